What follows belongs to an exercise in optimizing a design on an open flow for small area; a production flow would make more cautious choices. Where RTL was checked, it was by simulation tests only, not by an equivalence proof against the original. Runs are listed by start time; runs that overlapped did not see each other's results, and the first one shown may already differ from the original design. Not every run is shown, and edits may drop behaviour that the tests do not exercise. No functional check of the RTL was part of runs 3, 4 and 9.

[flow/constraint.sdc]
create_clock -name core_clock -period 10.0 [get_ports {Ck}]
set_input_delay 2.0000 -clock core_clock [delete_from_list [all_inputs] [get_ports {Ck}]]
set_output_delay 2.0000 -clock core_clock [all_outputs]
set_load 0.01 [all_outputs]
[flow/run.sh]
#!/bin/bash
# synth_recipe.tcl (not shown) runs the flow's synth.tcl, then flattens the netlist and writes it again
# the make line also repeats each setting of config.mk as NAME=value (left out here)
make -C /OpenROAD-flow-scripts/flow DESIGN_CONFIG=/design/flow/config.mk WORK_HOME=/design/flow/orfs CLKGATE_MAP_FILE= SYNTH_SCRIPT=/design/flow/synth_recipe.tcl finish
[flow/config.mk]
export PLATFORM = sky130hd
export DESIGN_NAME = rx_e1_byte_pack
export DESIGN_NICKNAME = rx_e1_byte_pack
export VERILOG_FILES = /design/flow/design.v
export SDC_FILE = /design/flow/constraint.sdc
export NUM_CORES = 4
export LEC_CHECK = 0
export CAP_MARGIN = 20
export CORE_MARGIN = 2
export CORE_UTILIZATION = 40
export SLEW_MARGIN = 20
[flow/design.v]
package rx_e1_pkg;
   localparam int E1_SLOTS = 14;
   localparam int MF_LEN   = 16;
   localparam int MFI_W    = $clog2(MF_LEN);
   localparam int CH_W     = 6;
   typedef struct packed {
      logic [CH_W-1:0] ch;
      logic [7:0]      dat_byte;
   } e1_word_t;
   function automatic int gn(input int ch_n);
      gn = (ch_n + E1_SLOTS - 1) / E1_SLOTS;
   endfunction
endpackage
module rx_e1_sync_fifo #(
   parameter int W  = 14,
   parameter int AW = 4
) (
   input  logic         clk,
   input  logic         rst,
   input  logic         wr_en,
   input  logic [W-1:0] wr_data,
   input  logic         rd_en,
   output logic [W-1:0] rd_data,
   output logic         full,
   output logic         empty
);
   logic [W-1:0]  mem_q [2**AW];
   logic [AW-1:0] wp_q, wp_d, rp_q, rp_d;
   logic [AW:0]   cnt_q, cnt_d;
   logic          do_wr, do_rd;
   assign full    = cnt_q[AW];
   assign empty   = (cnt_q == '0);
   assign rd_data = empty ? '0 : mem_q[rp_q];
   always_comb begin
      do_rd = rd_en & ~empty;
      do_wr = wr_en & (~full | do_rd);
      wp_d  = wp_q + AW'(do_wr);
      rp_d  = rp_q + AW'(do_rd);
      cnt_d = cnt_q + (AW+1)'(do_wr) - (AW+1)'(do_rd);
   end
   always_ff @(posedge clk or posedge rst) begin
      if (rst) begin
         wp_q  <= '0;
         rp_q  <= '0;
         cnt_q <= '0;
      end else begin
         wp_q  <= wp_d;
         rp_q  <= rp_d;
         cnt_q <= cnt_d;
      end
   end
   always_ff @(posedge clk) begin
      if (do_wr) mem_q[wp_q] <= wr_data;
   end
endmodule
module rx_e1_byte_pack #(
   parameter int CH_N    = 42,
   parameter int FIFO_AW = 4
) (
   input  logic             Ck,
   input  logic             Rs,
   input  logic [rx_e1_pkg::MFI_W-1:0] E1_MFI,
   input  logic [5:0]       Dv_Dat,
   input  logic [CH_N-1:0]  Ch_En,
   output logic             Out_Vld,
   input  logic             Out_Rdy,
   output logic [rx_e1_pkg::CH_W-1:0] Out_Ch,
   output logic [7:0]       Out_Byte,
   output logic [CH_N-1:0]  Ovr_Flag,
   input  logic             Ovr_Clr
);
   localparam int GN = (CH_N + rx_e1_pkg::E1_SLOTS - 1) / rx_e1_pkg::E1_SLOTS;
   logic [2*GN-1:0] grp;
   logic [CH_N-1:0] hit, dat, done, take, full_q, full_d;
   logic [2:0]      cnt_q  [CH_N];
   logic [2:0]      cnt_d  [CH_N];
   logic [6:0]      sh_q   [CH_N];
   logic [6:0]      sh_d   [CH_N];
   logic [7:0]      hold_q [CH_N];
   logic [7:0]      hold_d [CH_N];
   logic [rx_e1_pkg::CH_W-1:0] ptr_q, ptr_d;
   logic            sel_full, fifo_full, fifo_empty, fifo_wr;
   logic [7:0]      sel_hold;
   rx_e1_pkg::e1_word_t wr_word;
   rx_e1_pkg::e1_word_t rd_word;
   assign grp = Dv_Dat[2*GN-1:0];
   always_comb begin
      hit  = '0;
      dat  = '0;
      done = '0;
      for (int c = 0; c < CH_N; c++) begin
         hit[c]    = (E1_MFI == rx_e1_pkg::MFI_W'(c % rx_e1_pkg::E1_SLOTS)) && grp[2*(c / rx_e1_pkg::E1_SLOTS) + 1];
         dat[c]    = grp[2*(c / rx_e1_pkg::E1_SLOTS)];
         cnt_d[c]  = cnt_q[c];
         sh_d[c]   = sh_q[c];
         hold_d[c] = hold_q[c];
         if (!Ch_En[c]) begin
            cnt_d[c] = '0;
            sh_d[c]  = '0;
         end else if (hit[c]) begin
            sh_d[c]  = {sh_q[c][5:0], dat[c]};
            cnt_d[c] = cnt_q[c] + 3'd1;
            if (cnt_q[c] == 3'd7) begin
               hold_d[c] = {sh_q[c], dat[c]};
               done[c]   = 1'b1;
            end
         end
      end
   end
   always_comb begin
      sel_full = 1'b0;
      sel_hold = '0;
      take     = '0;
      full_d   = full_q;
      for (int c = 0; c < CH_N; c++) begin
         if (ptr_q == rx_e1_pkg::CH_W'(c)) begin
            sel_full = full_q[c];
            sel_hold = hold_q[c];
         end
         take[c] = full_q[c] && (ptr_q == rx_e1_pkg::CH_W'(c)) && !fifo_full;
         if (!Ch_En[c])    full_d[c] = 1'b0;
         else if (done[c]) full_d[c] = 1'b1;
         else if (take[c]) full_d[c] = 1'b0;
      end
      begin : fifo_full_stall
         fifo_wr          = sel_full && !fifo_full;
         wr_word.ch       = ptr_q;
         wr_word.dat_byte = sel_hold;
         if (sel_full && fifo_full)          ptr_d = ptr_q;
         else if (ptr_q == rx_e1_pkg::CH_W'(CH_N - 1))  ptr_d = '0;
         else                                ptr_d = ptr_q + 1'b1;
      end
   end
   always_ff @(posedge Ck or posedge Rs) begin
      if (Rs) begin
         for (int c = 0; c < CH_N; c++) begin
            cnt_q[c]  <= '0;
            sh_q[c]   <= '0;
            hold_q[c] <= '0;
         end
         full_q <= '0;
         ptr_q  <= '0;
      end else begin
         for (int c = 0; c < CH_N; c++) begin
            cnt_q[c]  <= cnt_d[c];
            sh_q[c]   <= sh_d[c];
            hold_q[c] <= hold_d[c];
         end
         full_q <= full_d;
         ptr_q  <= ptr_d;
      end
   end
   logic [CH_N-1:0] ovr_q, ovr_d;
   always_comb ovr_d = (ovr_q & ~{CH_N{Ovr_Clr}}) | (done & full_q & ~take);
   always_ff @(posedge Ck or posedge Rs) begin
      if (Rs) ovr_q <= '0;
      else    ovr_q <= ovr_d;
   end
   assign Ovr_Flag = ovr_q;
   rx_e1_sync_fifo #(
      .W  (rx_e1_pkg::CH_W + 8),
      .AW (FIFO_AW)
   ) u_fifo (
      .clk     (Ck),
      .rst     (Rs),
      .wr_en   (fifo_wr),
      .wr_data (wr_word),
      .rd_en   (Out_Rdy),
      .rd_data (rd_word),
      .full    (fifo_full),
      .empty   (fifo_empty)
   );
   assign Out_Vld  = ~fifo_empty;
   assign Out_Ch   = rd_word.ch;
   assign Out_Byte = rd_word.dat_byte;
endmodule
==> out/metrics.cfg, run 1 <==
[logic_synthesis]
ys_seq_area_share_pct = 58.8
synth_cell_types = 87
synthArstFlopShare_pct = 79.3
synth_nets = 4396
synth_top_area_cell = dfrtp_1
ys_ff_latch = 1083
synth_cells = 4241
syn_area_mm2 = 0.0480
synth_edf_count = 224
avgSynthCellArea_um2 = 11.3
yosys_warnings = 8
synth_ff_type = dfrtp_1
synth.area.top_cells = dfrtp_1, edfxtp_1, nand2_1
yosysTopAreaCellShare_pct = 44.8

[sta]
hold_ws_ps = 470
fmax_mhz = 170
fin_skew_ps = 51.0
rsz0062_at_grt = false
setup_violations = 0
post-route-min-period_ps = 5870
slew_viol_final = 0
hold_viol_final = 0
maxSlewHeadroom_pct = 14.1
worstMarginPinSlew_ps = 1280
period_share_pct = 58.7

[clock_network]
cts_max_path_buffers = 3
cts_hold_buf = 0
cts_tree = done
cts_resized = 0
cts_buffers = 110
cts_max_level = 3
clock_sinks = 1083
clk_pin_slew_ps = 60
post_cts_buffers = 0
insertion_delay_ps = 730
cts_root_buffer = clkbuf_16

[drt]
wl_per_cell_um = 23.1
final_antenna_net_count = 0
drtPass1Iterations = 6
wl_um = 139000
drc = 0
drt_iter0_drc = 3337
vias = 33856
vias_per_cell = 5.63

[placed_design]
finalWeightedCongestion = 0.971
dp_hpwl_um = 95000
io_buffers = 112

[critical_path]
path_max_fanout = 44
cp.arrival_ps = 3870
worstSetupPathType = flip-flop to output port
worstSetupStartpointType = flip-flop
required_ps = 8000
end_kind = output port

[floorplanning]
die_y_um = 350
fp.dieW_um = 350
rows = 127
core-area_mm2 = 0.119
start_util_pct = 40.2
io_pins = 113
dieArea_mm2 = 0.123

[grt]
gr-usage-all-layers_pct = 22.7
antenna_found_initial = 4
grt_pass1_wl_um = 212000
grt_max_degree = 169
grt-ovfl-total = 0
grt_pass1_vias = 32974

[final_layout]
final_nets = 4461
drive_gt1_share_pct = 14.3
area_delta_synth_final_pct = 13.8
multiInputGateArea_mm2 = 0.0188
regArea_mm2 = 0.0282
fill_cells = 11059

[outcome]
outcome = no timing/DRC/antenna violations

[run]
cap_violations = 0

[min_path]
hp-class = flip-flop to flip-flop

## final timing paths
| check | start | end | slack (ps) | cells past startpoint |
|---|---|---|---|---|
| max reg2reg | ptr_q[0] | u_fifo.cnt_q[4] | 4720 | 16 |
| min reg2reg | sh_q[7][6] | hold_q[7][7] | 470 | 2 |
| max | u_fifo.rp_q[0] | Out_Byte[6] | 4130 | 5 |
| min in group asynchronous | Rs | sh_q[20][6] | 1670 | 2 |
| max in group asynchronous | Rs | hold_q[29][2] | 6220 | 4 |
| min | sh_q[7][6] | hold_q[7][7] | 470 | 2 |
## kinds of logic (layout without fill, tap and decap cells)
family,count (synthesis),after routing,share of synthesized area (%)
muxes,314,314,9.01
DFF,1083,1083,58.8
xor gates and xnor gates,48,48,0.876
and+or+nand+nor,1616,1616,14.5
other,0,1,0
buffers and inverters,264,423,2.34
AOI/OAI and AO/OA,817,817,11.9
adders and majority gates,99,99,2.60
## stage by stage
stage / setup WS [ps] / util (%) / TNS [ps] / std cells / cell area (um^2)
6_report: 4130 / 45.7 / 0 / 6013 / 54600
5_1_grt: 3900 / 45.7 / 0 / 6012 / 54600
3_3_place_gp: 4590 / 42.5 / 0 / 5805 / 50800
4_1_cts: 4040 / 45.7 / 0 / 6012 / 54600
2_1_floorplan: -3810 / - / -3269350 / 4241 / 48000
3_5_place_dp: 4530 / 42.5 / 0 / 5806 / 50800
## flip-flops by register name, summed over array words and instances (netlist names)
name and flops:
sh_q 294, u_fifo.rp_q 4, u_fifo.mem_q 224, full_q 42, u_fifo.cnt_q 5, ptr_q 6, cnt_q 126, ovr_q 42
hold_q 336, u_fifo.wp_q 4
## placed cells by master (no fill, tap or decap), types with 31 or more instances in the layout
| master | instances |
|---|---|
| nand2_1 | 1119 |
| dfrtp_1 | 854 |
| mux2_2 | 241 |
| a21boi_0 | 226 |
| edfxtp_1 | 224 |
| a21oi_1 | 181 |
| nor2_1 | 140 |
| nand3_1 | 116 |
| clkbuf_16 | 112 |
| clkdlybuf4s50_1 | 112 |
| ha_1 | 94 |
| o21ai_0 | 84 |
| mux4_2 | 70 |
| and2_1 | 59 |
| buf_4 | 59 |
| and3_1 | 43 |
| o22ai_1 | 39 |
| inv_1 | 38 |
| a22o_1 | 32 |
| xnor2_1 | 31 |
| clkbuf_1 | 31 |
## critical path, stage by stage (launching register included)
cell and delay, ps:
dfrtp_4 610, buf_4 730, mux4_2 610, mux4_2 510, and2_1 180, clkdlybuf4s50_1 470
## cells in the mapped netlist (13+ instances only)
master and count:
nand2_1 1119, dfrtp_1 859, mux2_2 241, a21boi_0 226
edfxtp_1 224, a21oi_1 181, clkbuf_1 162, nor2_1 141
nand3_1 116, ha_1 98, o21ai_0 85, mux4_2 70
and2_1 59, and3_1 43, inv_1 39, o22ai_1 39
a22o_1 32, xnor2_1 31, buf_2 27, a31o_2 24
o211ai_1 24, nor3_1 23, a221oi_1 22, a32o_1 22
o2bb2ai_1 21, a31oi_1 20, a211oi_1 18, nand4_1 18
buf_1 17, xor2_1 17, a22oi_1 16, a221o_1 14
nor4_1 14, nand2b_1 13, o221ai_1 13
## routing by layer
layer	global-route usage, %	routed length [um]	up-vias
met2	35.4	63800	1221
met3	3.31	8770	300
li1	-	-	15153
met4	9.50	6190	4
met5	0	18	-
met1	31.7	60200	17178
## final cells by class
type	instances	area share (%)
Timing Repair Buffer	175	3.01
Tap cell	1612	3.69
Clock inverter	39	0.949
Multi-Input combinational cell	2894	34.4
Antenna cell	1	0.00458
Clock buffer	167	5.95
Sequential cell	1083	51.7
Inverter	42	0.298
Power of run 1 is not shown: the default activity estimate is doubtful for this run.
==> inputs of run 2 (changes only) <==
==> flow/design.v (replaced) <==
package rx_e1_pkg;
   localparam int E1_SLOTS = 14;
   localparam int MF_LEN   = 16;
   localparam int MFI_W    = $clog2(MF_LEN);
   localparam int CH_W     = 6;
   typedef struct packed {
      logic [CH_W-1:0] ch;
      logic [7:0]      dat_byte;
   } e1_word_t;
   function automatic int gn(input int ch_n);
      gn = (ch_n + E1_SLOTS - 1) / E1_SLOTS;
   endfunction
endpackage
module rx_e1_sync_fifo #(
   parameter int W  = 14,
   parameter int AW = 4
) (
   input  logic         clk,
   input  logic         rst,
   input  logic         wr_en,
   input  logic [W-1:0] wr_data,
   input  logic         rd_en,
   output logic [W-1:0] rd_data,
   output logic         full,
   output logic         empty
);
   logic [W-1:0] mem_q [2**AW];
   logic [AW:0]  wp_q, rp_q;
   logic         same, do_rd;
   assign same    = (wp_q[AW-1:0] == rp_q[AW-1:0]);
   assign full    = same & (wp_q[AW] ^ rp_q[AW]);
   assign empty   = same & ~(wp_q[AW] ^ rp_q[AW]);
   assign rd_data = empty ? '0 : mem_q[rp_q[AW-1:0]];
   assign do_rd   = rd_en & ~empty;
   always_ff @(posedge clk or posedge rst) begin
      if (rst) begin
         wp_q <= '0;
         rp_q <= '0;
      end else begin
         if (wr_en) wp_q <= wp_q + 1'b1;
         if (do_rd) rp_q <= rp_q + 1'b1;
      end
   end
   always_ff @(posedge clk) begin
      if (wr_en) mem_q[wp_q[AW-1:0]] <= wr_data;
   end
endmodule
module rx_e1_byte_pack #(
   parameter int CH_N    = 42,
   parameter int FIFO_AW = 4
) (
   input  logic             Ck,
   input  logic             Rs,
   input  logic [rx_e1_pkg::MFI_W-1:0] E1_MFI,
   input  logic [5:0]       Dv_Dat,
   input  logic [CH_N-1:0]  Ch_En,
   output logic             Out_Vld,
   input  logic             Out_Rdy,
   output logic [rx_e1_pkg::CH_W-1:0] Out_Ch,
   output logic [7:0]       Out_Byte,
   output logic [CH_N-1:0]  Ovr_Flag,
   input  logic             Ovr_Clr
);
   localparam int SL = rx_e1_pkg::E1_SLOTS;
   logic [SL-1:0]   slot;
   logic [CH_N-1:0] hit, dat, done, take, full_q, ovr_q;
   logic [7:0]      sr_q   [CH_N];
   logic [7:0]      hold_q [CH_N];
   logic [rx_e1_pkg::CH_W-1:0] ptr_q;
   logic            sel_full, fifo_full, fifo_empty, fifo_wr;
   logic [7:0]      sel_hold;
   logic [rx_e1_pkg::CH_W+7:0] rd_word;
   logic            rs_seen;
   always_ff @(posedge Ck or posedge Rs)
      if (Rs) rs_seen <= 1'b1;
      else    rs_seen <= 1'b0;
   always_comb
      for (int m = 0; m < SL; m++) slot[m] = (E1_MFI == rx_e1_pkg::MFI_W'(m));
   for (genvar c = 0; c < CH_N; c++) begin : g_ch
      assign hit[c]  = slot[c % SL] & Dv_Dat[2*(c / SL) + 1];
      assign dat[c]  = Dv_Dat[2*(c / SL)];
      logic       en, sh, kp, full;
      logic [7:0] sr_d;
      assign en      = Ch_En[c] & ~rs_seen;
      assign sh      = en & hit[c] & ~sr_q[c][7];
      assign kp      = en & ~hit[c];
      assign full    = full_q[c] & ~rs_seen;
      assign done[c] = en & hit[c] & sr_q[c][7];
      assign take[c] = full & (ptr_q == rx_e1_pkg::CH_W'(c)) & ~fifo_full;
      always_comb begin
         for (int i = 2; i < 8; i++) sr_d[i] = (sh & sr_q[c][i-1]) | (kp & sr_q[c][i]);
         sr_d[1] = rs_seen ? (Ch_En[c] & hit[c]) : ((sh & sr_q[c][0]) | (kp & sr_q[c][1]));
         sr_d[0] = rs_seen ? (~Ch_En[c] | ~hit[c] | dat[c])
                           : (~en | (hit[c] & (sr_q[c][7] | dat[c])) | (kp & sr_q[c][0]));
      end
      always_ff @(posedge Ck) begin
         sr_q[c]   <= sr_d;
         full_q[c] <= en & (done[c] | (full & ~take[c]));
      end
      always_ff @(posedge Ck or posedge Rs) begin
         if (Rs) ovr_q[c] <= 1'b0;
         else    ovr_q[c] <= (ovr_q[c] & ~Ovr_Clr) | (done[c] & full & ~take[c]);
      end
      always_ff @(posedge Ck)
         if (done[c]) hold_q[c] <= {sr_q[c][6:0], dat[c]};
   end
   always_comb begin
      sel_full = 1'b0;
      sel_hold = '0;
      for (int c = 0; c < CH_N; c++)
         if (ptr_q == rx_e1_pkg::CH_W'(c)) begin
            sel_full = full_q[c] & ~rs_seen;
            sel_hold = hold_q[c];
         end
   end
   assign fifo_wr = sel_full & ~fifo_full;
   always_ff @(posedge Ck or posedge Rs) begin
      if (Rs)                                         ptr_q <= '0;
      else if (!(sel_full && fifo_full)) begin
         if (ptr_q == rx_e1_pkg::CH_W'(CH_N - 1))     ptr_q <= '0;
         else                                         ptr_q <= ptr_q + 1'b1;
      end
   end
   assign Ovr_Flag = ovr_q;
   rx_e1_sync_fifo #(
      .W  (rx_e1_pkg::CH_W + 8),
      .AW (FIFO_AW)
   ) u_fifo (
      .clk     (Ck),
      .rst     (Rs),
      .wr_en   (fifo_wr),
      .wr_data ({ptr_q, sel_hold}),
      .rd_en   (Out_Rdy),
      .rd_data (rd_word),
      .full    (fifo_full),
      .empty   (fifo_empty)
   );
   assign Out_Vld  = ~fifo_empty;
   assign Out_Ch   = rd_word[rx_e1_pkg::CH_W+7:8];
   assign Out_Byte = rd_word[7:0];
endmodule
--- a/flow/config.mk
+++ b/flow/config.mk
@@ -5,7 +5,8 @@
 export SDC_FILE = /design/flow/constraint.sdc
 export NUM_CORES = 4
 export LEC_CHECK = 0
+export ABC_AREA = 1
 export CAP_MARGIN = 20
 export CORE_MARGIN = 2
-export CORE_UTILIZATION = 40
+export CORE_UTILIZATION = 65
 export SLEW_MARGIN = 20
==> run 2 against run 1 <==
  * Via count fell by 15%
  * Clock skew shrank 29 ps
  * Routed wire length is 28% lower
  * Register-to-register slack got worse by 1800 ps
  * Synthesized cell count shrank 5.4%
  * Utilization increased by 29 points
  * First-iteration DRC count fell by 13%
  * Die area decreased by 49%
  * Hold slack lost 47 ps
  * Cell count shrank 17%
  * Area after synthesis fell by 17%
  * Cell area fell by 17%
==> out/metrics.cfg, run 2 <==
[critical_path]
worstReg2RegStart = rs_seen
path_max_fanout = 39
slowest_delay_ps = 990
startpoint = rs_seen
cp_slowest_cell = dfstp_4
crit_buf_inv = 4
worst_path_most_repeated_cell = nand2_1
cpLargestDelayFamily = simple AND/OR/NAND/NOR gates
end_kind = flip-flop
worstSetupStartpointType = flip-flop
worstSetupPathType = flip-flop to flip-flop
required_ps = 10400
ff2ff_setup_slack_ps = 2880
cp.arrival_ps = 7530

[drt]
drc = 0
vias_per_cell = 5.76
drtPass1Iterations = 5
wl_per_cell_um = 19.9
vias = 28794
final_antenna_net_count = 0
wl_um = 99700
drt_iter0_drc = 2899

[final_layout]
regArea_mm2 = 0.0259
mostFrequentLayoutCells = nand2_1, inv_1, edfxtp_1
drive_gt1_share_pct = 6.02
layout_commonest_cell = nand2_1
diodes = 0
final_area_mm2 = 0.0451
final_nets = 4202
area_delta_synth_final_pct = 13.4
multiInputGateArea_mm2 = 0.0108
fill_cells = 4308

[clock_network]
cts_max_path_buffers = 3
insertion_delay_ps = 650
cts_buffers = 97
clock_sinks = 997
cts_resized = 0
cts_root_buffer = clkbuf_16
cts_max_level = 3
cts_tree = done
cts_hold_buf = 0
post_cts_buffers = 0
clk_pin_slew_ps = 60

[logic_synthesis]
yosysMostFrequentCell = nand2_1
yosys_warnings = 4
synth_top_area_cell = edfxtp_1
syn_area_mm2 = 0.0398
avgSynthCellArea_um2 = 9.91
yosysTopAreaCellShare_pct = 42.3
synth_edf_count = 560
synth_cells = 4013
synth_ff_type = edfxtp_1
yosys-top-cells-count = nand2_1, inv_1, edfxtp_1
synthArstFlopShare_pct = 5.92
ys_seq_area_share_pct = 65.0
synth_nets = 4078
synth.area.top_cells = edfxtp_1, dfxtp_1, nand2_1
ys_ff_latch = 997
synth_cell_types = 43

[grt]
grt_max_degree = 63
grt-ovfl-total = 0
grt_pass1_wl_um = 151000
gr-usage-all-layers_pct = 31.5
antenna_found_initial = 0
grt_pass1_vias = 27316

[floorplanning]
io_pins = 113
core-area_mm2 = 0.0605
die_y_um = 251
start_util_pct = 65.8
dieArea_mm2 = 0.0632
fp.dieW_um = 251
rows = 90

[placed_design]
dp_hpwl_um = 67100
io_buffers = 112
dpl_cell_area_mm2 = 0.0416
finalWeightedCongestion = 0.944

[sta]
fmax_mhz = 140
fin_skew_ps = 22.3
slew_viol_final = 0
worstMarginPinSlew_ps = 1060
hold_viol_final = 0
setup_violations = 0
maxSlewHeadroom_pct = 29.6
setup_tns_ps = 0
post-route-min-period_ps = 7120
period_share_pct = 71.2
rsz0062_at_grt = false

[outcome]
outcome = no timing/DRC/antenna violations

[min_path]
hold_start = sr_q[2][2]
hp-class = flip-flop to flip-flop

[run]
cap_violations = 0

[run 2: cells by family (layout without fill, tap and decap cells)]
group | Yosys count | after routing | synth area share, %
other | 1 | 1 | 0.00943
AO/OA/AOI/OAI | 773 | 773 | 11.9
AND/OR/NAND/NOR | 1375 | 1375 | 14.1
buffers and inverters | 822 | 1029 | 7.84
multiplexers | 23 | 23 | 0.579
flip-flops | 997 | 997 | 65.0
XOR/XNOR | 13 | 13 | 0.286
adder cells (fa/ha/maj) | 9 | 9 | 0.283
[run 2: final timing paths]
check,end,cells after the start
min in group asynchronous,ovr_q[1],2
worst max-delay path,u_fifo.mem_q[2][5],47
worst max register to register,u_fifo.mem_q[2][5],47
worst min-delay path,hold_q[2][3],0
max in group asynchronous,ovr_q[27],3
worst min register to register,hold_q[2][3],0
[run 2: stage by stage]
| step | utilization, % | instances | worst slack (ps) | hold WS (ps) |
|---|---|---|---|---|
| final | 74.6 | 5002 | 2880 | 423 |
| after global routing | 74.6 | 5002 | 2310 | 431 |
| after CTS | 74.5 | 5001 | 2970 | 426 |
| after detailed placement | 68.9 | 4819 | 3000 | 414 |
| after global placement | 68.8 | 4818 | 3110 | 411 |
| after floorplan | - | 4013 | 5470 | 408 |
[run 2: area by class of cell]
class	count	share of cell area [%]
flip-flops and latches	997	57.4
multi-input cells	2194	24.0
clock buffers	129	6.01
inverters	707	5.89
repair buffers	140	2.95
well taps	782	2.17
clock inverters	53	1.57
[run 2: routing by layer]
layer / GRT usage, % / vias up / wire, um
met5: 0 / - / 0
met4: 12.8 / 0 / 3930
met3: 5.49 / 239 / 7540
met2: 51.1 / 1170 / 46600
met1: 42.6 / 13596 / 41600
li1: - / 13789 / -
Power of run 2 is not shown: the default activity estimate is doubtful for this run.
==> inputs of run 3 (changes only) <==
==> flow/design.v (replaced) <==
package rx_e1_pkg;
   localparam int E1_SLOTS = 14;
   localparam int MF_LEN   = 16;
   localparam int MFI_W    = $clog2(MF_LEN);
   localparam int CH_W     = 6;
   typedef struct packed {
      logic [CH_W-1:0] ch;
      logic [7:0]      dat_byte;
   } e1_word_t;
   function automatic int gn(input int ch_n);
      gn = (ch_n + E1_SLOTS - 1) / E1_SLOTS;
   endfunction
endpackage
module rx_e1_sync_fifo #(
   parameter int W  = 14,
   parameter int AW = 4
) (
   input  logic         clk,
   input  logic         rst,
   input  logic         wr_en,
   input  logic [W-1:0] wr_data,
   input  logic         rd_en,
   output logic [W-1:0] rd_data,
   output logic         full,
   output logic         empty
);
   localparam int N = 2**AW;
   logic [W-1:0] mem_q [N];
   logic [AW:0]  wp_q, rp_q;
   logic         same, do_rd;
   logic [N-1:0] rsel;
   assign same  = (wp_q[AW-1:0] == rp_q[AW-1:0]);
   assign full  = same & (wp_q[AW] ^ rp_q[AW]);
   assign empty = same & ~(wp_q[AW] ^ rp_q[AW]);
   assign do_rd = rd_en & ~empty;
   always_comb begin
      rd_data = '0;
      for (int k = 0; k < N; k++) begin
         rsel[k] = (rp_q[AW-1:0] == AW'(k)) & ~empty;
         rd_data = rd_data | ({W{rsel[k]}} & mem_q[k]);
      end
   end
   always_ff @(posedge clk or posedge rst) begin
      if (rst) begin
         wp_q <= '0;
         rp_q <= '0;
      end else begin
         if (wr_en) wp_q <= wp_q + 1'b1;
         if (do_rd) rp_q <= rp_q + 1'b1;
      end
   end
   always_ff @(posedge clk)
      for (int k = 0; k < N; k++)
         if (wr_en && wp_q[AW-1:0] == AW'(k)) mem_q[k] <= wr_data;
endmodule
module rx_e1_byte_pack #(
   parameter int CH_N    = 42,
   parameter int FIFO_AW = 4
) (
   input  logic             Ck,
   input  logic             Rs,
   input  logic [rx_e1_pkg::MFI_W-1:0] E1_MFI,
   input  logic [5:0]       Dv_Dat,
   input  logic [CH_N-1:0]  Ch_En,
   output logic             Out_Vld,
   input  logic             Out_Rdy,
   output logic [rx_e1_pkg::CH_W-1:0] Out_Ch,
   output logic [7:0]       Out_Byte,
   output logic [CH_N-1:0]  Ovr_Flag,
   input  logic             Ovr_Clr
);
   localparam int SL = rx_e1_pkg::E1_SLOTS;
   logic [SL-1:0]   slot;
   logic [CH_N-1:0] psel, pwr, full_q, ovr_q;
   logic [7:0]      sr_q   [CH_N];
   logic [7:0]      hold_q [CH_N];
   logic [rx_e1_pkg::CH_W-1:0] ptr_q;
   logic            rs_seen, sel_full, fifo_full, fifo_empty, fifo_wr;
   logic [7:0]      sel_hold;
   logic [rx_e1_pkg::CH_W+7:0] rd_word;
   always_ff @(posedge Ck or posedge Rs)
      if (Rs) rs_seen <= 1'b1;
      else    rs_seen <= 1'b0;
   always_comb
      for (int m = 0; m < SL; m++) slot[m] = (E1_MFI == rx_e1_pkg::MFI_W'(m));
   always_comb
      for (int c = 0; c < CH_N; c++) begin
         psel[c] = (ptr_q == rx_e1_pkg::CH_W'(c)) & ~rs_seen;
         pwr[c]  = psel[c] & ~fifo_full;
      end
   for (genvar c = 0; c < CH_N; c++) begin : g_ch
      logic       hit, dat, en, hen, sh, kp, done;
      logic [7:0] sr, sr_d;
      assign sr   = sr_q[c];
      assign hit  = slot[c % SL] & Dv_Dat[2*(c / SL) + 1];
      assign dat  = Dv_Dat[2*(c / SL)];
      assign en   = Ch_En[c] & ~rs_seen;
      assign hen  = en & hit;
      assign sh   = hen & ~sr[7];
      assign kp   = en & ~hit;
      assign done = hen & sr[7];
      always_comb begin
         for (int i = 2; i < 8; i++) sr_d[i] = (sh & sr[i-1]) | (kp & sr[i]);
         sr_d[1] = rs_seen ? (Ch_En[c] & hit) : ((sh & sr[0]) | (kp & sr[1]));
         sr_d[0] = rs_seen ? (~Ch_En[c] | ~hit | dat) : (~en | (hit & (sr[7] | dat)) | (kp & sr[0]));
      end
      always_ff @(posedge Ck) begin
         sr_q[c]   <= sr_d;
         full_q[c] <= en & (done | (full_q[c] & ~pwr[c]));
         if (done) hold_q[c] <= {sr[6:0], dat};
      end
      always_ff @(posedge Ck or posedge Rs)
         if (Rs) ovr_q[c] <= 1'b0;
         else    ovr_q[c] <= (ovr_q[c] & ~Ovr_Clr) | (done & full_q[c] & ~pwr[c]);
   end
   always_comb begin
      sel_full = 1'b0;
      sel_hold = '0;
      for (int c = 0; c < CH_N; c++) begin
         sel_full = sel_full | (psel[c] & full_q[c]);
         sel_hold = sel_hold | ({8{psel[c]}} & hold_q[c]);
      end
   end
   assign fifo_wr = sel_full & ~fifo_full;
   always_ff @(posedge Ck or posedge Rs) begin
      if (Rs)                                         ptr_q <= '0;
      else if (!(sel_full && fifo_full)) begin
         if (ptr_q == rx_e1_pkg::CH_W'(CH_N - 1))     ptr_q <= '0;
         else                                         ptr_q <= ptr_q + 1'b1;
      end
   end
   assign Ovr_Flag = ovr_q;
   rx_e1_sync_fifo #(
      .W  (rx_e1_pkg::CH_W + 8),
      .AW (FIFO_AW)
   ) u_fifo (
      .clk     (Ck),
      .rst     (Rs),
      .wr_en   (fifo_wr),
      .wr_data ({ptr_q, sel_hold}),
      .rd_en   (Out_Rdy),
      .rd_data (rd_word),
      .full    (fifo_full),
      .empty   (fifo_empty)
   );
   assign Out_Vld  = ~fifo_empty;
   assign Out_Ch   = rd_word[rx_e1_pkg::CH_W+7:8];
   assign Out_Byte = rd_word[7:0];
endmodule
--- a/flow/config.mk
+++ b/flow/config.mk
@@ -9,4 +9,6 @@
 export CAP_MARGIN = 20
 export CORE_MARGIN = 2
 export CORE_UTILIZATION = 65
+export CTS_BUF_LIST = sky130_fd_sc_hd__clkbuf_4
+export CTS_CLUSTER_SIZE = 10
 export SLEW_MARGIN = 20
==> run 3 against run 2 <==
  * Largest cell class unchanged
  * Routed wire length rose by 17%
  * Cell area fell by 2.6%
  * Clock skew rose by 46 ps
  * Count of clock-buffer cells in the layout rose by 244
  * Via count rose by 5.1%
  * Critical endpoint is now Out_Byte[4]
  * Area after synthesis fell by 2.8%
  * Hold slack got worse by 28 ps
  * Non-clock buffer count fell by 5
==> out/metrics.cfg, run 3 <==
[logic_synthesis]
synth.area.top_cells = edfxtp_1, dfxtp_1, nand2_1
avgSynthCellArea_um2 = 10.0
yosysTopAreaCellShare_pct = 43.5
synth_cells = 3857
synth-adder-area-share_pct = 0.388
yosys_warnings = 5
synth_edf_count = 560
synth_comb_area_leader = simple AND/OR/NAND/NOR gates
synth_compound_area_share_pct = 7.06
synth_top_area_cell = edfxtp_1
yosysMostFrequentCell = nand2_1
synth_ff_type = edfxtp_1
syn_area_mm2 = 0.0387
synth_cell_types = 39
synthArstFlopShare_pct = 5.92
ys_ff_latch = 997
synthMuxAreaShare_pct = 0
ys_seq_area_share_pct = 66.9
synthXorXnorAreaFrac_pct = 0.294
yosys-top-cells-count = nand2_1, inv_1, edfxtp_1
synth_nets = 3925
synthSimpleGateAreaFrac_pct = 18.4

[sta]
worstMarginPinSlew_ps = 1170
setup_violations = 0
post-route-min-period_ps = 6170
period_share_pct = 61.7
rsz0062_at_grt = false
setup_tns_ps = 0
hold_ws_ps = 394
fmax_mhz = 162
maxSlewHeadroom_pct = 21.5
hold_viol_final = 0
setup_slack_ps = 3830
fin_skew_ps = 68.3
slew_viol_final = 0

[clock_network]
clock_sinks = 997
cts_hold_buf = 0
cts_max_level = 4
cts_max_path_buffers = 3
clk_pin_slew_ps = 70
cts_tree = done
cts_root_buffer = clkbuf_4
cts_resized = 0
insertion_delay_ps = 1090
post_cts_buffers = 0
cts_buffers = 234

[grt]
grt_pass1_vias = 28924
gr-usage-all-layers_pct = 38.5
grt_max_degree = 75
antenna_found_initial = 5
grt_pass1_wl_um = 171000
grt-ovfl-total = 0

[drt]
final_antenna_net_count = 0
drt_iter0_drc = 3647
wl_um = 117000
drtPass1Iterations = 6
vias = 30249
wl_per_cell_um = 22.7
drc = 0
vias_per_cell = 5.87

[critical_path]
worstSetupPathType = flip-flop to output port
path_cells = xor2_1 -> nor2_1 -> nand3_2 -> buf_4 -> nand2_1 -> clkinv_1 -> nand2_1 -> nand4_1 -> nor2_1 -> nand2_1 -> clkdlybuf4s50_1
end_kind = output port
crit_buf_inv = 3
slowest_delay_ps = 480
required_ps = 8000
cpLargestDelayFamily = buffers and inverters
path_max_fanout = 74
cp_slowest_cell = clkdlybuf4s50_1
worst_path_most_repeated_cell = nand2_1
worstSetupStartpointType = flip-flop
cp.arrival_ps = 4170

[final_layout]
mostFrequentLayoutCells = nand2_1, inv_1, edfxtp_1
final_nets = 4238
final_area_mm2 = 0.0439
layout_commonest_cell = nand2_1
drive_gt1_share_pct = 11.1
area_delta_synth_final_pct = 13.5

[placed_design]
io_buffers = 112
finalWeightedCongestion = 1.04
pre_cts_slack_ps = 4950
dpl_cell_area_mm2 = 0.0407
dp_hpwl_um = 82800

[min_path]
hp-class = flip-flop to flip-flop

[floorplanning]
start_util_pct = 65.7
dieArea_mm2 = 0.0615
fp.dieW_um = 248
die_y_um = 248
rows = 89
io_pins = 113
core-area_mm2 = 0.0589

[run]
cap_violations = 0

[outcome]
outcome = no timing/DRC/antenna violations

## run 3: changes by cell type after synthesis, moves of 29 or more
| cell | delta |
|---|---|
| or2_2 | -37 |
| nand2_1 | +402 |
| o21ai_0 | -168 |
| nand4_1 | +57 |
| inv_1 | -61 |
| nor2_2 | +29 |
| a21oi_1 | -74 |
| o32ai_1 | -33 |
| nor2_1 | -206 |
| clkbuf_1 | -62 |
## run 3: metal layers
layer / part of all wire [%] / track usage, % / vias up
met2: 44 / 57.6 / 1937
met4: 6.5 / 24.5 / 4
met3: 12 / 11.0 / 390
li1: - / - / 13682
met1: 37 / 49.6 / 14236
met5: 0.019 / 0 / -
## run 3: final cells by class
| class | count | area, um^2 |
|---|---|---|
| repair buffers | 135 | 1290 |
| diodes | 7 | 17.5 |
| well taps | 773 | 967 |
| clock buffers | 373 | 2800 |
| multi-input cells | 2157 | 10200 |
| fillers | 4156 | 15000 |
| flip-flops and latches | 997 | 25900 |
| inverters | 645 | 2420 |
| clock inverters | 70 | 407 |
## run 3: worst paths after layout
kind / slack [ps] / cells after the start / startpoint / end
worst max-delay path: 3830 / 11 / u_fifo.wp_q[2] / Out_Byte[4]
worst min register to register: 390 / 0 / sr_q[14][2] / hold_q[14][3]
min in group asynchronous: 1300 / 2 / Rs / ovr_q[34]
worst max register to register: 4810 / 9 / rs_seen / u_fifo.mem_q[7][3]
worst min-delay path: 390 / 0 / sr_q[14][2] / hold_q[14][3]
max in group asynchronous: 7420 / 3 / Rs / ovr_q[6]
## run 3: worst register-to-register path, delay by kind of cell, from the launching register on
kind	cells	cell delay, ps
buf+inv	3	1390
simple gates	6	2350
flops	1	890
## run 3: stage by stage
step                      instances  utilization (%)
final                          5157             74.6
after floorplan                3857                -
after detailed placement       4707             69.0
after global routing           5151             74.5
after global placement         4706             69.0
after CTS                      5150             74.5
## run 3: cell families (layout without fill, tap and decap cells)
kind of cell             after synthesis  count (layout)
adder cells (fa/ha/maj)               12              12
buffers and inverters                703            1223
XOR/XNOR                              13              13
AND/OR/NAND/NOR                     1691            1691
AO/OA/AOI/OAI                        440             440
other                                  1               8
flip-flops                           997             997
Power of run 3 is not shown: the default activity estimate is doubtful for this run.
==> inputs of run 4 (changes only) <==
==> flow/flow/run.sh (new file) <==
#!/bin/bash
# Own layout flow: the standard synthesis, then its combinational logic mapped again for area
# (registers untouched), then the standard ORFS layout of that netlist with a clock tree built
# from smaller clusters and without dummy loads.
set -euo pipefail
cd "$(dirname "$0")/.."
W=$PWD
PLAT=${FLOW_PLATFORM:-sky130hd}
R=orfs/results/$PLAT/rx_e1_byte_pack/base

bash standard.sh synth > $W/std_synth.log 2>&1
cp $R/1_2_yosys.v $W/std_netlist.v
cp -r orfs/reports $W/std_reports 2>/dev/null || true

export REMAP_LIB=$FLOW_HOME/platforms/$PLAT/lib/sky130_fd_sc_hd__tt_025C_1v80.lib
export REMAP_DONT_USE="sky130_fd_sc_hd__probe_p_8 sky130_fd_sc_hd__probec_p_8 sky130_fd_sc_hd__lpflow_*"
export REMAP_IN=$W/std_netlist.v REMAP_OUT=$W/remap.v REMAP_STAT=$W/remap_stat.txt
export REMAP_TOP=${FLOW_TOP:-rx_e1_byte_pack} REMAP_ABC=$W/flow/area.abc
yosys -c $W/flow/remap.tcl > $W/remap.log 2>&1

mv orfs orfs_std
CTS="-sink_clustering_enable -repair_clock_nets -dont_use_dummy_load"
CTS="$CTS -buf_list sky130_fd_sc_hd__clkbuf_8 -sink_clustering_size 16 -sink_clustering_max_diameter 50"
bash standard.sh SYNTH_NETLIST_FILES=$W/remap.v "CTS_ARGS=$CTS" finish > $W/layout.log 2>&1
==> flow/flow/area.abc (new file) <==
strash; &get -n; &dch -f; &nf -a; &put; strash; &get -n; &dch -f; &nf -a; &put
==> flow/flow/remap.tcl (new file) <==
# Re-map the combinational logic of the standard synthesis netlist with an area-oriented ABC
# script. Register instances keep their names and cell types; only the logic between them is
# mapped again.
yosys -import
set lib $::env(REMAP_LIB)
set dont_use {}
foreach c $::env(REMAP_DONT_USE) { lappend dont_use -dont_use $c }
read_liberty -ignore_miss_func -overwrite $lib
read_verilog $::env(REMAP_IN)
hierarchy -top $::env(REMAP_TOP)
set keep {sky130_fd_sc_hd__df* sky130_fd_sc_hd__edf* sky130_fd_sc_hd__sdf* sky130_fd_sc_hd__dl* sky130_fd_sc_hd__conb*}
setattr -mod -set keep_hierarchy 1 {*}$keep
flatten
hierarchy -top $::env(REMAP_TOP)
blackbox {*}$keep
opt_clean -purge
abc -script $::env(REMAP_ABC) -liberty $lib {*}$dont_use
opt_clean -purge
hilomap -singleton -hicell sky130_fd_sc_hd__conb_1 HI -locell sky130_fd_sc_hd__conb_1 LO
splitnets
opt_clean -purge
hierarchy -top $::env(REMAP_TOP)
tee -o $::env(REMAP_STAT) stat -liberty $lib
write_verilog -noattr -noexpr -nohex -nodec -selected $::env(REMAP_OUT)
==> flow/standard.sh (new file) <==
#!/bin/bash
# synth_recipe.tcl (not shown) runs the flow's synth.tcl, then flattens the netlist and writes it again
# the make line also repeats each setting of config.mk as NAME=value (left out here)
make -C /OpenROAD-flow-scripts/flow DESIGN_CONFIG=/design/flow/config.mk WORK_HOME=/design/flow/orfs CLKGATE_MAP_FILE= SYNTH_SCRIPT=/design/flow/synth_recipe.tcl "${@:-finish}"
--- a/flow/config.mk
+++ b/flow/config.mk
@@ -9,6 +9,4 @@
 export CAP_MARGIN = 20
 export CORE_MARGIN = 2
 export CORE_UTILIZATION = 65
-export CTS_BUF_LIST = sky130_fd_sc_hd__clkbuf_4
-export CTS_CLUSTER_SIZE = 10
 export SLEW_MARGIN = 20
removed: flow/run.sh
==> run 4 against run 3 <==
  * Global-route usage fell by 1.1 points
  * Sequential share of layout area rose by 6.2 points
  * Register-to-register slack improved by 370 ps
  * Via count fell by 18%
  * Synthesized cell count fell by 35%
  * Worst setup slack improved by 380 ps
  * Clock skew fell by 4.4 ps
==> out/metrics.cfg, run 4 <==
[critical_path]
required_ps = 8000
cp_slowest_cell = dfrtp_1
worstSetupStartpointType = flip-flop
worstSetupPathType = flip-flop to output port
cp.arrival_ps = 3780
end_kind = output port
slowest_delay_ps = 550
path_cells = xor2_1 -> nor4_2 -> buf_4 -> a2111oi_2 -> buf_4 -> a222oi_1 -> nand4_1 -> a211oi_1 -> nand2_1 -> clkdlybuf4s50_1
worst_path_most_repeated_cell = buf_4
cpLargestDelayFamily = buffers and inverters
path_max_fanout = 19
crit_buf_inv = 3

[clock_network]
cts_root_buffer = clkbuf_8
clk_pin_slew_ps = 90
cts_buffers = 78
insertion_delay_ps = 700
cts_tree = done
post_cts_buffers = 0
cts_max_path_buffers = 3
cts_hold_buf = 0
clock_sinks = 997
cts_resized = 0
cts_max_level = 3

[placed_design]
dp_hpwl_um = 74800
finalWeightedCongestion = 1.05
io_buffers = 112
pre_cts_slack_ps = 4690

[drt]
wl_per_cell_um = 30.8
drtPass1Iterations = 7
vias = 24848
drc = 0
vias_per_cell = 7.13
drt_iter0_drc = 3648
final_antenna_net_count = 0
wl_um = 107000

[grt]
grt_pass1_wl_um = 154000
gr-usage-all-layers_pct = 37.4
grt_max_degree = 84
grt-ovfl-total = 0
antenna_found_initial = 5
grt_pass1_vias = 23166

[logic_synthesis]
synth_cells = 2526
avgSynthCellArea_um2 = 14.2
yosys_warnings = 0
synth_nets = 2582
syn_area_mm2 = 0.0358

[final_layout]
mostFrequentLayoutCells = edfxtp_1, dfxtp_1, a22o_1
area_delta_synth_final_pct = 11.2
layout_commonest_cell = edfxtp_1
drive_gt1_share_pct = 7.64
final_nets = 2847

[sta]
hold_viol_final = 0
post-route-min-period_ps = 5780
slew_viol_final = 0
setup_violations = 0
worstMarginPinSlew_ps = 1210
fin_skew_ps = 63.9
period_share_pct = 57.8
rsz0062_at_grt = false
maxSlewHeadroom_pct = 18.8
setup_slack_ps = 4220
setup_tns_ps = 0
fmax_mhz = 173

[floorplanning]
rows = 85
core-area_mm2 = 0.0541
die_y_um = 239
start_util_pct = 66.1
io_pins = 113
dieArea_mm2 = 0.0569
fp.dieW_um = 239

[min_path]
hp-class = flip-flop to flip-flop

[run]
cap_violations = 0

[outcome]
outcome = no timing/DRC/antenna violations

run 4: changes by cell type in the layout (fill, tap and decap cells not counted), moves of 120 or more:
cell / delta
a22o_1: +258
nand2_1: -868
clkbuf_4: -373
o22ai_1: -270
nand3_1: -120
inv_1: -633
run 4: worst reg2reg max path, stage by stage, from the launching register on:
cell,delay [ps]
dfstp_4,880
or3_1,660
nor2_1,160
buf_4,230
a222oi_1,860
nand2_1,110
nor4b_1,830
nand2_1,630
run 4: final timing paths:
check	from	slack (ps)	cells after the start	end
worst max-delay path	u_fifo.rp_q[0]	4220	10	Out_Byte[6]
worst min-delay path	sr_q[8][4]	430	0	hold_q[8][5]
worst max register to register	rs_seen	5180	7	u_fifo.mem_q[8][2]
worst min register to register	sr_q[8][4]	430	0	hold_q[8][5]
max in group asynchronous	Rs	7140	3	ovr_q[24]
min in group asynchronous	Rs	1530	2	u_fifo.wp_q[1]
run 4: layer usage:
layer  share of wire [%]  GRT usage [%]
met2                  47           59.0
met3                  11           6.44
met4                 5.3           18.8
met1                  37           50.6
met5               0.052          0.433
run 4: per-stage QoR:
| stage | cell area [um^2] | std cells | hold slack (ps) | util (%) |
|---|---|---|---|---|
| floorplan | 35800 | 2526 | 429 | - |
| global placement | 38500 | 3407 | 439 | 71.1 |
| detailed placement | 38500 | 3407 | 444 | 71.1 |
| CTS | 39600 | 3485 | 425 | 73.1 |
| global route | 39800 | 3486 | 437 | 73.5 |
| finish | 39800 | 3486 | 433 | 73.5 |
run 4: area by class of cell:
type,count,area [um^2]
multi-input cells,1443,9970
repair buffers,185,1660
fillers,3499,14400
diodes,1,2.50
clock buffers,78,1070
well taps,696,871
inverters,86,324
flip-flops and latches,997,25900
Power of run 4 is not shown: the default activity estimate is doubtful for this run.
==> inputs of run 5 (changes only) <==
--- a/flow/design.v
+++ b/flow/design.v
@@ -25,33 +25,37 @@
    output logic         empty
 );
    localparam int N = 2**AW;
-   logic [W-1:0] mem_q [N];
-   logic [AW:0]  wp_q, rp_q;
-   logic         same, do_rd;
-   logic [N-1:0] rsel;
-   assign same  = (wp_q[AW-1:0] == rp_q[AW-1:0]);
-   assign full  = same & (wp_q[AW] ^ rp_q[AW]);
-   assign empty = same & ~(wp_q[AW] ^ rp_q[AW]);
-   assign do_rd = rd_en & ~empty;
+   logic [W-1:0]  mem_q [N];
+   logic [AW-1:0] top_q;
+   logic          nz_q, do_rd;
+   logic [N-1:0]  rsel;
+   assign full  = nz_q & (&top_q);
+   assign empty = ~nz_q;
+   assign do_rd = rd_en & nz_q;
    always_comb begin
       rd_data = '0;
       for (int k = 0; k < N; k++) begin
-         rsel[k] = (rp_q[AW-1:0] == AW'(k)) & ~empty;
+         rsel[k] = (top_q == AW'(k)) & nz_q;
          rd_data = rd_data | ({W{rsel[k]}} & mem_q[k]);
       end
    end
    always_ff @(posedge clk or posedge rst) begin
       if (rst) begin
-         wp_q <= '0;
-         rp_q <= '0;
-      end else begin
-         if (wr_en) wp_q <= wp_q + 1'b1;
-         if (do_rd) rp_q <= rp_q + 1'b1;
+         top_q <= '0;
+         nz_q  <= 1'b0;
+      end else if (wr_en && !do_rd) begin
+         if (nz_q) top_q <= top_q + 1'b1;
+         nz_q <= 1'b1;
+      end else if (do_rd && !wr_en) begin
+         if (top_q == '0) nz_q  <= 1'b0;
+         else             top_q <= top_q - 1'b1;
       end
    end
    always_ff @(posedge clk)
-      for (int k = 0; k < N; k++)
-         if (wr_en && wp_q[AW-1:0] == AW'(k)) mem_q[k] <= wr_data;
+      if (wr_en) begin
+         mem_q[0] <= wr_data;
+         for (int k = 1; k < N; k++) mem_q[k] <= mem_q[k-1];
+      end
 endmodule
 module rx_e1_byte_pack #(
    parameter int CH_N    = 42,
--- a/flow/flow/run.sh
+++ b/flow/flow/run.sh
@@ -21,4 +21,4 @@
 mv orfs orfs_std
 CTS="-sink_clustering_enable -repair_clock_nets -dont_use_dummy_load"
 CTS="$CTS -buf_list sky130_fd_sc_hd__clkbuf_8 -sink_clustering_size 16 -sink_clustering_max_diameter 50"
-bash standard.sh SYNTH_NETLIST_FILES=$W/remap.v "CTS_ARGS=$CTS" finish > $W/layout.log 2>&1
+bash standard.sh SYNTH_NETLIST_FILES=$W/remap.v "CTS_ARGS=$CTS" "BUFFER_PORTS_ARGS=-buffer_cell sky130_fd_sc_hd__buf_1" finish > $W/layout.log 2>&1
--- a/flow/config.mk
+++ b/flow/config.mk
@@ -6,7 +6,7 @@
 export NUM_CORES = 4
 export LEC_CHECK = 0
 export ABC_AREA = 1
-export CAP_MARGIN = 20
+export CAP_MARGIN = 10
 export CORE_MARGIN = 2
-export CORE_UTILIZATION = 65
-export SLEW_MARGIN = 20
+export CORE_UTILIZATION = 75
+export SLEW_MARGIN = 10
==> run 5 against run 4 <==
  * Largest cell class unchanged
  * Critical path depth stayed put
  * Die area is 14% lower
  * Count of clock-buffer cells in the layout is 5 lower
  * Via count is 0.78% higher
  * Sequential share of layout area increased by 2.8 points
  * Register-to-register slack worse by 80 ps
  * Global-route usage is 5.6 points higher
  * Synthesized cell count decreased by 3.0%
  * Utilization grew 8.2 points
  * First-iteration DRC count is 16% higher
  * Highest routed layer unchanged
  * Hold slack better by 5.9 ps
==> out/metrics.cfg, run 5 <==
[logic_synthesis]
avgSynthCellArea_um2 = 14.4
synth_nets = 2506
syn_area_mm2 = 0.0353
yosys_warnings = 0
synth_cells = 2450

[critical_path]
worstSetupStartpointType = flip-flop
ff2ff_setup_slack_ps = 5100
end_kind = flip-flop
cp.arrival_ps = 5540
required_ps = 10630
worstSetupPathType = flip-flop to flip-flop
path_max_fanout = 95

[sta]
setup_tns_ps = 0
post-route-min-period_ps = 4900
hold_ws_ps = 439
hold_viol_final = 0
fin_skew_ps = 59.6
worstMarginPinSlew_ps = 1320
setup_violations = 0
rsz0062_at_grt = false
fmax_mhz = 204
slew_viol_final = 0
period_share_pct = 49.0
maxSlewHeadroom_pct = 11.5

[grt]
grt_max_degree = 97
grt-ovfl-total = 0
grt_pass1_wl_um = 154000
antenna_found_initial = 5
gr-usage-all-layers_pct = 42.9
grt_pass1_vias = 24130

[clock_network]
clock_sinks = 992
cts_resized = 0
cts_tree = done
post_cts_buffers = 0
insertion_delay_ps = 710
cts_hold_buf = 0
cts_buffers = 73
clk_pin_slew_ps = 100
cts_root_buffer = clkbuf_8
cts_max_path_buffers = 3
cts_max_level = 3

[drt]
final_antenna_net_count = 0
vias_per_cell = 7.59
drt_iter0_drc = 4247
vias = 25041
drtPass1Iterations = 10
wl_um = 106000
drc = 0
wl_per_cell_um = 32.2

[final_layout]
area_delta_synth_final_pct = 7.61
regArea_mm2 = 0.0257
drive_gt1_share_pct = 5.47
finish.utilization_pct = 81.7
layout_commonest_cell = edfxtp_1
fill_cells = 2416
final_nets = 2747
multiInputGateArea_mm2 = 0.00930
final_area_mm2 = 0.0379
mostFrequentLayoutCells = edfxtp_1, dfxtp_1, a22o_1

[placed_design]
io_buffers = 112
dpl_cell_area_mm2 = 0.0369
finalWeightedCongestion = 1.09
dp_hpwl_um = 73200

[floorplanning]
dieArea_mm2 = 0.0488
core-area_mm2 = 0.0465
rows = 79
die_y_um = 221
io_pins = 113
fp.dieW_um = 221
start_util_pct = 75.9

[min_path]
hp-class = flip-flop to flip-flop

[run]
cap_violations = 0

[outcome]
outcome = no timing/DRC/antenna violations

run 5: cell types whose count changed in the layout (fill, tap and decap cells not counted), moves of 8 or more:
| cell | change |
|---|---|
| nor4_2 | -26 |
| nand2_1 | -41 |
| a221oi_1 | +10 |
| nor4_1 | +21 |
| a2111oi_2 | -8 |
| a22o_1 | +8 |
| buf_4 | -22 |
| buf_1 | +111 |
| a22oi_1 | -19 |
| nand3_1 | +15 |
| a222oi_1 | +10 |
| clkdlybuf4s50_1 | -111 |
run 5: cell type report:
| class | count | area share [%] |
|---|---|---|
| Inverter | 83 | 0.821 |
| Antenna cell | 3 | 0.0198 |
| Sequential cell | 992 | 67.8 |
| Multi-Input combinational cell | 1375 | 24.5 |
| Clock buffer | 73 | 2.65 |
| Tap cell | 607 | 2.00 |
| Timing Repair Buffer | 166 | 2.16 |
run 5: worst max-delay path, stage by stage, from the launching register on:
cell and delay, ps:
dfrtp_1 740, nor4b_1 530, and2_0 690, a221oi_1 300, nor4b_1 230, nand3_1 230
and2_4 510, buf_4 930, a21oi_1 140, a311oi_1 360, xor2_1 190
run 5: metrics by stage:
step | setup WS (ps) | std cells
finish | 5100 | 3299
global route | 4770 | 3296
CTS | 5140 | 3293
detailed placement | 5250 | 3220
global placement | 5360 | 3220
floorplan | 1300 | 2450
run 5: final timing paths:
kind | from | end | depth (start not counted)
setup / recovery | ptr_q[2] | u_fifo.top_q[2] | 10
hold / removal | u_fifo.mem_q[1][11] | u_fifo.mem_q[2][11] | 0
setup reg to reg | ptr_q[2] | u_fifo.top_q[2] | 10
hold reg to reg | u_fifo.mem_q[1][11] | u_fifo.mem_q[2][11] | 0
max in group asynchronous | Rs | ovr_q[4] | 3
min in group asynchronous | Rs | u_fifo.top_q[1] | 3
run 5: routing by layer:
| layer | global-route usage, % | part of all wire (%) |
|---|---|---|
| met1 | 55.6 | 34 |
| met2 | 66.1 | 45 |
| met3 | 10.8 | 13 |
| met4 | 26.8 | 7.6 |
| met5 | 0 | 0.024 |
Power of run 5 is not shown: the default activity estimate is doubtful for this run.
==> inputs of run 6 (changes only) <==
==> flow/flow/area.abc (replaced) <==
strash; dc2; dc2; dc2; &get -n; &dch -f; &nf -a -R 1000; &put; strash; &get -n; &dch -f; &nf -a -R 1000; &put; strash; &get -n; &dch -f; &nf -a -R 1000; &put
==> run 6 against run 5 <==
  * Still clean
  * Critical path type unchanged
  * Cell area decreased by 0.72%
  * Utilization decreased by 0.24 points
  * Via count increased by 5.0%
  * Register-to-register slack got worse by 590 ps
  * Sequential cell count unchanged
  * Cell count decreased by 1.5%
  * Sequential share of layout area increased by 0.48 points
  * Maximum frequency decreased by 11%
  * Worst setup slack got worse by 590 ps
  * Count of clock-buffer cells in the layout unchanged
  * First-iteration DRC count increased by 35%
==> out/metrics.cfg, run 6 <==
[floorplanning]
start_util_pct = 75.5
core-area_mm2 = 0.0463
rows = 79
fp.dieW_um = 220
die_y_um = 220
dieArea_mm2 = 0.0483
io_pins = 113

[sta]
fmax_mhz = 182
slew_viol_final = 0
setup_tns_ps = 0
rsz0062_at_grt = false
period_share_pct = 54.9
hold_viol_final = 0
worstMarginPinSlew_ps = 1350
post-route-min-period_ps = 5490
maxSlewHeadroom_pct = 9.05
fin_skew_ps = 69.0
setup_violations = 0

[critical_path]
cp_slowest_cell = buf_4
path_cells = or3b_1 -> nor2_1 -> a222oi_1 -> nand2_1 -> a221oi_1 -> nand3_1 -> a2111oi_0 -> nand4_1 -> nand2_1 -> inv_8 -> buf_4
path_max_fanout = 127
slowest_delay_ps = 1040
worstSetupPathType = flip-flop to flip-flop
worstSetupStartpointType = flip-flop
required_ps = 10300
end_kind = flip-flop
worst_path_most_repeated_cell = nand2_1
cp.arrival_ps = 5800

[placed_design]
dp_hpwl_um = 81800
finalWeightedCongestion = 1.07
io_buffers = 112

[logic_synthesis]
synth_cells = 2389
syn_area_mm2 = 0.0349
yosys_warnings = 0
synth_nets = 2445
avgSynthCellArea_um2 = 14.6

[grt]
grt-ovfl-total = 0
grt_max_degree = 128
grt_pass1_wl_um = 170000
grt_pass1_vias = 24289
antenna_found_initial = 12
gr-usage-all-layers_pct = 50.0

[clock_network]
cts_max_path_buffers = 3
post_cts_buffers = 0
cts_hold_buf = 0
insertion_delay_ps = 740
clock_sinks = 992
clk_pin_slew_ps = 100
cts_resized = 0
cts_root_buffer = clkbuf_8
cts_max_level = 3
cts_buffers = 73
cts_tree = done

[final_layout]
final_nets = 2691
layout_commonest_cell = edfxtp_1
area_delta_synth_final_pct = 7.86
drive_gt1_share_pct = 5.96
fill_cells = 2189
mostFrequentLayoutCells = edfxtp_1, dfxtp_1, a22o_1

[run]
cap_violations = 0

[drt]
drtPass1Iterations = 10
vias = 26305
wl_per_cell_um = 37.1
drc = 0
wl_um = 120000
vias_per_cell = 8.10
drt_iter0_drc = 5714
final_antenna_net_count = 0

[min_path]
hp-class = flip-flop to flip-flop

[outcome]
outcome = no timing/DRC/antenna violations

-- run 6: cell types whose count changed in the layout (fill, tap and decap cells not counted), moves of 7 or more --
cell	change
a221oi_1	+10
nor2b_1	+10
nand4_1	-7
nand4b_1	-8
nand2_1	-21
a221o_1	+9
nor2_1	+13
a222oi_1	+22
and2_0	-10
clkbuf_2	+7
nand3_1	-9
a22oi_1	-16
and3_1	-14
-- run 6: per-layer routing --
metal | vias up | GRT usage, % | routed length, um | part of all wire, %
met1 | 12448 | 63.7 | 38300 | 32
li1 | 10203 | - | - | -
met2 | 2950 | 75.4 | 52800 | 44
met5 | - | 0 | 24 | 0.020
met3 | 700 | 14.5 | 18300 | 15
met4 | 4 | 33.4 | 11000 | 9.1
-- run 6: worst max-delay path: cells and delay by family (launching register included) --
kind,cells,cell delay [ps]
and+or+nand+nor,6,2260
buffers and inverters,2,1830
DFF,1,480
AOI/OAI and AO/OA,3,400
-- run 6: path summary, 6_finish.rpt --
path / to / depth (start not counted) / startpoint / slack, ps
worst max-delay path: u_fifo.mem_q[1][8] / 11 / ptr_q[4] / 4510
max in group asynchronous: ovr_q[5] / 3 / Rs / 7570
worst max register to register: u_fifo.mem_q[1][8] / 11 / ptr_q[4] / 4510
worst min-delay path: u_fifo.mem_q[2][12] / 0 / u_fifo.mem_q[1][12] / 440
worst min register to register: u_fifo.mem_q[2][12] / 0 / u_fifo.mem_q[1][12] / 440
min in group asynchronous: ovr_q[4] / 3 / Rs / 1570
-- run 6: final cells by class --
class | count | area (um^2) | area share (%)
antenna | 8 | 20.0 | 0.0531
clock buffer | 73 | 1000 | 2.67
inverter | 81 | 312 | 0.827
multi-input combinational | 1316 | 8990 | 23.9
sequential | 992 | 25700 | 68.3
tap | 607 | 759 | 2.02
timing repair buffer | 171 | 853 | 2.27
-- run 6: stage by stage --
stage	util, %	hold slack, ps	setup slack [ps]	instance area [um^2]	std cells
final	81.4	444	4510	37700	3248
after global routing	81.4	459	4370	37700	3242
after CTS	81.2	438	4770	37600	3234
after detailed placement	79.0	433	4850	36500	3161
after global placement	79.0	428	5010	36500	3161
after floorplan	-	425	931	34900	2389
Power of run 6 is not shown: the default activity estimate is doubtful for this run.
==> inputs of run 7 (changes only) <==
--- a/flow/config.mk
+++ b/flow/config.mk
@@ -9,4 +9,5 @@
 export CAP_MARGIN = 10
 export CORE_MARGIN = 2
 export CORE_UTILIZATION = 75
+export GPL_TIMING_DRIVEN = 0
 export SLEW_MARGIN = 10
==> run 7 against run 6 <==
  * Still clean on timing, DRC and antenna
  * Sequential cell count is the same
  * Hold slack lost 9.9 ps
  * Synthesized cell count unchanged
  * First-iteration DRC count down 19%
  * Sequential share of layout area down 0.21 points
  * Worst setup slack worse by 1700 ps
  * Die area is the same
  * Clock skew down 21 ps
  * Maximum frequency down 24%
  * Critical path depth grew 2
  * Count of clock-buffer cells in the layout grew 1
  * Critical path type unchanged
  * Largest cell class unchanged
  * Highest routed layer unchanged
==> out/metrics.cfg, run 7 <==
[critical_path]
slowest_delay_ps = 960
worstSetupPathType = flip-flop to flip-flop
worst_path_most_repeated_cell = nand2_1
cpLargestDelayFamily = simple AND/OR/NAND/NOR gates
required_ps = 10380
startpoint = rs_seen
worstReg2RegStart = rs_seen
path_cells = nor2_1 -> nand2_1 -> nor2_1 -> a222oi_1 -> nand2_1 -> a221oi_1 -> nand3_1 -> a2111oi_0 -> nand4_1 -> nand2_1 -> clkinv_4 -> buf_16 -> buf_16
cp.arrival_ps = 7620
cp_slowest_cell = a221oi_1
end_kind = flip-flop
crit_buf_inv = 3
worstSetupStartpointType = flip-flop
path_max_fanout = 105

[clock_network]
cts_root_buffer = clkbuf_8
cts_hold_buf = 0
post_cts_buffers = 0
cts_resized = 0
cts_tree = done
cts_max_level = 3
cts_max_path_buffers = 3
cts_buffers = 74
insertion_delay_ps = 710
clk_pin_slew_ps = 100
clock_sinks = 992

[drt]
vias = 25050
drc = 0
wl_um = 109000
drtPass1Iterations = 9
final_antenna_net_count = 0
vias_per_cell = 7.78
wl_per_cell_um = 33.9
drt_iter0_drc = 4633

[sta]
rsz0062_at_grt = false
fmax_mhz = 138
hold_ws_ps = 434
slew_viol_final = 0
fin_skew_ps = 47.9
period_share_pct = 72.4
post-route-min-period_ps = 7240
maxSlewHeadroom_pct = 5.40
setup_violations = 0
hold_viol_final = 0
setup_tns_ps = 0
worstMarginPinSlew_ps = 1410
setup_slack_ps = 2760

[floorplanning]
core-area_mm2 = 0.0463
fp.dieW_um = 220
dieArea_mm2 = 0.0483
start_util_pct = 75.5
rows = 79
die_y_um = 220
io_pins = 113

[logic_synthesis]
avgSynthCellArea_um2 = 14.6
syn_area_mm2 = 0.0349
synth_nets = 2445
synth_cells = 2389
yosys_warnings = 0

[grt]
grt_pass1_vias = 23036
grt_max_degree = 106
gr-usage-all-layers_pct = 45.4
grt-ovfl-total = 0
antenna_found_initial = 5
grt_pass1_wl_um = 155000

[run]
cap_violations = 0

[final_layout]
drive_gt1_share_pct = 6.13
final_area_mm2 = 0.0378
final_nets = 2668
layout_commonest_cell = edfxtp_1
mostFrequentLayoutCells = edfxtp_1, dfxtp_1, a22o_1
area_delta_synth_final_pct = 8.22

[placed_design]
dpl_cell_area_mm2 = 0.0367
pre_cts_slack_ps = 3360
io_buffers = 112
finalWeightedCongestion = 1.05
dp_hpwl_um = 77200

[min_path]
hp-class = flip-flop to flip-flop
hold_start = sr_q[24][1]

[outcome]
outcome = no timing/DRC/antenna violations

## run 7: cell count changes in the layout (fill, tap and decap cells not counted), moves of 3 or more
cell and change:
buf_12 +4, buf_16 +3, buf_2 +4, buf_4 -42
buf_6 +5, buf_8 +9, clkbuf_2 -7, diode_2 -4
nor2_1 -13, nor2_2 +13, nor3_1 -10, nor3_2 +10
## run 7: per-stage QoR
stage	instances	utilization (%)
after floorplan	2389	-
after global placement	3108	78.1
after detailed placement	3139	79.3
after CTS	3213	81.5
after global routing	3217	81.7
final	3221	81.7
## run 7: worst paths after layout
kind / depth (start not counted) / slack (ps) / to
worst max-delay path: 13 / 2760 / u_fifo.mem_q[2][5]
worst min register to register: 0 / 430 / hold_q[24][2]
max in group asynchronous: 2 / 8040 / ovr_q[39]
worst min-delay path: 0 / 430 / hold_q[24][2]
worst max register to register: 13 / 2760 / u_fifo.mem_q[2][5]
min in group asynchronous: 2 / 1390 / u_fifo.nz_q
## run 7: worst reg2reg max path, delay by kind of cell, from the launching register on
family	cells	cell delay [ps]
and+or+nand+nor	7	2570
AOI/OAI and AO/OA	3	2420
DFF	1	950
buffers and inverters	3	900
## run 7: final cells by class
| class | count | area (um^2) |
|---|---|---|
| well taps | 607 | 759 |
| flip-flops and latches | 992 | 25700 |
| diodes | 4 | 10.0 |
| clock buffers | 74 | 1020 |
| fillers | 2320 | 8460 |
| inverters | 81 | 314 |
| repair buffers | 147 | 877 |
| multi-input cells | 1316 | 9080 |
## run 7: layer usage
| layer | routed length (um) | part of all wire [%] | up-vias | track usage [%] |
|---|---|---|---|---|
| met4 | 8820 | 8.1 | 4 | 30.9 |
| met1 | 36600 | 34 | 12071 | 59.7 |
| met5 | 26 | 0.024 | - | 0.313 |
| met2 | 48600 | 45 | 2363 | 67.9 |
| li1 | - | - | 10154 | - |
| met3 | 15100 | 14 | 458 | 11.0 |
Power of run 7 is not shown: the default activity estimate is doubtful for this run.
==> inputs of run 8 (changes only) <==
--- a/flow/config.mk
+++ b/flow/config.mk
@@ -6,8 +6,7 @@
 export NUM_CORES = 4
 export LEC_CHECK = 0
 export ABC_AREA = 1
-export CAP_MARGIN = 10
+export CAP_MARGIN = 0
 export CORE_MARGIN = 2
 export CORE_UTILIZATION = 75
-export GPL_TIMING_DRIVEN = 0
-export SLEW_MARGIN = 10
+export SLEW_MARGIN = 0
==> run 8 against run 7 <==
  * The layout now fails its checks (capacitance limit, slew limit)
  * Synthesized cell count stayed put
  * Cell area is 0.55% lower
  * Register-to-register slack better by 1800 ps
  * Count of clock-buffer cells in the layout is 1 lower
  * Die area stayed put
  * Via count is 5.3% higher
  * Worst setup slack better by 1800 ps
  * Hold slack better by 7.9 ps
  * Sequential cell count stayed put
  * First-iteration DRC count is 31% higher
  * Routed wire length is 10% higher
  * Utilization is 0.45 points lower
  * Highest routed layer unchanged
==> out/metrics.cfg, run 8 <==
[clock_network]
cts_tree = done
cts_root_buffer = clkbuf_8
cts_resized = 0
cts_max_path_buffers = 3
clk_pin_slew_ps = 100
cts_max_level = 3
post_cts_buffers = 0
insertion_delay_ps = 730
cts_buffers = 73
clock_sinks = 992
cts_hold_buf = 0

[floorplanning]
core-area_mm2 = 0.0463
dieArea_mm2 = 0.0483
start_util_pct = 75.5
io_pins = 113
fp.dieW_um = 220
die_y_um = 220
rows = 79

[outcome]
so_faults = capacitance limit, slew limit
outcome = complete, but fails checks

[min_path]
holdPathStages = 0
hp-class = flip-flop to flip-flop
hold_start = u_fifo.mem_q[1][12]
whs_endpoint = u_fifo.mem_q[2][12]

[critical_path]
end_kind = flip-flop
path_max_fanout = 127
required_ps = 10300
cp.arrival_ps = 5770
worstReg2RegStart = ptr_q[5]
worstSetupPathType = flip-flop to flip-flop
r2r_end = u_fifo.mem_q[5][13]
slowest_delay_ps = 1060
ff2ff_setup_slack_ps = 4530
worst_path_most_repeated_cell = nand4_1
path_cells = or3_1 -> nor2_1 -> a222oi_1 -> nand4_1 -> a2111oi_0 -> nand4_1 -> nand2_1 -> inv_8 -> buf_4
worstSetupStartpointType = flip-flop
cp_slowest_cell = buf_4
r2r_cells = 9

[sta]
setup_violations = 0
maxSlewHeadroom_pct = -3.72
fin_skew_ps = 62.6
post-route-min-period_ps = 5470
fmax_mhz = 183
period_share_pct = 54.7
slew_viol_final = 9
hold_ws_ps = 442
rsz0062_at_grt = false
hold_viol_final = 0
worstMarginPinSlew_ps = 1540
setup_tns_ps = 0

[final_layout]
final_nets = 2687
fill_cells = 2210
mostFrequentLayoutCells = edfxtp_1, dfxtp_1, a22o_1
area_delta_synth_final_pct = 7.62
final_area_mm2 = 0.0376
finish.utilization_pct = 81.3
drive_gt1_share_pct = 5.40
regArea_mm2 = 0.0257
multiInputGateArea_mm2 = 0.00892
layout_commonest_cell = edfxtp_1

[placed_design]
dp_hpwl_um = 81800
dpl_cell_area_mm2 = 0.0365
finalWeightedCongestion = 1.07
io_buffers = 112

[drt]
final_antenna_net_count = 0
drtPass1Iterations = 10
wl_um = 120000
wl_per_cell_um = 37.1
drt_iter0_drc = 6070
vias_per_cell = 8.13
drc = 0
vias = 26386

[grt]
grt_pass1_wl_um = 170000
grt_pass1_vias = 24289
antenna_found_initial = 12
grt-ovfl-total = 0
grt_max_degree = 128
gr-usage-all-layers_pct = 50.0

[logic_synthesis]
yosys_warnings = 0
avgSynthCellArea_um2 = 14.6
syn_area_mm2 = 0.0349
synth_nets = 2445
synth_cells = 2389

[run]
cap_violations = 1

[run 8: changes by cell type in the layout (fill, tap and decap cells not counted), sizes merged]
cell and change:
buf +17, clkbuf +2, clkinv -2, diode +6
inv +2
[run 8: stage by stage]
stage / cells / worst slack, ps
3_3_place_gp: 3161 / 5010
6_report: 3246 / 4530
3_5_place_dp: 3161 / 4850
4_1_cts: 3234 / 4770
2_1_floorplan: 2389 / 931
5_1_grt: 3238 / 4370
[run 8: layout make-up]
class                      count  share of cell area, %
antenna                       10                 0.0666
clock buffer                  73                   2.67
inverter                      81                  0.829
multi-input combinational   1316                   23.7
sequential                   992                   68.5
tap                          607                   2.02
timing repair buffer         167                   2.22
[run 8: how the worst max path moves through the flow]
stage                    startpoint                    to
finish                     ptr_q[5]   u_fifo.mem_q[5][13]
global route               ptr_q[5]  u_fifo.mem_q[13][13]
floorplan                   rs_seen    u_fifo.mem_q[0][0]
detailed placement         ptr_q[4]  u_fifo.mem_q[15][13]
CTS                 u_fifo.top_q[2]           Out_Byte[0]
global placement           ptr_q[4]    u_fifo.mem_q[3][6]
[run 8: worst max-delay path: cells and delay by family (launching register included)]
family,cells,cell delay (ps)
simple gates,5,2260
buf+inv,2,1840
flops,1,460
compound gates,2,380
[run 8: routing by layer]
metal | vias to the layer above | track usage (%) | share of wire (%)
li1 | 10180 | - | -
met3 | 720 | 14.5 | 15
met5 | - | 0 | 0.052
met1 | 12491 | 63.7 | 32
met2 | 2989 | 75.4 | 44
met4 | 6 | 33.4 | 9.3
Power of run 8 is not shown: the default activity estimate is doubtful for this run.
==> inputs of run 9 (changes only) <==
--- a/flow/design.v
+++ b/flow/design.v
@@ -25,37 +25,33 @@
    output logic         empty
 );
    localparam int N = 2**AW;
-   logic [W-1:0]  mem_q [N];
-   logic [AW-1:0] top_q;
-   logic          nz_q, do_rd;
-   logic [N-1:0]  rsel;
-   assign full  = nz_q & (&top_q);
-   assign empty = ~nz_q;
-   assign do_rd = rd_en & nz_q;
+   logic [W-1:0] mem_q [N];
+   logic [AW:0]  wp_q, rp_q;
+   logic         same, do_rd;
+   logic [N-1:0] rsel;
+   assign same  = (wp_q[AW-1:0] == rp_q[AW-1:0]);
+   assign full  = same & (wp_q[AW] ^ rp_q[AW]);
+   assign empty = same & ~(wp_q[AW] ^ rp_q[AW]);
+   assign do_rd = rd_en & ~empty;
    always_comb begin
       rd_data = '0;
       for (int k = 0; k < N; k++) begin
-         rsel[k] = (top_q == AW'(k)) & nz_q;
+         rsel[k] = (rp_q[AW-1:0] == AW'(k)) & ~empty;
          rd_data = rd_data | ({W{rsel[k]}} & mem_q[k]);
       end
    end
    always_ff @(posedge clk or posedge rst) begin
       if (rst) begin
-         top_q <= '0;
-         nz_q  <= 1'b0;
-      end else if (wr_en && !do_rd) begin
-         if (nz_q) top_q <= top_q + 1'b1;
-         nz_q <= 1'b1;
-      end else if (do_rd && !wr_en) begin
-         if (top_q == '0) nz_q  <= 1'b0;
-         else             top_q <= top_q - 1'b1;
+         wp_q <= '0;
+         rp_q <= '0;
+      end else begin
+         if (wr_en) wp_q <= wp_q + 1'b1;
+         if (do_rd) rp_q <= rp_q + 1'b1;
       end
    end
    always_ff @(posedge clk)
-      if (wr_en) begin
-         mem_q[0] <= wr_data;
-         for (int k = 1; k < N; k++) mem_q[k] <= mem_q[k-1];
-      end
+      for (int k = 0; k < N; k++)
+         if (wr_en && wp_q[AW-1:0] == AW'(k)) mem_q[k] <= wr_data;
 endmodule
 module rx_e1_byte_pack #(
    parameter int CH_N    = 42,
--- a/flow/config.mk
+++ b/flow/config.mk
@@ -6,7 +6,7 @@
 export NUM_CORES = 4
 export LEC_CHECK = 0
 export ABC_AREA = 1
-export CAP_MARGIN = 0
+export CAP_MARGIN = 10
 export CORE_MARGIN = 2
 export CORE_UTILIZATION = 75
-export SLEW_MARGIN = 0
+export SLEW_MARGIN = 10
==> run 9 against run 8 <==
  * Now clean on timing, DRC and antenna
  * First-iteration DRC count is 20% lower
  * Cell area is 1.4% higher
  * Global-route usage is 1.9 points lower
  * Largest cell class unchanged
==> out/metrics.cfg, run 9 <==
[sta]
setup_tns_ps = 0
hold_viol_final = 0
fin_skew_ps = 78.8
worstMarginPinSlew_ps = 1270
rsz0062_at_grt = false
post-route-min-period_ps = 6550
fmax_mhz = 153
setup_violations = 0
period_share_pct = 65.5
slew_viol_final = 0
maxSlewHeadroom_pct = 14.7

[grt]
use_met2_pct = 73.7
grt_util_met1_pct = 60.5
grt-ovfl-total = 0
grt_pass1_vias = 24461
antenna_found_initial = 4
met3_usage_pct = 12.5
grt_pass1_wl_um = 165000
grt_max_degree = 67
gr-usage-all-layers_pct = 48.2
top_usage_layer = met2

[min_path]
hp-class = flip-flop to flip-flop

[floorplanning]
start_util_pct = 75.7
io_pins = 113
core-area_mm2 = 0.0465
die_y_um = 221
dieArea_mm2 = 0.0486
fp.dieW_um = 221
rows = 79

[clock_network]
cts_root_buffer = clkbuf_8
cts_hold_buf = 0
cts_tree = done
post_cts_buffers = 0
clock_sinks = 997
cts_resized = 0
cts_max_level = 3
cts_buffers = 73
clk_pin_slew_ps = 100
insertion_delay_ps = 720
cts_max_path_buffers = 3

[critical_path]
path_max_fanout = 14
cp.arrival_ps = 4550
required_ps = 8000
worstSetupPathType = flip-flop to output port
worstSetupStartpointType = flip-flop
end_kind = output port

[logic_synthesis]
synth_nets = 2453
syn_area_mm2 = 0.0352
synth_cells = 2397
yosys_warnings = 0
avgSynthCellArea_um2 = 14.7

[final_layout]
drive_gt1_share_pct = 6.96
layout_commonest_cell = edfxtp_1
mostFrequentLayoutCells = edfxtp_1, dfxtp_1, a22o_1
final-instance-count-excl-fill = 3265
area_delta_synth_final_pct = 8.33
final_nets = 2715

[drt]
drc = 0
vias = 25940
drtPass1Iterations = 10
wl_per_cell_um = 35.9
wl_um = 117000
final_antenna_net_count = 0
vias_per_cell = 7.94
drt_iter0_drc = 4874

[placed_design]
dp_hpwl_um = 81900
dp.cells = 3186
io_buffers = 112
finalWeightedCongestion = 1.12

[outcome]
outcome = no timing/DRC/antenna violations

[run]
cap_violations = 0

-- run 9: cell count changes in the layout (fill, tap and decap cells not counted), moves of 17 or more --
cell,previous run,this run
nand2_1,173,97
o31ai_1,4,32
a21oi_1,21,44
nor2_1,186,204
nor4_2,2,20
buf_4,53,70
-- run 9: worst max-delay path, stage by stage, from the launching register on --
cell      delay [ps]
dfrtp_1          550
xor2_1           230
nor4_1           540
nand2_1          220
nand2_1          270
clkinv_1         170
nand2_1          270
nor2_1           120
buf_4            230
a222oi_1         440
nand4_1          200
a221oi_1         330
nand3_1          120
buf_1            150
-- run 9: final timing paths --
kind	startpoint	endpoint	slack, ps	cells past startpoint
worst min-delay path	sr_q[4][2]	hold_q[4][3]	450	0
max in group asynchronous	Rs	ovr_q[21]	7610	3
worst max register to register	ptr_q[1]	u_fifo.mem_q[15][6]	4630	12
min in group asynchronous	Rs	ovr_q[34]	1610	3
worst min register to register	sr_q[4][2]	hold_q[4][3]	450	0
worst max-delay path	u_fifo.rp_q[2]	Out_Byte[2]	3450	13
-- run 9: final cells by class --
cell class / count / area [um^2]
clock buffers: 73 / 1000
multi-input cells: 1315 / 9180
inverters: 85 / 319
repair buffers: 187 / 976
fillers: 2318 / 8350
flip-flops and latches: 997 / 25900
diodes: 1 / 2.50
well taps: 607 / 759
-- run 9: per-layer routing --
metal / part of all wire, % / vias to the layer above
li1: - / 10318
met1: 32 / 12414
met2: 45 / 2575
met3: 14 / 631
met4: 9.1 / 2
met5: 0.011 / -
-- run 9: metrics by stage --
stage	hold WS [ps]	utilization [%]	worst slack, ps	instance area [um^2]
after floorplan	426	-	5290	35200
after global placement	440	79.6	4730	37000
after detailed placement	445	79.6	4500	37000
after CTS	445	81.7	3620	38000
after global routing	454	82.0	3340	38100
final	451	82.0	3450	38100
Power of run 9 is not shown: the default activity estimate is doubtful for this run.

-- re-timing with driven ports --
No port has a modelled driver above. Below, the same layouts with a new extraction and two added sets of constraints. Step 1: set_driving_cell puts a clkbuf_16 on Ck and a buf_2 on each other input, an assumption about the parent block. Step 2, shift: input delay + t, output delay - t, t = (earliest + latest rising clock arrival at the registers) / 2. This alone moves slack from input paths to output paths. Three values: no drivers, after step 1, after step 2; two values: the first two.
run | t (ns) | slack for setup (ns) | worst slew at a driven data input, ns
run 1 | 0.776 | 4.126 / 4.053 / 4.402 | 0.12
run 2 | 0.708 | 2.879 / 2.879 / 2.879 | 0.04
run 3 | 1.124 | 3.834 / 3.769 / 4.726 | 0.04
run 4 | 0.725 | 4.218 / 4.161 / 4.529 | 0.12
run 5 | 0.745 | 5.098 / 5.048 / 5.098 | 0.09
run 6 | 0.762 | 4.507 / 4.507 / 4.507 | 0.08
run 7 | 0.748 | 2.758 / 2.758 / 2.758 | 0.09
run 8 | 0.760 | 4.533 / 4.492 / 4.533 | 0.10
run 9 | 0.740 | 3.453 / 3.393 / 4.133 | 0.10
